Background: an optimization exercise with open tools, aiming at small area and a short achievable clock period. Do not read the settings as production practice.
Where RTL was checked, it was by simulation tests only, not by an equivalence proof against the original.
Order is by start time. A run may have started before the one above it ended, and the first run may already hold edits.
The series may have gaps, and a smaller design here may also do less where the tests do not look.
Only the layout flow was run in runs 2 to 8; the RTL was not checked for function there.
Power figures rest on the tool's default switching activity, not on a simulated workload.

==> design/flow/design.v <==
`default_nettype none
package fifo_pkg;
	localparam int SAMPLE_W = 16;
	localparam int HOST_W = 32;
	localparam int LINE_W = 64;
	localparam int SAMPLES_PER_LINE = 4;
	localparam int HOSTS_PER_LINE = 2;
	localparam int RING_LINES = 64;
	localparam int RING_ADDR_W = $clog2(RING_LINES);
	typedef logic [SAMPLE_W-1:0] sample_t;
	typedef logic [HOST_W-1:0] host_word_t;
	typedef union packed {
		sample_t [SAMPLES_PER_LINE-1:0] samples;
		host_word_t [HOSTS_PER_LINE-1:0] words;
	} line_u;
	typedef struct packed {
		logic valid;
		line_u line;
	} line_beat_t;
	typedef logic [31:0] fill_t;
	typedef logic [RING_ADDR_W:0] ring_count_t;
endpackage
`default_nettype wire
`timescale 1ns/1ps
`default_nettype none
module sample_packer (
	input wire logic okClk,
	input wire logic arst_n,
	input wire logic sample_write,
	input fifo_pkg::sample_t sample_in,
	output fifo_pkg::line_beat_t packed_line,
	output logic [1:0] held_samples
);
	logic [1:0] held_q;
	logic beat_valid_q;
	fifo_pkg::line_u fill_line_q;
	fifo_pkg::line_u line_next;
	always_comb begin
		line_next = fill_line_q;
		line_next.samples[held_q] = sample_in;
	end
	always_ff @(posedge okClk or negedge arst_n) begin
		if (!arst_n) begin
			held_q <= 2'd0;
			beat_valid_q <= 1'b0;
		end else begin
			beat_valid_q <= sample_write && (held_q == 2'(fifo_pkg::SAMPLES_PER_LINE - 1));
			if (sample_write) begin
				held_q <= held_q + 2'd1;
			end
		end
	end
	always_ff @(posedge okClk) begin
		if (sample_write) begin
			fill_line_q <= line_next;
		end
	end
	assign packed_line = {beat_valid_q, fill_line_q};
	assign held_samples = held_q;
endmodule
`default_nettype wire
`timescale 1ns/1ps
`default_nettype none
module line_ring (
	input wire logic okClk,
	input wire logic arst_n,
	input fifo_pkg::line_beat_t packed_line,
	input wire logic line_wanted,
	output fifo_pkg::line_beat_t fetched_line,
	output fifo_pkg::ring_count_t ring_lines
);
	logic [fifo_pkg::LINE_W-1:0] ring_mem [fifo_pkg::RING_LINES];
	logic [fifo_pkg::RING_ADDR_W-1:0] wr_ptr;
	logic [fifo_pkg::RING_ADDR_W-1:0] rd_ptr;
	fifo_pkg::ring_count_t count_q;
	logic ring_full;
	logic ring_empty;
	logic do_write;
	logic do_read;
	logic fetch_valid_q;
	fifo_pkg::line_u fetch_line_q;
	assign ring_full = (count_q == fifo_pkg::ring_count_t'(fifo_pkg::RING_LINES));
	assign ring_empty = (count_q == '0);
	assign do_write = packed_line.valid && !ring_full;
	assign do_read = line_wanted && !ring_empty;
	always_ff @(posedge okClk or negedge arst_n) begin
		if (!arst_n) begin
			wr_ptr <= '0;
			rd_ptr <= '0;
			count_q <= '0;
			fetch_valid_q <= 1'b0;
		end else begin
			if (do_write) begin
				wr_ptr <= wr_ptr + fifo_pkg::RING_ADDR_W'(1);
			end
			if (do_read) begin
				rd_ptr <= rd_ptr + fifo_pkg::RING_ADDR_W'(1);
			end
			fetch_valid_q <= do_read;
			case ({do_write, do_read})
				2'b10: count_q <= count_q + fifo_pkg::ring_count_t'(1);
				2'b01: count_q <= count_q - fifo_pkg::ring_count_t'(1);
				default: count_q <= count_q;
			endcase
		end
	end
	always_ff @(posedge okClk) begin
		if (do_write) begin
			ring_mem[wr_ptr] <= packed_line.line;
		end
	end
	always_ff @(posedge okClk) begin
		if (do_read) begin
			fetch_line_q <= ring_mem[rd_ptr];
		end
	end
	assign fetched_line = {fetch_valid_q, fetch_line_q};
	assign ring_lines = count_q;
endmodule
`default_nettype wire
`timescale 1ns/1ps
`default_nettype none
module host_unpacker (
	input wire logic okClk,
	input wire logic arst_n,
	input fifo_pkg::line_beat_t fetched_line,
	input wire logic host_read,
	output logic line_wanted,
	output fifo_pkg::host_word_t host_data,
	output logic [1:0] pending_halves
);
	logic [1:0] held_q;
	logic pending_q;
	logic next_idx;
	fifo_pkg::line_u line_q;
	fifo_pkg::host_word_t host_q;
	assign line_wanted = (held_q == 2'd0) && !pending_q;
	assign next_idx = (held_q == 2'd1);
	always_ff @(posedge okClk or negedge arst_n) begin
		if (!arst_n) begin
			held_q <= 2'd0;
			pending_q <= 1'b1;
			host_q <= '0;
		end else begin
			pending_q <= line_wanted;
			if (fetched_line.valid) begin
				held_q <= 2'(fifo_pkg::HOSTS_PER_LINE);
			end else if (host_read && held_q != 2'd0) begin
				host_q <= line_q.words[next_idx];
				held_q <= held_q - 2'd1;
			end
		end
	end
	always_ff @(posedge okClk) begin
		if (fetched_line.valid) begin
			line_q <= fetched_line.line;
		end
	end
	assign host_data = host_q;
	assign pending_halves = held_q + (fetched_line.valid ? 2'(fifo_pkg::HOSTS_PER_LINE) : 2'd0);
endmodule
`default_nettype wire
`timescale 1ns/1ps
`default_nettype none
module fill_monitor (
	input wire logic okClk,
	input wire logic arst_n,
	input wire logic [1:0] held_samples,
	input fifo_pkg::ring_count_t ring_lines,
	input wire logic [1:0] pending_halves,
	output fifo_pkg::fill_t fill_words
);
	fifo_pkg::fill_t packer_words;
	fifo_pkg::fill_t ring_words;
	fifo_pkg::fill_t host_words;
	fifo_pkg::fill_t fill_next;
	fifo_pkg::fill_t fill_q;
	assign packer_words = fifo_pkg::fill_t'(held_samples);
	assign ring_words = fifo_pkg::fill_t'(ring_lines) * fifo_pkg::fill_t'(fifo_pkg::SAMPLES_PER_LINE);
	assign host_words = fifo_pkg::fill_t'(pending_halves) * fifo_pkg::fill_t'(fifo_pkg::SAMPLES_PER_LINE / fifo_pkg::HOSTS_PER_LINE);
	assign fill_next = packer_words + ring_words + host_words;
	always_ff @(posedge okClk or negedge arst_n) begin
		if (!arst_n) begin
			fill_q <= '0;
		end else begin
			fill_q <= fill_next;
		end
	end
	assign fill_words = fill_q;
endmodule
`default_nettype wire
`timescale 1ns/1ps
`default_nettype none
module stream_fifo_top (
	input wire logic okClk,
	input wire logic arst_n,
	input wire logic sample_write,
	input fifo_pkg::sample_t sample_in,
	input wire logic host_read,
	output fifo_pkg::host_word_t host_data,
	output fifo_pkg::fill_t fill_words
);
	fifo_pkg::line_beat_t packed_line;
	logic [1:0] held_samples;
	fifo_pkg::line_beat_t fetched_line;
	logic line_wanted;
	fifo_pkg::ring_count_t ring_lines;
	logic [1:0] pending_halves;
	sample_packer u_sample_packer (
		.okClk(okClk),
		.arst_n(arst_n),
		.sample_write(sample_write),
		.sample_in(sample_in),
		.packed_line(packed_line),
		.held_samples(held_samples)
	);
	line_ring u_line_ring (
		.okClk(okClk),
		.arst_n(arst_n),
		.packed_line(packed_line),
		.line_wanted(line_wanted),
		.fetched_line(fetched_line),
		.ring_lines(ring_lines)
	);
	host_unpacker u_host_unpacker (
		.okClk(okClk),
		.arst_n(arst_n),
		.fetched_line(fetched_line),
		.host_read(host_read),
		.line_wanted(line_wanted),
		.host_data(host_data),
		.pending_halves(pending_halves)
	);
	fill_monitor u_fill_monitor (
		.okClk(okClk),
		.arst_n(arst_n),
		.held_samples(held_samples),
		.ring_lines(ring_lines),
		.pending_halves(pending_halves),
		.fill_words(fill_words)
	);
endmodule
`default_nettype wire
==> design/flow/run.sh <==
#!/bin/bash
# synth_recipe.tcl (not shown) runs the flow's synth.tcl, then flattens the netlist and writes it again
# the make line also repeats each setting of config.mk as NAME=value (left out here)
make -C /OpenROAD-flow-scripts/flow DESIGN_CONFIG=/design/flow/config.mk WORK_HOME=/design/flow/orfs CLKGATE_MAP_FILE= SYNTH_SCRIPT=/design/flow/synth_recipe.tcl finish
==> design/flow/config.mk <==
export PLATFORM = sky130hd
export DESIGN_NAME = stream_fifo_top
export DESIGN_NICKNAME = stream_fifo_top
export VERILOG_FILES = /design/flow/design.v
export SDC_FILE = /design/flow/constraint.sdc
export NUM_CORES = 4
export LEC_CHECK = 0
export CAP_MARGIN = 20
export CORE_MARGIN = 2
export CORE_UTILIZATION = 40
export SLEW_MARGIN = 20
export SYNTH_MEMORY_MAX_BITS = 8192
==> design/flow/constraint.sdc <==
create_clock -name core_clock -period 4.5 [get_ports {okClk}]
set_input_delay 0.9000 -clock core_clock [delete_from_list [all_inputs] [get_ports {okClk}]]
set_output_delay 0.9000 -clock core_clock [all_outputs]
set_load 0.01 [all_outputs]
==> results of run 1 <==
per-stage QoR:
step	power, W	instances	hold slack, ns	util
2_1_floorplan	0.0717	7586	0.400	-
3_3_place_gp	0.0827	13077	0.401	0.429
3_5_place_dp	0.0834	13078	0.405	0.429
4_1_cts	0.119	13885	0.0793	0.463
5_1_grt	0.122	13894	0.369	0.463
6_report	0.118	13899	0.365	0.463
worst max-delay path: stages (launching register included):
cell and delay (ns):
dfrtp_4 1.07, buf_4 0.35, buf_4 0.57, mux4_2 0.58, o22ai_1 0.19, nor2_1 0.11
o21ai_0 0.31, a21boi_1 0.12
worst max path at each step:
stage,from,to,slack (ns),depth (start not counted)
after floorplan,u_line_ring.count_q[0],u_line_ring.ring_mem[59][0],-0.13,5
after global placement,u_line_ring.rd_ptr[0],u_line_ring.fetch_line_q[12],0.82,7
after detailed placement,u_line_ring.rd_ptr[0],u_line_ring.fetch_line_q[12],0.80,7
after CTS,u_line_ring.rd_ptr[0],u_line_ring.fetch_line_q[12],0.78,7
after global routing,u_line_ring.rd_ptr[0],u_line_ring.fetch_line_q[12],0.67,7
final,u_line_ring.rd_ptr[0],u_line_ring.fetch_line_q[12],0.84,7
layout by cell type, fill, tap and decap left out, drive strengths merged, types with 7 or more instances in the layout:
cell and count:
dfrtp 67, buf 423, clkinvlp 7, mux2 38, nand2 129, o211ai 47, mux2i 253, xnor2 12
clkinv 197, a22oi 294, nor2b 8, ha 17, o21ai 105, bufinv 37, nand3 102, nor3 65
o22ai 82, a2111oi 18, inv 85, clkdlybuf4s50 59, nor2 336, clkbuf 557, a22o 72, xor2 11
a21boi 64, o211a 46, a21oi 54, edfxtp 4288, diode 8, conb 22, mux4 896
routing by layer:
metal / global-route usage / vias to the layer above / share of wire
met2: 0.350 / 4275 / 0.47
met4: 0.0656 / 6 / 0.031
met5: 0 / - / 0.000079
met3: 0.0447 / 753 / 0.098
li1: - / 32703 / -
met1: 0.310 / 45110 / 0.40
sequential cells by signal, indices dropped and copies added (netlist names):
register / count
u_line_ring.count_q: 7
u_host_unpacker.host_q: 32
u_fill_monitor.fill_q: 10
u_line_ring.wr_ptr: 6
u_line_ring.fetch_line_q: 64
u_host_unpacker.pending_q: 1
u_sample_packer.held_q: 2
u_line_ring.rd_ptr: 6
u_sample_packer.fill_line_q: 64
u_sample_packer.beat_valid_q: 1
u_host_unpacker.line_q: 64
u_host_unpacker.held_q: 2
u_line_ring.ring_mem: 4096
u_line_ring.fetch_valid_q: 1
timing repair:
action | CTS | global route
resized for setup | 0 | 0
hold buffers | 0 | 1
endpoints found under the hold margin | 0 | 22
logic make-up (layout without fill, tap and decap cells):
kind of cell,count (synthesis),after routing
AOI/OAI and AO/OA,791,791
buffers and inverters,512,1366
and+or+nand+nor,676,676
DFF,4356,4356
xor gates and xnor gates,23,23
other,1,30
adders and majority gates,19,19
muxes,1187,1187
report_power, final:
part           internal, W  leakage [nW]  total [W]  switching [W]
sequential          0.0502          39.5     0.0514        0.00123
combinational       0.0123          13.4     0.0309         0.0186
clock               0.0205          6.86     0.0358         0.0153
layout make-up:
cell class	instances	area, µm²
antenna	8	20.0
clock buffer	557	11700
tap	5451	6820
clock inverter	250	2310
timing repair buffer	483	5670
inverter	76	285
sequential	4356	130000
fill	33743	220000
multi-input combinational	2718	32900
==> summary.txt, run 1 <==
Setup TNS 0 ns; Data required, critical path 5.24 ns; CP Launch Type flop; initial antenna violation count 29; DIE AREA 418,000 µm²; top-area cell type share of the netlist area 0.780; launch point of the worst reg-to-reg path u_line_ring.rd_ptr[0]; DR pass1 iterations 8; Routed WL 468 mm; share of cells above drive strength 1 0.244; number of setup buffers added after CTS 0; final critical-path share of the clock period 0.813; Synth area leaders edfxtp_1 78%, mux4_2 12%, mux2i_1 1.5%; register bit total from synthesis 4,356; IO Pins 84; total track usage 0.221; final worst setup slack 0.843 ns; Synth async-reset ratio 0.0156; Clock Pin Slew Worst Setup and Hold Paths 0.06 ns; root buf cell clkbuf_16; largest net degree at the start of global routing 81; Initial Utilization 0.402; pre-CTS setup slack 0.798 ns; PortBufs 61; Reg2Reg Setup Slack 0.84 ns; Commonest cells post-synth 4,288 x edfxtp_1, 896 x mux4_2, 336 x nor2_1; number of library cell types mapped by synthesis 54; post-synthesis mux area share 0.140; RePlAce Congestion 0.804; clk latency of the worst-skew pair 1.03 ns; max frequency 273 MHz; number of synthesized flops with an enable pin 4,288; Simple-Gate Fraction of Synth Area 0.0176; Worst Hold End u_host_unpacker.line_q[41]; DRC 0; Lkg Pwr 59.8 nW; Hold Crit Class reg2reg; element type at the critical path end flop; area growth from synthesis to layout 15.2%; number of global-route vias before repair 82,407; H-tree depth 5; Max VDD drop 0.000502 V; Final ANT Viol Nets 0; max-cap viol count 0; hold depth 0; Final #Nets 8,114; Worst-Margin Slew 1.15 ns; Rel. slew slack 0.229; top-count cell post-synth edfxtp_1; RSZ-0062 raised after global routing false; xor-xnor portion of the synthesized cell area 0.00122; Detailed Route Iter0 Violations 11,656; reg2reg end u_line_ring.fetch_line_q[12]; status finished clean; R2R cell count 7; Pwr Density 621 nW/µm²; dpl hpwl 252 mm; DR WL/cell 33.7 µm; Final Hold Viols 0; Synth area leader edfxtp_1; Final Skew 0.0646 ns; CP max FO 33; die width 646 µm; Worst Path Class, Setup reg2reg; Worst Hold Launch u_line_ring.fetch_line_q[41]; row cnt 235; adder and majority gate portion of the synthesized area 0.00153; Core Region 410,000 µm²; clock sinks 4,356; largest family of logic cells by synthesized area multiplexers; placed instance area 176,000 µm²; Compound-Gate Fraction of Synth Area 0.0343; final setup vio count 0; Max clock buf depth 4; arrival time worst endpoint 4.40 ns; Mapped Area 165,000 µm²; Tmin final 3.66 ns; Syn Inst Count 7,565; Die Height 646 µm; main flop type after synthesis edfxtp_1; Pins Over Slew Limit 0; synthesized area per cell 21.8 µm²; CTS tree built; GRT overflow 0; sequential area share after synthesis 0.790; cts bufs inserted 440; cell area after layout 190,000 µm²; Syn. warnings 4; first-pass GRT wire length 650 mm; Vias per Instance 5.96; vias 82,847
==> run 2: changes to the inputs <==
==> design/flow/design.v (replaced) <==
`timescale 1ns/1ps
`default_nettype none
module stream_fifo_top (
	input wire logic okClk,
	input wire logic arst_n,
	input wire logic sample_write,
	input wire logic [15:0] sample_in,
	input wire logic host_read,
	output logic [31:0] host_data,
	output logic [31:0] fill_words
);
	logic [1:0] pk_held;    
	logic beat;             
	logic [6:0] count;      
	logic fetch_v;          
	logic [1:0] up_held;    
	logic pending;          
	logic [7:0] wp;         
	logic [6:0] rw;         
	logic st_v;
	logic [15:0] st_d;
	logic [31:0] host_q;
	logic [8:0] fill_q;
	logic [15:0] mem [256];
	logic wanted, do_write, do_read, rd_ok;
	logic [8:0] fill_next;
	assign wanted = (up_held == 2'd0) && !pending;
	assign do_write = beat && (count != 7'd64);
	assign do_read = wanted && (count != 7'd0);
	assign rd_ok = host_read && (up_held != 2'd0) && !fetch_v;
	assign fill_next = {7'd0, pk_held} + {count, 2'b00} + {6'd0, up_held, 1'b0} + {6'd0, fetch_v, 2'b00};
	always_ff @(posedge okClk or negedge arst_n) begin
		if (!arst_n) begin
			pk_held <= 2'd0;
			beat <= 1'b0;
			count <= 7'd0;
			fetch_v <= 1'b0;
			up_held <= 2'd0;
			pending <= 1'b1;
			wp <= 8'd0;
			rw <= 7'd0;
			st_v <= 1'b0;
			host_q <= 32'd0;
			fill_q <= 9'd0;
		end else begin
			beat <= sample_write && (pk_held == 2'd3);
			if (sample_write) pk_held <= pk_held + 2'd1;
			case ({do_write, do_read})
				2'b10: count <= count + 7'd1;
				2'b01: count <= count - 7'd1;
				default: count <= count;
			endcase
			fetch_v <= do_read;
			pending <= wanted;
			if (fetch_v) begin
				up_held <= 2'd2;
			end else if (rd_ok) begin
				up_held <= up_held - 2'd1;
				host_q <= {mem[{rw, 1'b1}], mem[{rw, 1'b0}]};
				rw <= rw + 7'd1;
			end
			st_v <= sample_write;
			if (st_v) wp <= wp + 8'd1;
			fill_q <= fill_next;
		end
	end
	always_ff @(posedge okClk) begin
		st_d <= sample_in;
		if (st_v) mem[wp] <= st_d;
	end
	assign host_data = host_q;
	assign fill_words = {23'd0, fill_q};
endmodule
`default_nettype wire
==> summary.txt, run 2 <==
status finished clean; Initial Utilization 0.401; Post-CTS Hold Fix Bufs 0; RSZ-0062 raised after global routing false; share of cells above drive strength 1 0.263; Reg with most FFs mem; Post-CTS Resized 0; top-count cell post-synth edfxtp_1; die width 637 µm; main flop type after synthesis edfxtp_1; Max VDD drop 0.000409 V; sequential area share after synthesis 0.781; clk latency of the worst-skew pair 0.97 ns; leading registers by flop count mem: 4096 flops, host_q: 32 flops, st_d: 16 flops; FILL cells 32,561; IO Pins 84; Clock Pin Slew Worst Setup and Hold Paths 0.06 ns; Syn Inst Count 7,346; Setup TNS 0 ns; Final #Nets 7,988; DRC 0; Synth area leaders edfxtp_1 77%, mux4_2 13%, mux2i_1 2.6%; H-tree depth 5; CTS tree built; Syn. warnings 1; Pwr Density 600 nW/µm²; DR pass1 iterations 8; Pins Over Slew Limit 0; final critical-path share of the clock period 0.942; reg2reg end host_q[23]; Core Region 399,000 µm²; max incr delay on CP 1.04 ns; register bit total from synthesis 4,183; number of flip-flops under the largest register name 4,096; CP bufs+invs 2; dpl hpwl 266 mm; final setup vio count 0; Hold Crit Class in2async; number of setup buffers added after CTS 0; Routed WL 446 mm; CP max FO 51; max-cap viol count 0; GRT overflow 0; synthesized area per cell 21.8 µm²; Synth async-reset ratio 0.0170; number of synthesized flops with an enable pin 4,096; Max clock buf depth 4; Vias per Instance 5.89; CP most frequent cell buf_12; root buf cell clkbuf_16; Worst-Margin Slew 1.27 ns; cts bufs inserted 422; Pwr Total 0.111 W; Final Skew 0.0739 ns; first-pass GRT wire length 623 mm; DR WL/cell 32.8 µm; commonest non-fill, non-tap cell in the layout edfxtp_1; top-area cell type share of the netlist area 0.768; vias 80,006; max frequency 236 MHz; number of global-route vias before repair 79,525; Top delay family on crit path compound AO/OA/AOI/OAI gates; Data required, critical path 5.30 ns; commonest cells after routing, fill and taps aside 4,096 x edfxtp_1, 897 x mux4_2, 483 x buf_4, 428 x clkbuf_16, 411 x mux2i_1; CP Launch Type flop; Mapped Area 160,000 µm²; R2R cell count 7; Die Height 637 µm; Crit-path slowest cell dfrtp_4; element type at the critical path end flop; total track usage 0.216; RePlAce Congestion 0.842; Final Hold Viols 0; number of library cell types mapped by synthesis 55; arrival time worst endpoint 5.05 ns; PortBufs 60; Reg2Reg Setup Slack 0.26 ns; area growth from synthesis to layout 15.1%; critical-path cell list buf_12, buf_12, mux4_2, a22oi_1, a21oi_1, a211oi_1, o31ai_1; Synth area leader edfxtp_1; DIE AREA 406,000 µm²; largest net degree at the start of global routing 193; row cnt 232; Rel. slew slack 0.147; Worst Path Class, Setup reg2reg; Final ANT Viol Nets 0; launch point of the worst reg-to-reg path rw[1]; worst hold slack 0.0727 ns; Commonest cells post-synth 4,096 x edfxtp_1, 897 x mux4_2, 411 x mux2i_1; Detailed Route Iter0 Violations 10,283; clock sinks 4,183; Tmin final 4.24 ns; Lkg Pwr 58.0 nW; initial antenna violation count 23
run 2: changes by cell type after synthesis, sizes merged, moves of 60 or more:
cell	change
o221ai	+63
a21boi	-64
nand3	-74
mux2i	+158
inv	-67
a211oi	+101
a21oi	+69
o21ai	-60
edfxtp	-192
run 2: logic make-up (layout without fill, tap and decap cells):
logic type,count (synthesis),count (layout),share of synthesized area
buffers and inverters,469,1407,0.0153
DFF,4183,4183,0.781
adders and majority gates,19,19,0.00162
AOI/OAI and AO/OA,761,761,0.0334
and+or+nand+nor,574,574,0.0153
xor gates and xnor gates,27,27,0.00148
muxes,1312,1312,0.152
other,1,31,0.0000234
run 2: power breakdown:
group	leakage [nW]	internal (W)	total [W]	switching (W)
logic	13.5	0.0125	0.0312	0.0187
clock network	6.67	0.0199	0.0348	0.0149
registers	37.8	0.0434	0.0447	0.00129
total	58.0	0.0759	0.111	0.0349
run 2: worst register-to-register path, cell delays in order (launching register included):
cell and delay [ns]:
dfrtp_4 1.04, buf_12 0.30, buf_12 0.32, mux4_2 0.66, a22oi_1 0.54, a21oi_1 0.22
a211oi_1 0.82, o31ai_1 0.16
run 2: final cells by class:
type / count / area, µm² / area share
Clock inverter: 256 / 2450 / 0.0133
Antenna cell: 8 / 20.0 / 0.000109
Sequential cell: 4183 / 125000 / 0.679
Inverter: 9 / 33.8 / 0.000183
Tap cell: 5265 / 6590 / 0.0357
Multi-Input combinational cell: 2716 / 33100 / 0.180
Clock buffer: 525 / 11200 / 0.0609
Timing Repair Buffer: 617 / 5730 / 0.0311
run 2: per-stage QoR:
step	cells	instance area [µm²]	worst slack (ns)	utilization
global route	13573	184000	0.235	0.462
global placement	12787	171000	0.336	0.427
finish	13579	184000	0.260	0.462
floorplan	7368	160000	0.266	-
detailed placement	12788	171000	0.311	0.427
CTS	13569	184000	0.281	0.462
run 2: worst max path at each step:
stage,start,to,slack [ns],cells past startpoint
2_1_floorplan,st_d[0],mem[0][0],0.27,0
3_3_place_gp,rw[1],host_q[23],0.34,7
6_report,rw[1],host_q[23],0.26,7
3_5_place_dp,rw[1],host_q[23],0.31,7
5_1_grt,rw[1],host_q[23],0.23,7
4_1_cts,rw[1],host_q[23],0.28,7
run 2: metal layers:
metal | GRT usage | part of all wire
met1 | 0.307 | 0.40
met2 | 0.341 | 0.47
met3 | 0.0416 | 0.091
met4 | 0.0639 | 0.032
met5 | 0 | 0.00013
==> run 3: changes to the inputs <==
--- a/design/flow/design.v
+++ b/design/flow/design.v
@@ -16,12 +16,16 @@
 	logic [1:0] up_held;    
 	logic pending;          
 	logic [7:0] wp;         
+	logic [7:0] wp_n;       
 	logic [6:0] rw;         
-	logic st_v;
-	logic [15:0] st_d;
 	logic [31:0] host_q;
 	logic [8:0] fill_q;
-	logic [15:0] mem [256];
+	logic [4095:0] mem_q;
+	logic [4095:0] mem_d;
+	logic [255:0] slot_we;
+	logic [255:0] slot_keep;
+	logic [127:0] word_sel;
+	logic [31:0] rdata;
 	logic wanted, do_write, do_read, rd_ok;
 	logic [8:0] fill_next;
 	assign wanted = (up_held == 2'd0) && !pending;
@@ -38,8 +42,8 @@
 			up_held <= 2'd0;
 			pending <= 1'b1;
 			wp <= 8'd0;
+			wp_n <= 8'hff;
 			rw <= 7'd0;
-			st_v <= 1'b0;
 			host_q <= 32'd0;
 			fill_q <= 9'd0;
 		end else begin
@@ -56,17 +60,36 @@
 				up_held <= 2'd2;
 			end else if (rd_ok) begin
 				up_held <= up_held - 2'd1;
-				host_q <= {mem[{rw, 1'b1}], mem[{rw, 1'b0}]};
+				host_q <= rdata;
 				rw <= rw + 7'd1;
 			end
-			st_v <= sample_write;
-			if (st_v) wp <= wp + 8'd1;
+			if (sample_write) begin
+				wp <= wp + 8'd1;
+				wp_n <= wp_n - 8'd1;
+			end
 			fill_q <= fill_next;
 		end
 	end
+	always_comb begin
+		for (int k = 0; k < 256; k++) begin
+			slot_we[k] = sample_write && (wp == 8'(k));
+			slot_keep[k] = !sample_write || (wp_n != ~8'(k));
+		end
+		for (int k = 0; k < 256; k++) begin
+			mem_d[16*k +: 16] = (mem_q[16*k +: 16] & {16{slot_keep[k]}}) | (sample_in & {16{slot_we[k]}});
+		end
+	end
+	always_comb begin
+		for (int w = 0; w < 128; w++) begin
+			word_sel[w] = (rw == 7'(w));
+		end
+		rdata = '0;
+		for (int w = 0; w < 128; w++) begin
+			rdata = rdata | (mem_q[32*w +: 32] & {32{word_sel[w]}});
+		end
+	end
 	always_ff @(posedge okClk) begin
-		st_d <= sample_in;
-		if (st_v) mem[wp] <= st_d;
+		mem_q <= mem_d;
 	end
 	assign host_data = host_q;
 	assign fill_words = {23'd0, fill_q};
--- a/design/flow/config.mk
+++ b/design/flow/config.mk
@@ -7,6 +7,9 @@
 export LEC_CHECK = 0
 export CAP_MARGIN = 20
 export CORE_MARGIN = 2
-export CORE_UTILIZATION = 40
+export CORE_UTILIZATION = 55
+export CTS_BUF_LIST = sky130_fd_sc_hd__clkbuf_4 sky130_fd_sc_hd__clkbuf_8
+export PLACE_DENSITY = 0.7
+export SETUP_SLACK_MARGIN = 2.0
 export SLEW_MARGIN = 20
 export SYNTH_MEMORY_MAX_BITS = 8192
==> summary.txt, run 3 <==
Synth area leaders dfxtp_1 54%, a22o_1 25%, a22oi_1 6.7%; Compound-Gate Fraction of Synth Area 0.343; Synth area leader dfxtp_1; Simple-Gate Fraction of Synth Area 0.0572; post-synthesis mux area share 0.00283; main flop type after synthesis dfxtp_1; total track usage 0.899; top-count cell post-synth a22o_1; largest family of logic cells by synthesized area compound AO/OA/AOI/OAI gates; die width 530 µm; Syn. warnings 1; xor-xnor portion of the synthesized cell area 0.00190; Mapped Area 152,000 µm²; Commonest cells post-synth 4,359 x a22o_1, 4,096 x dfxtp_1, 1,353 x a22oi_1; GRT overflow 1,790; H-tree depth 6; Die Height 530 µm; tool error [ERROR GRT-0116] Global routing finished with congestion. Check the congestion regions in the DRC Viewer.; status stopped before the end; root buf cell clkbuf_8; Syn Inst Count 13,802; number of synthesized flops with an enable pin 0; row cnt 193; cts bufs inserted 670; PortBufs 60; register bit total from synthesis 4,174; stage reached global routing; Initial Utilization 0.552; placed instance area 166,000 µm²; dpl hpwl 794 mm; number of library cell types mapped by synthesis 82; Synth async-reset ratio 0.0187; largest net degree at the start of global routing 87; synthesized area per cell 11.0 µm²; IO Pins 84; number of global-route vias before repair 180,213; dpl cells 17,453; Max clock buf depth 4; first-pass GRT wire length 1750 mm; clock sinks 4,174; sequential area share after synthesis 0.551; adder and majority gate portion of the synthesized area 0.00237; RePlAce Congestion 1.37; top-area cell type share of the netlist area 0.538
run 3: cell types whose count changed after synthesis, sizes merged, moves of 146 or more:
| cell | change |
|---|---|
| dfxtp | +4080 |
| nand4 | +262 |
| edfxtp | -4096 |
| nand2 | +409 |
| a22o | +4330 |
| mux4 | -897 |
| a221oi | +232 |
| clkbuf | +1026 |
| nor2 | +146 |
| mux2i | -387 |
| a22oi | +1117 |
run 3: kinds of logic after synthesis:
| group | count (synthesis) |
|---|---|
| flops | 4174 |
| simple gates | 1773 |
| other cells | 1 |
| buf+inv | 1553 |
| fa+ha+maj | 27 |
| xor+xnor | 33 |
| compound gates | 6200 |
| mux | 41 |
run 3: metrics by stage:
| stage | utilization | hold WS, ns | worst slack [ns] |
|---|---|---|---|
| 2_1_floorplan | - | 0.395 | 2.00 |
| 3_3_place_gp | 0.600 | 0.432 | -0.506 |
| 3_5_place_dp | 0.601 | 0.447 | 0.0188 |
| 4_1_cts | 0.668 | 0.0280 | 1.12 |
run 3: worst max-delay path by stage:
stage                      from          to  slack, ns  cells past startpoint
after floorplan           rw[1]  host_q[30]       2.00                     10
after global placement    rw[0]  host_q[15]      -0.51                     12
after detailed placement  rw[3]  host_q[12]       0.02                     10
after CTS                 rw[0]  host_q[15]       1.12                     12
run 3: per-layer routing:
metal  global-route usage  GRT overflow
met1                0.918           362
met2                0.944           597
met3                0.866           369
met4                0.832           395
met5                0.779            67
run 3: what timing repair did:
action / in CTS
hold endpoints to repair: 37
setup buffers: 188
cloned: 2
endpoints found under the setup margin: 3541
pin swaps: 111
hold buffers: 1
gates resized for setup: 385
run 3: power groups by stage:
stage	Sequential, W	Combinational, W	Clock (W)
after floorplan	0.0424	0.00711	0
after detailed placement	0.0441	0.0142	0
after CTS	0.0432	0.0158	0.0355
after global placement	0.0440	0.0139	0
==> run 4: changes to the inputs <==
--- a/design/flow/design.v
+++ b/design/flow/design.v
@@ -16,16 +16,12 @@
 	logic [1:0] up_held;    
 	logic pending;          
 	logic [7:0] wp;         
-	logic [7:0] wp_n;       
 	logic [6:0] rw;         
+	logic [5:0] rl_d;       
 	logic [31:0] host_q;
 	logic [8:0] fill_q;
-	logic [4095:0] mem_q;
-	logic [4095:0] mem_d;
-	logic [255:0] slot_we;
-	logic [255:0] slot_keep;
-	logic [127:0] word_sel;
-	logic [31:0] rdata;
+	logic [15:0] mem [256];
+	logic [63:0] line_q;
 	logic wanted, do_write, do_read, rd_ok;
 	logic [8:0] fill_next;
 	assign wanted = (up_held == 2'd0) && !pending;
@@ -42,7 +38,6 @@
 			up_held <= 2'd0;
 			pending <= 1'b1;
 			wp <= 8'd0;
-			wp_n <= 8'hff;
 			rw <= 7'd0;
 			host_q <= 32'd0;
 			fill_q <= 9'd0;
@@ -60,36 +55,17 @@
 				up_held <= 2'd2;
 			end else if (rd_ok) begin
 				up_held <= up_held - 2'd1;
-				host_q <= rdata;
+				host_q <= rw[0] ? line_q[63:32] : line_q[31:0];
 				rw <= rw + 7'd1;
 			end
-			if (sample_write) begin
-				wp <= wp + 8'd1;
-				wp_n <= wp_n - 8'd1;
-			end
+			if (sample_write) wp <= wp + 8'd1;
 			fill_q <= fill_next;
 		end
 	end
-	always_comb begin
-		for (int k = 0; k < 256; k++) begin
-			slot_we[k] = sample_write && (wp == 8'(k));
-			slot_keep[k] = !sample_write || (wp_n != ~8'(k));
-		end
-		for (int k = 0; k < 256; k++) begin
-			mem_d[16*k +: 16] = (mem_q[16*k +: 16] & {16{slot_keep[k]}}) | (sample_in & {16{slot_we[k]}});
-		end
-	end
-	always_comb begin
-		for (int w = 0; w < 128; w++) begin
-			word_sel[w] = (rw == 7'(w));
-		end
-		rdata = '0;
-		for (int w = 0; w < 128; w++) begin
-			rdata = rdata | (mem_q[32*w +: 32] & {32{word_sel[w]}});
-		end
-	end
 	always_ff @(posedge okClk) begin
-		mem_q <= mem_d;
+		if (sample_write) mem[wp] <= sample_in;
+		rl_d <= rw[6:1];
+		line_q <= {mem[{rl_d, 2'd3}], mem[{rl_d, 2'd2}], mem[{rl_d, 2'd1}], mem[{rl_d, 2'd0}]};
 	end
 	assign host_data = host_q;
 	assign fill_words = {23'd0, fill_q};
==> design/flow/config.mk (replaced) <==
export PLATFORM = sky130hd
export DESIGN_NAME = stream_fifo_top
export DESIGN_NICKNAME = stream_fifo_top
export VERILOG_FILES = /design/flow/design.v
export SDC_FILE = /design/flow/constraint.sdc
export NUM_CORES = 4
export LEC_CHECK = 0
export CAP_MARGIN = 20
export CORE_MARGIN = 2
export CORE_UTILIZATION = 40
export SLEW_MARGIN = 20
export SYNTH_MEMORY_MAX_BITS = 8192
==> summary.txt, run 4 <==
CP Launch Type flop; row cnt 232; Setup TNS 0 ns; dpl hpwl 263 mm; Post-CTS Resized 0; CP max FO 16; Synth async-reset ratio 0.0165; share of cells above drive strength 1 0.283; xor-xnor portion of the synthesized cell area 0.00136; R2R cell count 4; main flop type after synthesis edfxtp_1; Compound-Gate Fraction of Synth Area 0.0297; sequential area share after synthesis 0.785; IO Pins 84; root buf cell clkbuf_16; CTS tree built; Final #Nets 7,734; Worst-Margin Slew 1.19 ns; Initial Utilization 0.402; Lkg Pwr 57.7 nW; number of setup buffers added after CTS 0; largest family of logic cells by synthesized area multiplexers; pre-CTS setup slack 0.990 ns; Non-Filler Instances 13,308; clk latency of the worst-skew pair 0.96 ns; largest net degree at the start of global routing 136; final setup vio count 0; Core Region 399,000 µm²; top-count cell post-synth edfxtp_1; Routed WL 432 mm; H-tree depth 5; Synth area leader edfxtp_1; Pins Over Slew Limit 0; register bit total from synthesis 4,236; DRC 0; PortBufs 60; leading registers by flop count mem: 4096 flops, line_q: 64 flops, host_q: 32 flops; DIE AREA 407,000 µm²; Max VDD drop 0.000504 V; Worst Path Class, Setup reg2reg; commonest non-fill, non-tap cell in the layout edfxtp_1; post-synthesis mux area share 0.154; Die Height 638 µm; arrival time worst endpoint 4.02 ns; number of library cell types mapped by synthesis 49; max-cap viol count 0; Data required, critical path 5.07 ns; Simple-Gate Fraction of Synth Area 0.0138; top-area cell type share of the netlist area 0.766; DR pass1 iterations 6; synthesized area per cell 22.6 µm²; cell area after layout 184,000 µm²; Detailed Route Iter0 Violations 10,514; first-pass GRT wire length 608 mm; status finished clean; Reg with most FFs mem; area growth from synthesis to layout 14.6%; die width 638 µm; max frequency 290 MHz; number of global-route vias before repair 78,633; Commonest cells post-synth 4,096 x edfxtp_1, 1,024 x mux4_2, 320 x nor2_1; Synth area leaders edfxtp_1 77%, mux4_2 14%, dfrtp_1 1.1%; final worst setup slack 1.05 ns; cts bufs inserted 412; total track usage 0.210; Syn. warnings 1; GRT overflow 0; Pwr Density 587 nW/µm²; placed instance area 171,000 µm²; RePlAce Congestion 0.831; dpl cells 12,545; Post-CTS Hold Fix Bufs 0; DR WL/cell 32.4 µm; adder and majority gate portion of the synthesized area 0.00162; final critical-path share of the clock period 0.768; element type at the critical path end flop; number of synthesized flops with an enable pin 4,096; Mapped Area 161,000 µm²; clock sinks 4,236; Tmin final 3.45 ns; Hold Crit Class in2async; Rel. slew slack 0.204; Max clock buf depth 4; Syn Inst Count 7,118; number of flip-flops under the largest register name 4,096; vias 78,395; Final Skew 0.0532 ns; RSZ-0062 raised after global routing false; Vias per Instance 5.89; commonest cells after routing, fill and taps aside 4,096 x edfxtp_1, 1,024 x mux4_2, 456 x buf_4, 419 x clkbuf_16, 254 x nor2_1; final core utilization 0.461; Final ANT Viol Nets 0; initial antenna violation count 22; Final Hold Viols 0; Clock Pin Slew Worst Setup and Hold Paths 0.07 ns
[run 4: cell types whose count changed after synthesis, sizes merged, moves of 490 or more]
cell / change
a22o: -4287
clkbuf: -1011
nand2: -490
mux4: +1024
dfxtp: -4026
edfxtp: +4096
a22oi: -1354
[run 4: worst paths after layout]
path | start | to | slack (ns)
worst max-delay path | wp[7] | mem[235][7] | 1.05
worst min-delay path | arst_n | fill_q[1] | 0.03
worst max register to register | wp[7] | mem[235][7] | 1.05
worst min register to register | rw[6] | rl_d[5] | 0.39
max in group asynchronous | arst_n | host_q[4] | 3.52
min in group core_clock | sample_in[5] | mem[209][5] | 0.28
[run 4: area by class of cell]
type                    instances  area [µm²]
fillers                     32624      215000
flip-flops and latches       4236      126000
multi-input cells            2452       32700
clock buffers                 526       11000
well taps                    5265        6590
repair buffers                587        5530
clock inverters               230        2050
inverters                       6        22.5
diodes                          6        15.0
[run 4: cell families after synthesis]
logic type,Yosys count
adders and majority gates,19
and+or+nand+nor,505
DFF,4236
buffers and inverters,452
xor gates and xnor gates,25
muxes,1193
AOI/OAI and AO/OA,687
other,1
[run 4: critical path: stages, from the launching register on]
cell,delay (ns)
dfrtp_1,0.51
nor2b_1,0.64
nand3_2,0.66
buf_4,0.46
nor2_2,0.78
[run 4: metrics by stage]
step,hold WS [ns],power (W)
floorplan,0.365,0.0638
global placement,0.376,0.0752
detailed placement,0.378,0.0754
CTS,0.00562,0.109
global route,0.0611,0.112
finish,0.0317,0.108
[run 4: metal layers]
metal	vias up	GRT usage	wire, µm
li1	31425	-	-
met1	42638	0.294	173000
met2	3707	0.337	207000
met3	623	0.0368	37300
met4	2	0.0629	14100
met5	-	0	8
[run 4: report_power, final]
| group | total, W | leakage [nW] | switching, W | internal, W |
|---|---|---|---|---|
| logic | 0.0288 | 13.0 | 0.0165 | 0.0123 |
| registers | 0.0455 | 38.2 | 0.00127 | 0.0443 |
| clock network | 0.0337 | 6.41 | 0.0146 | 0.0191 |
==> run 5: changes to the inputs <==
--- a/design/flow/design.v
+++ b/design/flow/design.v
@@ -17,11 +17,14 @@
 	logic pending;          
 	logic [7:0] wp;         
 	logic [6:0] rw;         
-	logic [5:0] rl_d;       
+	logic [7:0] sel_lo;     
+	logic [7:0] sel_hi;     
 	logic [31:0] host_q;
 	logic [8:0] fill_q;
 	logic [15:0] mem [256];
 	logic [63:0] line_q;
+	logic [63:0] grp_rd [8];
+	logic [63:0] line_rd;
 	logic wanted, do_write, do_read, rd_ok;
 	logic [8:0] fill_next;
 	assign wanted = (up_held == 2'd0) && !pending;
@@ -64,8 +67,24 @@
 	end
 	always_ff @(posedge okClk) begin
 		if (sample_write) mem[wp] <= sample_in;
-		rl_d <= rw[6:1];
-		line_q <= {mem[{rl_d, 2'd3}], mem[{rl_d, 2'd2}], mem[{rl_d, 2'd1}], mem[{rl_d, 2'd0}]};
+		for (int i = 0; i < 8; i++) begin
+			sel_lo[i] <= (rw[3:1] == 3'(i));
+			sel_hi[i] <= (rw[6:4] == 3'(i));
+		end
+		line_q <= line_rd;
+	end
+	always_comb begin
+		for (int g = 0; g < 8; g++) begin
+			grp_rd[g] = '0;
+			for (int i = 0; i < 8; i++) begin
+				grp_rd[g] = grp_rd[g] | ({64{sel_lo[i]}} &
+					{mem[{3'(g), 3'(i), 2'd3}], mem[{3'(g), 3'(i), 2'd2}], mem[{3'(g), 3'(i), 2'd1}], mem[{3'(g), 3'(i), 2'd0}]});
+			end
+		end
+		line_rd = '0;
+		for (int g = 0; g < 8; g++) begin
+			line_rd = line_rd | ({64{sel_hi[g]}} & grp_rd[g]);
+		end
 	end
 	assign host_data = host_q;
 	assign fill_words = {23'd0, fill_q};
--- a/design/flow/config.mk
+++ b/design/flow/config.mk
@@ -8,5 +8,6 @@
 export CAP_MARGIN = 20
 export CORE_MARGIN = 2
 export CORE_UTILIZATION = 40
+export SETUP_SLACK_MARGIN = 1.8
 export SLEW_MARGIN = 20
 export SYNTH_MEMORY_MAX_BITS = 8192
==> summary.txt, run 5 <==
status finished clean; Clock Pin Slew Worst Setup and Hold Paths 0.06 ns; clock sinks 4,246; Max clock buf depth 4; reg2reg end line_q[2]; largest net degree at the start of global routing 122; Rel. slew slack 0.273; commonest cells after routing, fill and taps aside 4,096 x edfxtp_1, 2,287 x a22oi_1, 583 x nand4_1, 425 x clkbuf_16, 258 x buf_4; Synth async-reset ratio 0.0165; arrival time worst endpoint 3.51 ns; PortBufs 60; Syn Inst Count 8,273; register bit total from synthesis 4,246; area growth from synthesis to layout 15.3%; Lkg Pwr 53.3 nW; pre-CTS setup slack 0.648 ns; number of flip-flops under the largest register name 4,096; Initial Utilization 0.401; Worst Path Class, Setup reg2reg; adder and majority gate portion of the synthesized area 0.00170; CP bufs+invs 1; total track usage 0.232; clk latency of the worst-skew pair 0.97 ns; critical-path cell list buf_4, a22oi_1, nand4_1, a22oi_1, nand4_1; max frequency 362 MHz; CP Launch Point sel_lo[5]; row cnt 227; Vias per Instance 6.25; post-synthesis mux area share 0.00230; number of library cell types mapped by synthesis 51; top-count cell post-synth edfxtp_1; Top delay family on crit path simple AND/OR/NAND/NOR gates; element type at the critical path end flop; Detailed Route Iter0 Violations 14,048; Tmin final 2.77 ns; commonest non-fill, non-tap cell in the layout edfxtp_1; leading registers by flop count mem: 4096 flops, line_q: 64 flops, host_q: 32 flops; RePlAce Congestion 0.928; Max VDD drop 0.000516 V; Commonest cells post-synth 4,096 x edfxtp_1, 2,304 x a22oi_1, 583 x nand4_1; Compound-Gate Fraction of Synth Area 0.115; Final Skew 0.0713 ns; Reg2Reg Setup Slack 1.73 ns; top-area cell type share of the netlist area 0.803; launch point of the worst reg-to-reg path sel_lo[5]; Setup TNS 0 ns; Final #Nets 8,582; dpl hpwl 279 mm; Die Height 623 µm; CP Launch Type flop; xor-xnor portion of the synthesized cell area 0.00137; worst hold slack 0.397 ns; Worst-Margin Slew 1.09 ns; final setup vio count 0; DRC 0; max-cap viol count 0; Pins Over Slew Limit 0; Hold Crit Class in2reg; first-pass GRT wire length 646 mm; CTS tree built; main flop type after synthesis edfxtp_1; Synth area leaders edfxtp_1 80%, a22oi_1 11%, nand4_1 2.4%; Reg with most FFs mem; share of cells above drive strength 1 0.144; initial antenna violation count 10; H-tree depth 5; Final ANT Viol Nets 0; WP depth 5; final worst setup slack 1.73 ns; sequential area share after synthesis 0.825; DIE AREA 388,000 µm²; RSZ-0062 raised after global routing true; Crit-path slowest cell dfxtp_4; DR WL/cell 33.3 µm; die width 623 µm; Pwr Density 602 nW/µm²; IO Pins 84; final core utilization 0.462; Synth area leader edfxtp_1; Final Hold Viols 0; Simple-Gate Fraction of Synth Area 0.0349; number of synthesized flops with an enable pin 4,096; Routed WL 465 mm; CP max FO 42; synthesized area per cell 18.5 µm²; DR pass1 iterations 6; Syn. warnings 2; R2R cell count 5; Setup crit end line_q[2]; largest family of logic cells by synthesized area compound AO/OA/AOI/OAI gates; Data required, critical path 5.25 ns; Mapped Area 153,000 µm²; vias 87,119; GRT overflow 0; Core Region 382,000 µm²; max incr delay on CP 0.56 ns; root buf cell clkbuf_16; number of global-route vias before repair 83,382; final critical-path share of the clock period 0.615; cts bufs inserted 417
==> run 5: changes by cell type in the layout (fill, tap and decap cells not counted), sizes merged, moves of 128 or more <==
cell and delta:
mux4 -1024, mux2i -133, a221oi -128, nand4 +575, buf -173, a21oi -176, a22oi +2304
==> run 5: power by group <==
part	leakage [nW]	total [W]	internal [W]	switching, W
Clock	6.67	0.0348	0.0199	0.0149
Combinational	8.30	0.0254	0.00711	0.0183
Sequential	38.3	0.0462	0.0444	0.00177
Total	53.3	0.106	0.0714	0.0349
==> run 5: per-stage QoR <==
| step | cells | power, W | area [µm²] |
|---|---|---|---|
| 4_1_cts | 13914 | 0.106 | 176000 |
| 3_5_place_dp | 13130 | 0.0713 | 161000 |
| 3_3_place_gp | 13130 | 0.0711 | 161000 |
| 2_1_floorplan | 8295 | 0.0587 | 153000 |
| 6_report | 13935 | 0.106 | 177000 |
| 5_1_grt | 13932 | 0.109 | 177000 |
==> run 5: how the worst min path moves through the flow <==
stage | startpoint | to | slack, ns | cells past startpoint
global placement | pk_held[0] | fill_q[0] | 0.41 | 0
global route | sample_in[10] | mem[253][10] | 0.39 | 1
detailed placement | pk_held[0] | fill_q[0] | 0.43 | 0
floorplan | pk_held[0] | fill_q[0] | 0.40 | 0
finish | sample_in[10] | mem[121][10] | 0.40 | 1
CTS | sample_in[5] | mem[56][5] | 0.37 | 1
==> run 5: final cells by class <==
cell class | count | area (µm²)
clock inverter | 258 | 2500
clock buffer | 511 | 11100
sequential | 4246 | 126000
timing repair buffer | 427 | 4760
tap | 5038 | 6300
antenna | 4 | 10.0
fill | 31721 | 205000
inverter | 10 | 37.5
multi-input combinational | 3441 | 25400
==> run 5: repair_timing <==
action	in CTS	in global routing
resized for setup	211	69
pin swaps	6	12
endpoints found under the hold margin	18	0
setup buffers	14	17
setup endpoints to repair	2703	1044
hold buffers	1	0
==> run 5: routing by layer <==
layer | wire length [µm] | GRT usage | vias to the layer above
li1 | - | - | 35436
met1 | 179000 | 0.325 | 44918
met2 | 215000 | 0.362 | 5910
met3 | 52800 | 0.0458 | 851
met4 | 17900 | 0.0799 | 4
met5 | 17 | 0 | -
==> run 5: cells by family (layout without fill, tap and decap cells) <==
group                      Yosys count  after routing
DFF                               4246           4246
AOI/OAI and AO/OA                 2357           2357
and+or+nand+nor                    983            983
buffers and inverters              608           1206
muxes                               35             35
xor gates and xnor gates            24             24
adders and majority gates           19             19
other                                1             27
==> run 6: changes to the inputs <==
--- a/design/flow/design.v
+++ b/design/flow/design.v
@@ -15,7 +15,8 @@
 	logic fetch_v;          
 	logic [1:0] up_held;    
 	logic pending;          
-	logic [7:0] wp;         
+	logic [15:0] wsel_lo;
+	logic [15:0] wsel_hi;
 	logic [6:0] rw;         
 	logic [7:0] sel_lo;     
 	logic [7:0] sel_hi;     
@@ -40,7 +41,8 @@
 			fetch_v <= 1'b0;
 			up_held <= 2'd0;
 			pending <= 1'b1;
-			wp <= 8'd0;
+			wsel_lo <= 16'd1;
+			wsel_hi <= 16'd1;
 			rw <= 7'd0;
 			host_q <= 32'd0;
 			fill_q <= 9'd0;
@@ -61,12 +63,17 @@
 				host_q <= rw[0] ? line_q[63:32] : line_q[31:0];
 				rw <= rw + 7'd1;
 			end
-			if (sample_write) wp <= wp + 8'd1;
+			if (sample_write) begin
+				wsel_lo <= {wsel_lo[14:0], wsel_lo[15]};
+				if (wsel_lo[15]) wsel_hi <= {wsel_hi[14:0], wsel_hi[15]};
+			end
 			fill_q <= fill_next;
 		end
 	end
 	always_ff @(posedge okClk) begin
-		if (sample_write) mem[wp] <= sample_in;
+		for (int k = 0; k < 256; k++) begin
+			if (sample_write && wsel_hi[k / 16] && wsel_lo[k % 16]) mem[k] <= sample_in;
+		end
 		for (int i = 0; i < 8; i++) begin
 			sel_lo[i] <= (rw[3:1] == 3'(i));
 			sel_hi[i] <= (rw[6:4] == 3'(i));
--- a/design/flow/config.mk
+++ b/design/flow/config.mk
@@ -8,6 +8,8 @@
 export CAP_MARGIN = 20
 export CORE_MARGIN = 2
 export CORE_UTILIZATION = 40
-export SETUP_SLACK_MARGIN = 1.8
+export CTS_CLUSTER_DIAMETER = 100
+export CTS_CLUSTER_SIZE = 30
+export SETUP_SLACK_MARGIN = 2.0
 export SLEW_MARGIN = 20
 export SYNTH_MEMORY_MAX_BITS = 8192
==> summary.txt, run 6 <==
PortBufs 60; total track usage 0.232; Core Region 385,000 µm²; leading registers by flop count mem: 4096 flops, line_q: 64 flops, host_q: 32 flops; critical-path cell list buf_12, a22oi_1, nand4_1, a22oi_1, nand4_1; Worst Path Class, Setup reg2reg; Synth async-reset ratio 0.0220; number of library cell types mapped by synthesis 49; DIE AREA 391,000 µm²; status finished clean; final core utilization 0.432; Syn Inst Count 8,267; commonest cells after routing, fill and taps aside 4,096 x edfxtp_1, 2,291 x a22oi_1, 579 x nand4_1, 250 x and3_1, 170 x clkbuf_16; vias 85,872; CTS tree built; share of cells above drive strength 1 0.0694; Syn. warnings 3; H-tree depth 4; number of flip-flops under the largest register name 4,096; CP max FO 103; Crit-path slowest cell dfxtp_4; Clock Pin Slew Worst Setup and Hold Paths 0.12 ns; GRT overflow 0; Hold Crit Class reg2reg; Pwr Density 531 nW/µm²; Data required, critical path 5.29 ns; DR WL/cell 35.2 µm; number of global-route vias before repair 80,467; Max VDD drop 0.000392 V; hold depth 0; Setup TNS 0 ns; max incr delay on CP 0.55 ns; RSZ-0062 raised after global routing true; Final Skew 0.0497 ns; max frequency 390 MHz; register bit total from synthesis 4,270; top-area cell type share of the netlist area 0.797; final critical-path share of the clock period 0.570; Final #Nets 8,153; Lkg Pwr 49.8 nW; cell area after layout 166,000 µm²; FILL cells 32,816; Worst-Margin Slew 1.22 ns; main flop type after synthesis edfxtp_1; Rel. slew slack 0.187; Detailed Route Iter0 Violations 15,159; initial antenna violation count 27; Mapped Area 154,000 µm²; Routed WL 468 mm; arrival time worst endpoint 3.36 ns; Max clock buf depth 4; Commonest cells post-synth 4,096 x edfxtp_1, 2,304 x a22oi_1, 579 x nand4_1; Pins Over Slew Limit 0; DRC 0; R2R cell count 5; CP Launch Type flop; cts bufs inserted 166; Final ANT Viol Nets 0; top-count cell post-synth edfxtp_1; dpl hpwl 278 mm; Vias per Instance 6.45; final setup vio count 0; row cnt 228; clk latency of the worst-skew pair 0.93 ns; Initial Utilization 0.401; element type at the critical path end flop; Synth area leader edfxtp_1; RePlAce Congestion 0.916; die width 625 µm; synthesized area per cell 18.7 µm²; max-cap viol count 0; placed instance area 161,000 µm²; Synth area leaders edfxtp_1 80%, a22oi_1 11%, nand4_1 2.3%; Die Height 625 µm; Reg with most FFs mem; number of synthesized flops with an enable pin 4,096; root buf cell clkbuf_16; Tmin final 2.57 ns; Final Hold Viols 0; clock sinks 4,270; largest net degree at the start of global routing 137; worst hold slack 0.453 ns; Pwr Total 0.0883 W; first-pass GRT wire length 644 mm; sequential area share after synthesis 0.823; IO Pins 84; area growth from synthesis to layout 7.67%; commonest non-fill, non-tap cell in the layout edfxtp_1; DR pass1 iterations 9
==> run 6: power breakdown <==
part           internal [W]  switching (W)
Combinational       0.00698         0.0165
Clock               0.00721         0.0117
Sequential           0.0442        0.00184
Total                0.0584         0.0300
==> run 6: final timing paths <==
kind	to	slack (ns)	start
worst max-delay path	line_q[0]	1.93	sel_lo[3]
worst min-delay path	fill_q[0]	0.45	pk_held[0]
worst max register to register	line_q[0]	1.93	sel_lo[3]
worst min register to register	fill_q[0]	0.45	pk_held[0]
max in group asynchronous	host_q[10]	3.03	arst_n
min in group asynchronous	fill_q[7]	0.54	arst_n
==> run 6: area by class of cell <==
cell class | instances | area [µm²] | area share
Antenna cell | 30 | 75.1 | 0.000452
Clock buffer | 253 | 4570 | 0.0275
Clock inverter | 13 | 143 | 0.000858
Inverter | 8 | 30.0 | 0.000181
Multi-Input combinational cell | 3393 | 24600 | 0.148
Sequential cell | 4270 | 127000 | 0.765
Tap cell | 5060 | 6330 | 0.0381
Timing Repair Buffer | 279 | 3370 | 0.0203
==> run 6: routing by layer <==
layer | vias up | wire (µm) | GRT usage
li1 | 34449 | - | -
met1 | 44825 | 180000 | 0.324
met2 | 5849 | 221000 | 0.370
met3 | 738 | 49900 | 0.0381
met4 | 11 | 17400 | 0.0758
met5 | - | 85 | 0
==> run 6: critical path, delay by kind of cell, from the launching register on <==
kind	cells	cell delay [ns]
compound gates	2	0.99
flops	1	0.55
simple gates	2	0.37
buf+inv	1	0.30
==> run 6: logic make-up after synthesis <==
logic type / count (synthesis) / share of synthesized area
AOI/OAI and AO/OA: 2373 / 0.115
xor gates and xnor gates: 17 / 0.000965
adders and majority gates: 15 / 0.00136
buffers and inverters: 626 / 0.0202
DFF: 4270 / 0.823
muxes: 50 / 0.00338
other: 1 / 0.0000243
and+or+nand+nor: 915 / 0.0365
==> run 6: stage by stage <==
step,instances,setup slack [ns]
after floorplan,8289,2.02
after global placement,12992,1.31
after detailed placement,12992,1.24
after CTS,13273,1.90
after global routing,13277,1.90
final,13306,1.93
==> run 6: timing repair <==
item	in CTS	in global routing
gates resized for setup	222	27
setup buffers	14	3
hold buffers	1	0
setup endpoints to repair	162	61
pin swaps	9	10
endpoints found under the hold margin	26	0
==> run 7: changes to the inputs <==
--- a/design/flow/design.v
+++ b/design/flow/design.v
@@ -12,8 +12,11 @@
 	logic [1:0] pk_held;    
 	logic beat;             
 	logic [6:0] count;      
+	logic [6:0] count_up;   
+	logic [6:0] count_dn;   
 	logic fetch_v;          
 	logic [1:0] up_held;    
+	logic up_empty;         
 	logic pending;          
 	logic [15:0] wsel_lo;
 	logic [15:0] wsel_hi;
@@ -28,18 +31,21 @@
 	logic [63:0] line_rd;
 	logic wanted, do_write, do_read, rd_ok;
 	logic [8:0] fill_next;
-	assign wanted = (up_held == 2'd0) && !pending;
-	assign do_write = beat && (count != 7'd64);
+	assign wanted = up_empty && !pending;
+	assign do_write = beat;
 	assign do_read = wanted && (count != 7'd0);
-	assign rd_ok = host_read && (up_held != 2'd0) && !fetch_v;
+	assign rd_ok = host_read && !up_empty && !fetch_v;
 	assign fill_next = {7'd0, pk_held} + {count, 2'b00} + {6'd0, up_held, 1'b0} + {6'd0, fetch_v, 2'b00};
 	always_ff @(posedge okClk or negedge arst_n) begin
 		if (!arst_n) begin
 			pk_held <= 2'd0;
 			beat <= 1'b0;
 			count <= 7'd0;
+			count_up <= 7'd1;
+			count_dn <= 7'h7f;
 			fetch_v <= 1'b0;
 			up_held <= 2'd0;
+			up_empty <= 1'b1;
 			pending <= 1'b1;
 			wsel_lo <= 16'd1;
 			wsel_hi <= 16'd1;
@@ -50,16 +56,26 @@
 			beat <= sample_write && (pk_held == 2'd3);
 			if (sample_write) pk_held <= pk_held + 2'd1;
 			case ({do_write, do_read})
-				2'b10: count <= count + 7'd1;
-				2'b01: count <= count - 7'd1;
-				default: count <= count;
+				2'b10: begin
+					count <= count_up;
+					count_up <= count_up + 7'd1;
+					count_dn <= count;
+				end
+				2'b01: begin
+					count <= count_dn;
+					count_up <= count;
+					count_dn <= count_dn - 7'd1;
+				end
+				default: ;
 			endcase
 			fetch_v <= do_read;
 			pending <= wanted;
 			if (fetch_v) begin
 				up_held <= 2'd2;
+				up_empty <= 1'b0;
 			end else if (rd_ok) begin
 				up_held <= up_held - 2'd1;
+				up_empty <= (up_held == 2'd1);
 				host_q <= rw[0] ? line_q[63:32] : line_q[31:0];
 				rw <= rw + 7'd1;
 			end
==> summary.txt, run 7 <==
commonest cells after routing, fill and taps aside 4,096 x edfxtp_1, 2,293 x a22oi_1, 578 x nand4_1, 252 x and3_1, 176 x clkbuf_16; commonest non-fill, non-tap cell in the layout edfxtp_1; Setup TNS 0 ns; element type at the critical path end flop; Commonest cells post-synth 4,096 x edfxtp_1, 2,311 x a22oi_1, 578 x nand4_1; uppermost layer routed met5; largest net degree at the start of global routing 137; Synth async-reset ratio 0.0254; Detailed Route Iter0 Violations 14,173; number of synthesized flops with an enable pin 4,096; CTS tree built; H-tree depth 4; footprint of the multi-input gates 24,700 µm²; sw frac 0.335; Rel. slew slack 0.178; Vias per Instance 6.36; Lkg Pwr 50.1 nW; top-count cell post-synth edfxtp_1; Mapped Area 154,000 µm²; Post-CTS Hold Fix Bufs 0; CP bufs+invs 1; die width 625 µm; GRT overflow 0; Crit-path slowest cell dfxtp_4; number of library cell types mapped by synthesis 43; top-area cell type share of the netlist area 0.797; root buf cell clkbuf_16; Syn. warnings 3; Die Height 625 µm; status finished clean; met2 WL post-DR 218 mm; Int Pwr 0.0589 W; Top delay family on crit path compound AO/OA/AOI/OAI gates; final setup vio count 0; CP Launch Type flop; RSZ-0062 raised after global routing true; Core Region 385,000 µm²; number of global-route vias before repair 79,667; Final Skew 0.0727 ns; RePlAce Congestion 0.897; Flop pwr share 0.521; share of cells above drive strength 1 0.0693; Hold Crit Class in2async; clock sinks 4,285; CP max FO 98; Reg with most FFs mem; Comb power frac 0.261; Final #Nets 8,218; Reg area 127,000 µm²; first-pass GRT wire length 631 mm; Data required, critical path 5.26 ns; met3 WL 48.1 mm; critical-path cell list buf_12, a22oi_1, nand4_1, a22oi_1, nand4_1; vias 85,150; leading registers by flop count mem: 4096 flops, line_q: 64 flops, host_q: 32 flops; Initial Utilization 0.401; DR pass1 iterations 8; switching pwr 0.0296 W; max-cap viol count 0; worst hold slack 0.00870 ns; arrival time worst endpoint 3.34 ns; register bit total from synthesis 4,285; number of flip-flops under the largest register name 4,096; Synth area leaders edfxtp_1 80%, a22oi_1 11%, nand4_1 2.3%; Final ANT Viol Nets 0; main flop type after synthesis edfxtp_1; cts bufs inserted 168; Max clock buf depth 4; Routed WL 457 mm; Pwr Density 530 nW/µm²; Reg2Reg Setup Slack 1.92 ns; Synth area leader edfxtp_1; DIE AREA 391,000 µm²; synthesized area per cell 18.5 µm²; Max VDD drop 0.000429 V; Clock Pin Slew Worst Setup and Hold Paths 0.12 ns; M1 wire length 179 mm; DRC 0; Pins Over Slew Limit 0; clk latency of the worst-skew pair 0.91 ns; Final Hold Viols 0; max frequency 388 MHz; dpl hpwl 269 mm; Clock power frac 0.218; row cnt 228; total track usage 0.226; DR WL/cell 34.2 µm; area growth from synthesis to layout 8.12%; Worst Path Class, Setup reg2reg; PortBufs 60; final critical-path share of the clock period 0.573; initial antenna violation count 31; Tmin final 2.58 ns; Syn Inst Count 8,344; max incr delay on CP 0.54 ns; sequential area share after synthesis 0.825; Worst-Margin Slew 1.23 ns; IO Pins 84; FILL cells 33,022
## run 7: cell types whose count changed after synthesis, sizes merged, moves of 7 or more
cell    delta
o21ai     +15
nand2     +14
mux2i      +8
clkbuf   +323
nor2       +7
a21oi      +9
buf      -314
dfstp      +9
a22oi      +7
## run 7: cell type report
class                           instances  share of cell area
Sequential cell                      4285               0.763
Multi-Input combinational cell       3444               0.148
Tap cell                             5060              0.0379
Clock buffer                          273              0.0284
Timing Repair Buffer                  278              0.0208
Clock inverter                         12             0.00114
Antenna cell                           20            0.000300
Inverter                               10            0.000247
## run 7: path summary, 6_finish.rpt
| kind | from | endpoint | depth (start not counted) |
|---|---|---|---|
| worst max-delay path | sel_lo[0] | line_q[0] | 5 |
| worst min-delay path | arst_n | count_up[3] | 1 |
| worst max register to register | sel_lo[0] | line_q[0] | 5 |
| worst min register to register | pk_held[0] | fill_q[0] | 0 |
| max in group asynchronous | arst_n | host_q[9] | 2 |
| min in group core_clock | sample_in[1] | mem[245][1] | 1 |
## run 7: power by group through the flow
stage                     logic, W  registers (W)  clock network [W]
after floorplan             0.0124         0.0456                  0
after global placement      0.0215         0.0473                  0
after detailed placement    0.0216         0.0473                  0
after CTS                   0.0222         0.0462             0.0194
after global routing        0.0241         0.0461             0.0207
final                       0.0231         0.0461             0.0193
## run 7: kinds of logic (layout without fill, tap and decap cells)
| kind of cell | count (synthesis) | count (layout) | synth area share |
|---|---|---|---|
| other | 1 | 43 | 0.0000243 |
| XOR/XNOR | 13 | 13 | 0.000737 |
| adder cells (fa/ha/maj) | 11 | 11 | 0.000989 |
| flip-flops | 4285 | 4285 | 0.825 |
| AO/OA/AOI/OAI | 2399 | 2399 | 0.116 |
| AND/OR/NAND/NOR | 940 | 940 | 0.0371 |
| multiplexers | 58 | 58 | 0.00390 |
| buffers and inverters | 637 | 573 | 0.0170 |
## run 7: metal layers
layer  vias up  track usage
met5         -            0
met3       543       0.0335
li1      34712            -
met1     44492        0.322
met2      5395        0.366
met4         8       0.0563
## run 7: metrics by stage
step           worst slack, ns  cell area [µm²]  utilization  std cells  total power [W]
2_1_floorplan             2.08           154000            -       8366           0.0580
3_3_place_gp              1.44           161000        0.419      13044           0.0688
3_5_place_dp              1.40           161000        0.419      13044           0.0689
4_1_cts                   1.82           167000        0.432      13341           0.0879
5_1_grt                   1.92           167000        0.433      13363           0.0909
6_report                  1.92           167000        0.433      13382           0.0885
## run 7: repair_timing
action	CTS	global route
hold endpoints to repair	0	0
resized for setup	197	25
setup buffers	12	18
cloned	0	1
endpoints found under the setup margin	182	100
pin swaps	0	2
==> run 8: changes to the inputs <==
--- a/design/flow/config.mk
+++ b/design/flow/config.mk
@@ -7,7 +7,7 @@
 export LEC_CHECK = 0
 export CAP_MARGIN = 20
 export CORE_MARGIN = 2
-export CORE_UTILIZATION = 40
+export CORE_UTILIZATION = 48
 export CTS_CLUSTER_DIAMETER = 100
 export CTS_CLUSTER_SIZE = 30
 export SETUP_SLACK_MARGIN = 2.0
==> summary.txt, run 8 <==
status finished clean; Final #Nets 8,221; final setup vio count 0; row cnt 208; max incr delay on CP 0.72 ns; final core utilization 0.517; Pins Over Slew Limit 0; Syn. warnings 3; Reg2Reg Setup Slack 1.85 ns; root buf cell clkbuf_16; register bit total from synthesis 4,285; Final ANT Viol Nets 0; top-count cell post-synth edfxtp_1; cts bufs inserted 166; Pwr Density 529 nW/µm²; total track usage 0.268; Reg with most FFs mem; GRT overflow 0; CP max FO 56; number of flip-flops under the largest register name 4,096; critical-path cell list buf_12, buf_4, a22oi_1, nand4_1, a22oi_1, nand4_1; Final Skew 0.0647 ns; arrival time worst endpoint 3.40 ns; H-tree depth 4; Rel. slew slack 0.173; Setup TNS 0 ns; Final Hold Viols 0; max frequency 377 MHz; DR pass1 iterations 8; RSZ-0062 raised after global routing true; Data required, critical path 5.25 ns; main flop type after synthesis edfxtp_1; Worst Path Class, Setup reg2reg; Worst Hold End mem[17][4]; FILL cells 25,452; Hold Crit Class in2reg; Synth area leader edfxtp_1; synthesized area per cell 18.5 µm²; commonest cells after routing, fill and taps aside 4,096 x edfxtp_1, 2,281 x a22oi_1, 578 x nand4_1, 237 x and3_1, 172 x clkbuf_16; Max clock buf depth 4; leading registers by flop count mem: 4096 flops, line_q: 64 flops, host_q: 32 flops; initial antenna violation count 31; number of library cell types mapped by synthesis 43; DIE AREA 326,000 µm²; Die Height 571 µm; hold depth 1; launch point of the worst reg-to-reg path sel_lo[3]; reg2reg end line_q[38]; number of global-route vias before repair 79,435; sequential area share after synthesis 0.825; CTS tree built; number of synthesized flops with an enable pin 4,096; element type at the critical path end flop; Max VDD drop 0.000567 V; final critical-path share of the clock period 0.589; dpl hpwl 260 mm; max-cap viol count 0; Clock Pin Slew Worst Setup and Hold Paths 0.12 ns; Worst-Margin Slew 1.24 ns; worst hold slack 0.377 ns; Initial Utilization 0.482; area growth from synthesis to layout 7.45%; die width 571 µm; Detailed Route Iter0 Violations 13,719; RePlAce Congestion 0.879; share of cells above drive strength 1 0.0701; Crit-path slowest cell a22oi_1; Mapped Area 154,000 µm²; R2R cell count 6; commonest non-fill, non-tap cell in the layout edfxtp_1; top-area cell type share of the netlist area 0.797; Syn Inst Count 8,344; Lkg Pwr 50.1 nW; Synth area leaders edfxtp_1 80%, a22oi_1 11%, nand4_1 2.3%; DR WL/cell 35.4 µm; vias 84,780; Commonest cells post-synth 4,096 x edfxtp_1, 2,311 x a22oi_1, 578 x nand4_1; first-pass GRT wire length 620 mm; CP Launch Type flop; Routed WL 448 mm; Synth async-reset ratio 0.0254; largest net degree at the start of global routing 130; Vias per Instance 6.71; clk latency of the worst-skew pair 0.93 ns; IO Pins 84; DRC 0; Worst Hold Launch sample_in[4]; clock sinks 4,285; Core Region 321,000 µm²; Tmin final 2.65 ns; PortBufs 60
-- run 8: cell types whose count changed in the layout (fill, tap and decap cells not counted), moves of 8 or more --
| cell | previous run | this run |
|---|---|---|
| buf_4 | 118 | 129 |
| buf_6 | 20 | 10 |
| and3_1 | 252 | 237 |
| a22oi_1 | 2293 | 2281 |
| dfrtp_1 | 55 | 71 |
| clkdlybuf4s15_2 | 0 | 8 |
| dfrtp_2 | 42 | 26 |
| and3_2 | 8 | 23 |
| a22oi_2 | 18 | 30 |
-- run 8: metrics by stage --
stage	instance area [µm²]	setup slack [ns]	total power (W)	std cells
floorplan	154000	2.08	0.0580	8366
global placement	161000	1.43	0.0688	12302
detailed placement	161000	1.37	0.0689	12302
CTS	166000	1.90	0.0874	12598
global route	166000	1.90	0.0903	12615
finish	166000	1.85	0.0878	12635
-- run 8: final cells by class --
cell class,instances,area [µm²],area share
Sequential cell,4285,127000,0.768
Multi-Input combinational cell,3444,24700,0.149
Tap cell,4305,5390,0.0325
Clock buffer,275,4690,0.0283
Timing Repair Buffer,283,3440,0.0207
Clock inverter,9,131,0.000792
Antenna cell,24,60.1,0.000362
Inverter,10,41.3,0.000249
-- run 8: cell families (layout without fill, tap and decap cells) --
logic type	count (synthesis)	in the layout	synth area share
AO/OA/AOI/OAI	2399	2399	0.116
XOR/XNOR	13	13	0.000737
adder cells (fa/ha/maj)	11	11	0.000989
buffers and inverters	637	577	0.0170
flip-flops	4285	4285	0.825
multiplexers	58	58	0.00390
other	1	47	0.0000243
AND/OR/NAND/NOR	940	940	0.0371
-- run 8: power breakdown --
part / internal [W] / switching, W / total, W
combinational: 0.00695 / 0.0158 / 0.0228
clock: 0.00733 / 0.0117 / 0.0190
sequential: 0.0444 / 0.00163 / 0.0460
total: 0.0587 / 0.0292 / 0.0878
-- run 8: timing repair --
| action | 4_1_cts | 5_1_grt |
|---|---|---|
| endpoints found under the setup margin | 316 | 183 |
| resized for setup | 182 | 34 |
| endpoints found under the hold margin | 21 | 0 |
| pin swaps | 2 | 6 |
| setup buffers | 11 | 13 |
| hold buffers | 1 | 0 |
| gates cloned | 0 | 0 |
-- run 8: layer usage --
metal / track usage / vias up / share of wire
met1: 0.392 / 44410 / 0.40
li1: - / 34707 / -
met2: 0.415 / 5116 / 0.47
met5: 0 / - / 0.00068
met4: 0.0784 / 4 / 0.030
met3: 0.0435 / 543 / 0.10
-- run 8: worst max-delay path by stage --
stage            startpoint             to  slack, ns  cells past startpoint
2_1_floorplan  sample_write    mem[100][0]       2.08                      4
3_3_place_gp   sample_write   mem[227][10]       1.43                      4
3_5_place_dp   sample_write    mem[239][0]       1.37                      4
4_1_cts          host_q[18]  host_data[18]       1.90                      1
5_1_grt           sel_lo[6]     line_q[31]       1.90                      7
6_report          sel_lo[3]     line_q[38]       1.85                      6
-- run 8: worst max-delay path: cells and delay by family (launching register included) --
family | cells | cell delay, ns
buffers and inverters | 2 | 0.57
AO/OA/AOI/OAI | 2 | 0.98
flip-flops | 1 | 0.53
AND/OR/NAND/NOR | 2 | 0.36
==> run 9: changes to the inputs <==
--- a/design/flow/design.v
+++ b/design/flow/design.v
@@ -21,8 +21,10 @@
 	logic [15:0] wsel_lo;
 	logic [15:0] wsel_hi;
 	logic [6:0] rw;         
-	logic [7:0] sel_lo;     
+	logic [7:0] sel_lo_a;
+	logic [7:0] sel_lo_b;
 	logic [7:0] sel_hi;     
+	logic [6:0] rw_nx;
 	logic [31:0] host_q;
 	logic [8:0] fill_q;
 	logic [15:0] mem [256];
@@ -35,6 +37,7 @@
 	assign do_write = beat;
 	assign do_read = wanted && (count != 7'd0);
 	assign rd_ok = host_read && !up_empty && !fetch_v;
+	assign rw_nx = rd_ok ? rw + 7'd1 : rw;
 	assign fill_next = {7'd0, pk_held} + {count, 2'b00} + {6'd0, up_held, 1'b0} + {6'd0, fetch_v, 2'b00};
 	always_ff @(posedge okClk or negedge arst_n) begin
 		if (!arst_n) begin
@@ -77,7 +80,7 @@
 				up_held <= up_held - 2'd1;
 				up_empty <= (up_held == 2'd1);
 				host_q <= rw[0] ? line_q[63:32] : line_q[31:0];
-				rw <= rw + 7'd1;
+				rw <= rw_nx;
 			end
 			if (sample_write) begin
 				wsel_lo <= {wsel_lo[14:0], wsel_lo[15]};
@@ -91,7 +94,13 @@
 			if (sample_write && wsel_hi[k / 16] && wsel_lo[k % 16]) mem[k] <= sample_in;
 		end
 		for (int i = 0; i < 8; i++) begin
-			sel_lo[i] <= (rw[3:1] == 3'(i));
+			sel_lo_a[i] <= (rw_nx[3:1] == 3'(i));
+			sel_lo_b[i] <= (rw[3:1] == 3'(i));
+		end
+		for (int i = 0; i < 4; i++) begin
+			sel_hi[i] <= (rw_nx[6:4] == 3'(i));
+		end
+		for (int i = 4; i < 8; i++) begin
 			sel_hi[i] <= (rw[6:4] == 3'(i));
 		end
 		line_q <= line_rd;
@@ -100,7 +109,7 @@
 		for (int g = 0; g < 8; g++) begin
 			grp_rd[g] = '0;
 			for (int i = 0; i < 8; i++) begin
-				grp_rd[g] = grp_rd[g] | ({64{sel_lo[i]}} &
+				grp_rd[g] = grp_rd[g] | ({64{(g < 4) ? sel_lo_a[i] : sel_lo_b[i]}} &
 					{mem[{3'(g), 3'(i), 2'd3}], mem[{3'(g), 3'(i), 2'd2}], mem[{3'(g), 3'(i), 2'd1}], mem[{3'(g), 3'(i), 2'd0}]});
 			end
 		end
--- a/design/flow/config.mk
+++ b/design/flow/config.mk
@@ -7,7 +7,7 @@
 export LEC_CHECK = 0
 export CAP_MARGIN = 20
 export CORE_MARGIN = 2
-export CORE_UTILIZATION = 48
+export CORE_UTILIZATION = 40
 export CTS_CLUSTER_DIAMETER = 100
 export CTS_CLUSTER_SIZE = 30
 export SETUP_SLACK_MARGIN = 2.0
==> summary.txt, run 9 <==
Final Skew 0.0644 ns; max-cap viol count 0; RSZ-0062 raised after global routing true; H-tree depth 4; Worst-Margin Slew 1.23 ns; arrival time worst endpoint 1.71 ns; Syn Inst Count 8,363; Data required, critical path 3.60 ns; Simple-Gate Fraction of Synth Area 0.0374; Synth area leaders edfxtp_1 80%, a22oi_1 11%, nand4_1 2.3%; Top delay family on crit path flip-flops; Max VDD drop 0.000457 V; Clock Pin Slew Worst Setup and Hold Paths 0.11 ns; Final ANT Viol Nets 0; dpl hpwl 259 mm; PortBufs 60; Reg area 128,000 µm²; DR WL/cell 33.4 µm; cts bufs inserted 169; CP max FO 2; Commonest cells post-synth 4,096 x edfxtp_1, 2,309 x a22oi_1, 578 x nand4_1; top-count cell post-synth edfxtp_1; Routed WL 448 mm; RePlAce Congestion 0.887; Reg with most FFs mem; commonest non-fill, non-tap cell in the layout edfxtp_1; Max clock buf depth 4; top-area cell type share of the netlist area 0.796; FILL cells 32,885; CP Launch Type flop; register bit total from synthesis 4,293; Initial Utilization 0.401; commonest cells after routing, fill and taps aside 4,096 x edfxtp_1, 2,278 x a22oi_1, 578 x nand4_1, 245 x and3_1, 176 x clkbuf_16; IO Pins 84; worst hold slack 0.0538 ns; Tmin final 2.61 ns; die width 626 µm; GRT overflow 0; Synth async-reset ratio 0.0254; Hold Crit Class in2async; Compound-Gate Fraction of Synth Area 0.116; DRC 0; CP bufs+invs 1; area growth from synthesis to layout 8.17%; DIE AREA 391,000 µm²; Lkg Pwr 50.3 nW; Mapped Area 155,000 µm²; max incr delay on CP 0.58 ns; Final Hold Viols 0; synthesized area per cell 18.5 µm²; first-pass GRT wire length 622 mm; largest family of logic cells by synthesized area compound AO/OA/AOI/OAI gates; critical-path cell list clkbuf_2; CTS tree built; adder and majority gate portion of the synthesized area 0.000988; Synth area leader edfxtp_1; Setup TNS 0 ns; footprint of the multi-input gates 24,800 µm²; largest net degree at the start of global routing 106; initial antenna violation count 37; status finished clean; Core Region 385,000 µm²; main flop type after synthesis edfxtp_1; total track usage 0.221; Worst Path Class, Setup reg2out; Pwr Total 0.0857 W; Final #Nets 8,242; Syn. warnings 3; clock sinks 4,293; number of library cell types mapped by synthesis 51; number of global-route vias before repair 80,179; Crit-path slowest cell dfrtp_2; clk latency of the worst-skew pair 0.94 ns; number of flip-flops under the largest register name 4,096; root buf cell clkbuf_16; final setup vio count 0; sequential area share after synthesis 0.825; Vias per Instance 6.35; share of cells above drive strength 1 0.0703; vias 85,075; cell area after layout 167,000 µm²; Die Height 626 µm; max frequency 383 MHz; placed instance area 162,000 µm²; post-synthesis mux area share 0.00385; xor-xnor portion of the synthesized cell area 0.000737; element type at the critical path end output port; Pins Over Slew Limit 0; leading registers by flop count mem: 4096 flops, line_q: 64 flops, host_q: 32 flops; final critical-path share of the clock period 0.581; Detailed Route Iter0 Violations 14,768; Rel. slew slack 0.177; number of synthesized flops with an enable pin 4,096; row cnt 228; DR pass1 iterations 8; Pwr Density 513 nW/µm²
## run 9: cell types whose count changed after synthesis, moves of 3 or more
cell	before	now
clkbuf_1	470	553
buf_2	80	5
a21oi_1	43	9
nand2_1	22	54
o21ai_0	20	51
nor2_1	47	22
buf_1	49	36
dfxtp_1	80	88
inv_1	10	15
buf_6	3	0
nand3_1	4	7
nor3b_1	9	6
## run 9: power breakdown
part	switching [W]	total [W]	internal (W)
Sequential	0.00225	0.0467	0.0445
Combinational	0.0137	0.0196	0.00583
Clock	0.0118	0.0194	0.00755
## run 9: logic make-up after synthesis
| family | Yosys count |
|---|---|
| DFF | 4293 |
| AOI/OAI and AO/OA | 2404 |
| and+or+nand+nor | 952 |
| buffers and inverters | 632 |
| muxes | 57 |
| xor gates and xnor gates | 13 |
| adders and majority gates | 11 |
| other | 1 |
## run 9: path summary, 6_finish.rpt
kind / startpoint / to / slack, ns / depth (start not counted)
setup / recovery: host_q[15] / host_data[15] / 1.89 / 1
hold / removal: arst_n / fill_q[7] / 0.05 / 1
setup reg to reg: sel_lo_a[7] / line_q[25] / 1.92 / 5
hold reg to reg: pk_held[0] / fill_q[0] / 0.46 / 0
max in group asynchronous: arst_n / wsel_hi[12] / 3.39 / 2
min in group core_clock: sample_in[4] / mem[61][4] / 0.46 / 1
## run 9: layout make-up
| class | count | area share |
|---|---|---|
| Clock buffer | 276 | 0.0287 |
| Sequential cell | 4293 | 0.764 |
| Antenna cell | 15 | 0.000225 |
| Tap cell | 5060 | 0.0379 |
| Clock inverter | 15 | 0.00129 |
| Multi-Input combinational cell | 3460 | 0.149 |
| Inverter | 15 | 0.000359 |
| Timing Repair Buffer | 272 | 0.0194 |
## run 9: timing repair
| action | in CTS | in global routing |
|---|---|---|
| gates resized for setup | 192 | 30 |
| pin swaps | 1 | 4 |
| hold buffers | 0 | 0 |
| endpoints found under the setup margin | 270 | 135 |
| setup buffers | 17 | 5 |
## run 9: per-layer routing
| layer | GRT usage | part of all wire | up-vias |
|---|---|---|---|
| li1 | - | - | 34775 |
| met1 | 0.314 | 0.39 | 44459 |
| met2 | 0.348 | 0.47 | 5274 |
| met3 | 0.0371 | 0.11 | 559 |
| met4 | 0.0657 | 0.032 | 8 |
| met5 | 0 | 0.00011 | - |
## run 9: metrics by stage
step,std cells,util,worst slack [ns]
floorplan,8385,-,2.07
finish,13406,0.434,1.89
CTS,13386,0.433,1.70
detailed placement,13078,0.420,1.36
global route,13394,0.434,1.89
global placement,13077,0.420,1.38
==> run 10: changes to the inputs <==
--- a/design/flow/config.mk
+++ b/design/flow/config.mk
@@ -8,8 +8,8 @@
 export CAP_MARGIN = 20
 export CORE_MARGIN = 2
 export CORE_UTILIZATION = 40
-export CTS_CLUSTER_DIAMETER = 100
-export CTS_CLUSTER_SIZE = 30
-export SETUP_SLACK_MARGIN = 2.0
+export CTS_CLUSTER_DIAMETER = 80
+export CTS_CLUSTER_SIZE = 25
+export SETUP_SLACK_MARGIN = 2.3
 export SLEW_MARGIN = 20
 export SYNTH_MEMORY_MAX_BITS = 8192
==> summary.txt, run 10 <==
DR WL/cell 34.9 µm; commonest non-fill, non-tap cell in the layout edfxtp_1; final critical-path share of the clock period 0.555; dpl hpwl 262 mm; Reg with most FFs mem; Max VDD drop 0.000531 V; Reg2Reg Setup Slack 2.19 ns; arrival time worst endpoint 1.60 ns; launch point of the worst reg-to-reg path sel_lo_b[3]; Setup TNS 0 ns; PortBufs 60; Worst-Margin Slew 1.26 ns; final core utilization 0.447; Commonest cells post-synth 4,096 x edfxtp_1, 2,309 x a22oi_1, 578 x nand4_1; Final Skew 0.0629 ns; Final Hold Viols 0; worst hold slack 0.448 ns; RSZ-0062 raised after global routing true; DR pass1 iterations 6; Final #Nets 8,445; Crit-path slowest cell dfrtp_2; Syn Inst Count 8,363; Core Region 385,000 µm²; max-cap viol count 0; number of library cell types mapped by synthesis 51; Detailed Route Iter0 Violations 13,376; Lkg Pwr 51.5 nW; max frequency 400 MHz; H-tree depth 4; commonest cells after routing, fill and taps aside 4,096 x edfxtp_1, 2,148 x a22oi_1, 578 x nand4_1, 234 x and3_4, 223 x buf_4; Final ANT Viol Nets 0; RePlAce Congestion 0.875; Worst Hold End mem[194][7]; pre-CTS setup slack 1.63 ns; CP max FO 2; Hold Crit Class in2reg; Synth area leader edfxtp_1; top-area cell type share of the netlist area 0.796; die width 626 µm; total track usage 0.234; Die Height 626 µm; reg2reg end line_q[25]; Mapped Area 155,000 µm²; Routed WL 476 mm; vias 86,903; Initial Utilization 0.401; FILL cells 32,370; leading registers by flop count mem: 4096 flops, line_q: 64 flops, host_q: 32 flops; Pwr Density 523 nW/µm²; largest net degree at the start of global routing 105; row cnt 228; Worst Hold Launch sample_in[7]; CP bufs+invs 1; clock sinks 4,293; Synth area leaders edfxtp_1 80%, a22oi_1 11%, nand4_1 2.3%; Rel. slew slack 0.160; clk latency of the worst-skew pair 0.95 ns; top-count cell post-synth edfxtp_1; share of cells above drive strength 1 0.140; main flop type after synthesis edfxtp_1; cts bufs inserted 198; Clock Pin Slew Worst Setup and Hold Paths 0.10 ns; Tmin final 2.50 ns; Pins Over Slew Limit 0; critical-path cell list buf_6; max incr delay on CP 0.51 ns; status finished clean; number of flip-flops under the largest register name 4,096; Synth async-reset ratio 0.0254; element type at the critical path end output port; Syn. warnings 3; Top delay family on crit path flip-flops; CTS tree built; R2R cell count 5; synthesized area per cell 18.5 µm²; root buf cell clkbuf_16; number of synthesized flops with an enable pin 4,096; DIE AREA 391,000 µm²; final worst setup slack 2.00 ns; footprint of the multi-input gates 26,700 µm²; Data required, critical path 3.60 ns; first-pass GRT wire length 649 mm; hold depth 1; initial antenna violation count 14; DRC 0; final setup vio count 0; GRT overflow 0; number of global-route vias before repair 81,703; IO Pins 84; Vias per Instance 6.38; Max clock buf depth 4; register bit total from synthesis 4,293; area growth from synthesis to layout 11.4%; sequential area share after synthesis 0.825; Worst Path Class, Setup reg2out; Reg area 128,000 µm²; CP Launch Type flop
-- run 10: cell counts after synthesis --
No cell type changed its count.
-- run 10: area by class of cell --
cell class / count / share of cell area
clock inverter: 22 / 0.00138
multi-input combinational: 3460 / 0.155
tap: 5060 / 0.0368
sequential: 4293 / 0.742
inverter: 15 / 0.000349
timing repair buffer: 446 / 0.0317
clock buffer: 329 / 0.0326
antenna: 6 / 0.0000873
-- run 10: worst max-delay path by stage --
| stage | start | cells after the start | end | slack (ns) |
|---|---|---|---|---|
| 4_1_cts | host_q[0] | 1 | host_data[0] | 1.92 |
| 5_1_grt | host_q[0] | 1 | host_data[0] | 1.98 |
| 3_5_place_dp | sample_write | 3 | mem[2][8] | 1.63 |
| 6_report | host_q[10] | 1 | host_data[10] | 2.00 |
| 2_1_floorplan | sample_write | 4 | mem[252][0] | 2.30 |
| 3_3_place_gp | host_read | 6 | sel_lo_a[3] | 1.58 |
-- run 10: report_power, final --
group | switching, W | internal (W) | total [W]
clock network | 0.0122 | 0.00870 | 0.0209
logic | 0.0154 | 0.00715 | 0.0225
registers | 0.00208 | 0.0445 | 0.0466
total | 0.0297 | 0.0603 | 0.0900
-- run 10: per-stage QoR --
stage                     instance area (µm²)  power (W)  instances
after CTS                              171000     0.0888      13574
after global placement                 163000     0.0667      13117
final                                  172000     0.0900      13631
after detailed placement               163000     0.0668      13117
after floorplan                        156000     0.0561       8385
after global routing                   172000     0.0920      13625
-- run 10: timing repair --
action,in CTS,in global routing
setup buffers,98,45
gates resized for setup,326,120
pin swaps,14,57
hold buffers,1,0
cloned,7,3
endpoints found under the hold margin,12,0
endpoints found under the setup margin,544,148
-- run 10: cell families (layout without fill, tap and decap cells) --
logic type / Yosys count / count (layout) / synth area share
other: 1 / 29 / 0.0000243
adders and majority gates: 11 / 11 / 0.000988
and+or+nand+nor: 952 / 952 / 0.0374
buffers and inverters: 632 / 812 / 0.0160
AOI/OAI and AO/OA: 2404 / 2404 / 0.116
muxes: 57 / 57 / 0.00385
xor gates and xnor gates: 13 / 13 / 0.000737
DFF: 4293 / 4293 / 0.825
-- run 10: routing by layer --
layer  GRT usage  wire length [µm]
met5           0                11
met4      0.0850             19200
met3      0.0416             50600
met2       0.361            218000
met1       0.332            188000
==> run 11: changes to the inputs <==
--- a/design/flow/config.mk
+++ b/design/flow/config.mk
@@ -10,6 +10,6 @@
 export CORE_UTILIZATION = 40
 export CTS_CLUSTER_DIAMETER = 80
 export CTS_CLUSTER_SIZE = 25
-export SETUP_SLACK_MARGIN = 2.3
+export SETUP_SLACK_MARGIN = 2.15
 export SLEW_MARGIN = 20
 export SYNTH_MEMORY_MAX_BITS = 8192
==> summary.txt, run 11 <==
status finished clean; Max VDD drop 0.000452 V; initial antenna violation count 23; M1 wire length 182 mm; Synth area leader edfxtp_1; number of global-route vias before repair 80,384; uppermost layer routed met5; Synth area leaders edfxtp_1 80%, a22oi_1 11%, nand4_1 2.3%; Commonest cells post-synth 4,096 x edfxtp_1, 2,309 x a22oi_1, 578 x nand4_1; commonest non-fill, non-tap cell in the layout edfxtp_1; synthesized area per cell 18.5 µm²; cell area after layout 169,000 µm²; Detailed Route Iter0 Violations 13,477; sequential area share after synthesis 0.825; element type at the critical path end output port; Initial Utilization 0.401; FILL cells 32,701; leading registers by flop count mem: 4096 flops, line_q: 64 flops, host_q: 32 flops; CTS tree built; final worst setup slack 2.04 ns; pre-CTS setup slack 1.26 ns; final critical-path share of the clock period 0.548; Setup TNS 0 ns; placed instance area 162,000 µm²; reg2reg end line_q[14]; top-count cell post-synth edfxtp_1; Syn Inst Count 8,363; DR WL/cell 33.7 µm; vias 85,575; first-pass GRT wire length 626 mm; IO Pins 84; CP max FO 2; Final #Nets 8,311; Reg2Reg Setup Slack 2.07 ns; max frequency 406 MHz; launch point of the worst reg-to-reg path sel_lo_a[1]; Die Height 626 µm; Final Hold Viols 0; arrival time worst endpoint 1.56 ns; total track usage 0.222; Data required, critical path 3.60 ns; critical-path cell list buf_6; row cnt 228; Reg with most FFs mem; RePlAce Congestion 0.833; Max clock buf depth 4; top-area cell type share of the netlist area 0.796; Rel. slew slack 0.137; DIE AREA 391,000 µm²; Mapped Area 155,000 µm²; WP depth 1; Routed WL 455 mm; met2 WL post-DR 214 mm; Crit-path slowest cell dfrtp_1; clock sinks 4,293; DRC 0; share of cells above drive strength 1 0.108; Worst Path Class, Setup reg2out; Worst-Margin Slew 1.30 ns; met3 WL 45.6 mm; Pins Over Slew Limit 0; number of synthesized flops with an enable pin 4,096; Synth async-reset ratio 0.0254; Tmin final 2.46 ns; Syn. warnings 3; DR pass1 iterations 6; register bit total from synthesis 4,293; PortBufs 60; CP Launch Type flop; number of library cell types mapped by synthesis 51; dpl hpwl 247 mm; Pwr Density 521 nW/µm²; clk latency of the worst-skew pair 0.95 ns; Pwr Total 0.0880 W; CP bufs+invs 1; cts bufs inserted 200; die width 626 µm; max-cap viol count 0; Final Skew 0.0769 ns; number of flip-flops under the largest register name 4,096; Clock Pin Slew Worst Setup and Hold Paths 0.09 ns; max incr delay on CP 0.45 ns; root buf cell clkbuf_16; GRT overflow 0; area growth from synthesis to layout 9.31%; Hold Crit Class in2async; commonest cells after routing, fill and taps aside 4,096 x edfxtp_1, 2,272 x a22oi_1, 578 x nand4_1, 253 x and3_2, 209 x clkbuf_16; Final ANT Viol Nets 0; Vias per Instance 6.33; Top delay family on crit path flip-flops; RSZ-0062 raised after global routing true; largest net degree at the start of global routing 120; Core Region 385,000 µm²; Lkg Pwr 50.9 nW; final setup vio count 0; H-tree depth 4; main flop type after synthesis edfxtp_1; R2R cell count 5
-- run 11: cell types whose count changed in the layout (fill, tap and decap cells not counted), sizes merged --
cell and change:
dlygate4sd3 -1, clkinv +5, bufbuf -5, diode +16
clkbuf +9, bufinv +2, inv -5, buf -130
clkinvlp +1
-- run 11: what timing repair did --
action | CTS | global route
pin swaps | 2 | 9
setup endpoints to repair | 665 | 133
cloned | 0 | 2
setup buffers | 20 | 26
resized for setup | 267 | 19
hold buffers | 0 | 0
endpoints found under the hold margin | 0 | 0
-- run 11: logic make-up (layout without fill, tap and decap cells) --
kind of cell / count (synthesis) / in the layout / synth area share
DFF: 4293 / 4293 / 0.825
AOI/OAI and AO/OA: 2404 / 2404 / 0.116
and+or+nand+nor: 952 / 952 / 0.0374
buffers and inverters: 632 / 688 / 0.0160
muxes: 57 / 57 / 0.00385
xor gates and xnor gates: 13 / 13 / 0.000737
adders and majority gates: 11 / 11 / 0.000988
other: 1 / 45 / 0.0000243
-- run 11: final cells by class --
type,instances,area (µm²),share of cell area
diodes,22,55.1,0.000326
clock inverters,25,312,0.00184
clock buffers,338,5690,0.0337
repair buffers,310,3660,0.0216
well taps,5060,6330,0.0375
flip-flops and latches,4293,128000,0.756
inverters,15,60.1,0.000356
multi-input cells,3460,25200,0.149
-- run 11: per-stage QoR --
stage,hold slack (ns),instances,utilization
4_1_cts,0.0133,13471,0.437
3_3_place_gp,0.484,13087,0.420
5_1_grt,0.0500,13511,0.438
6_report,0.0166,13523,0.439
3_5_place_dp,0.482,13088,0.420
2_1_floorplan,0.396,8385,-
-- run 11: worst max-delay path by stage --
| stage | startpoint | end | slack [ns] |
|---|---|---|---|
| after global routing | host_q[6] | host_data[6] | 2.00 |
| after CTS | host_q[6] | host_data[6] | 1.97 |
| after detailed placement | sample_write | mem[88][6] | 1.26 |
| after floorplan | sample_write | mem[252][0] | 2.16 |
| after global placement | sample_write | mem[88][6] | 1.28 |
| final | host_q[6] | host_data[6] | 2.04 |
-- run 11: metal layers --
layer,up-vias,global-route usage
li1,35023,-
met5,-,0
met2,4801,0.351
met3,559,0.0381
met4,6,0.0685
met1,45186,0.315
-- run 11: power by group --
group | internal, W | switching, W | total (W)
clock network | 0.00892 | 0.0122 | 0.0211
logic | 0.00624 | 0.0139 | 0.0201
registers | 0.0445 | 0.00230 | 0.0468
==> run 12: changes to the inputs <==
--- a/design/flow/config.mk
+++ b/design/flow/config.mk
@@ -10,6 +10,7 @@
 export CORE_UTILIZATION = 40
 export CTS_CLUSTER_DIAMETER = 80
 export CTS_CLUSTER_SIZE = 25
-export SETUP_SLACK_MARGIN = 2.15
+export SETUP_SLACK_MARGIN = 2.3
 export SLEW_MARGIN = 20
 export SYNTH_MEMORY_MAX_BITS = 8192
+export TNS_END_PERCENT = 10
==> summary.txt, run 12 <==
status finished clean; M1 GR Usage 0.319; Hold Crit Class in2reg; Final Skew 0.0477 ns; final critical-path share of the clock period 0.562; Crit-path slowest cell dfrtp_2; max incr delay on CP 0.52 ns; number of flip-flops under the largest register name 4,096; Core Region 385,000 µm²; clock sinks 4,293; Pins Over Slew Limit 0; final setup vio count 0; top-count cell post-synth edfxtp_1; Top delay family on crit path flip-flops; Synth area leader edfxtp_1; Reg with most FFs mem; max-cap viol count 0; Reg2Reg Setup Slack 2.01 ns; arrival time worst endpoint 1.63 ns; area growth from synthesis to layout 9.94%; Final ANT Viol Nets 0; commonest non-fill, non-tap cell in the layout edfxtp_1; initial antenna violation count 25; number of synthesized flops with an enable pin 4,096; Clock Pin Slew Worst Setup and Hold Paths 0.10 ns; dpl cells 13,083; DRC 0; vias 85,705; Rel. slew slack 0.162; CP max FO 2; DR pass1 iterations 8; Final Hold Viols 0; Detailed Route Iter0 Violations 12,219; Routed WL 457 mm; pre-CTS setup slack 1.34 ns; Die Height 626 µm; Data required, critical path 3.60 ns; PortBufs 60; DR WL/cell 33.6 µm; most used routing layer met2; launch point of the worst reg-to-reg path wsel_lo[15]; cts bufs inserted 202; main flop type after synthesis edfxtp_1; WP depth 1; Mapped Area 155,000 µm²; dpl hpwl 247 mm; Setup crit end host_data[31]; Max clock buf depth 4; Worst Path Class, Setup reg2out; Setup TNS 0 ns; CP Launch Type flop; register bit total from synthesis 4,293; H-tree depth 4; total track usage 0.226; RePlAce Congestion 0.832; R2R cell count 1; Lkg Pwr 51.3 nW; first-pass GRT wire length 632 mm; Vias per Instance 6.31; final core utilization 0.441; DIE AREA 391,000 µm²; largest net degree at the start of global routing 160; Synth area leaders edfxtp_1 80%, a22oi_1 11%, nand4_1 2.3%; Initial Utilization 0.401; met3 usage 0.0427; Non-Filler Instances 13,584; number of library cell types mapped by synthesis 51; top-area cell type share of the netlist area 0.796; Tmin final 2.53 ns; Syn Inst Count 8,363; Pwr Total 0.0887 W; sequential area share after synthesis 0.825; die width 626 µm; share of cells above drive strength 1 0.115; clk latency of the worst-skew pair 0.93 ns; max frequency 395 MHz; reg2reg end mem[127][6]; met2 Usage GRT 0.356; final worst setup slack 1.97 ns; CP Launch Point host_q[31]; Worst-Margin Slew 1.26 ns; Pwr Density 522 nW/µm²; Final #Nets 8,370; Synth async-reset ratio 0.0254; Commonest cells post-synth 4,096 x edfxtp_1, 2,309 x a22oi_1, 578 x nand4_1; row cnt 228; CP bufs+invs 1; root buf cell clkbuf_16; GRT overflow 0; number of global-route vias before repair 81,408; leading registers by flop count mem: 4096 flops, line_q: 64 flops, host_q: 32 flops; commonest cells after routing, fill and taps aside 4,096 x edfxtp_1, 2,261 x a22oi_1, 578 x nand4_1, 215 x and3_2, 205 x clkbuf_16; Max VDD drop 0.000441 V; Syn. warnings 3; element type at the critical path end output port; CTS tree built; RSZ-0062 raised after global routing true; synthesized area per cell 18.5 µm²; critical-path cell list buf_6; IO Pins 84
==> run 12: cell types whose count changed in the layout (fill, tap and decap cells not counted), moves of 17 or more <==
cell / previous run / this run
and3_4: 3 / 24
and3_1: 3 / 20
diode_2: 22 / 42
and3_2: 253 / 215
clkbuf_1: 129 / 106
buf_4: 152 / 185
==> run 12: metrics by stage <==
stage,cell area [µm²],hold slack [ns]
2_1_floorplan,155000,0.396
3_3_place_gp,162000,0.411
3_5_place_dp,162000,0.429
4_1_cts,170000,0.379
5_1_grt,170000,0.395
6_report,170000,0.428
==> run 12: cells by family (layout without fill, tap and decap cells) <==
family / Yosys count / in the layout / share of synthesized area
flops: 4293 / 4293 / 0.825
buf+inv: 632 / 729 / 0.0160
compound gates: 2404 / 2404 / 0.116
other cells: 1 / 65 / 0.0000243
fa+ha+maj: 11 / 11 / 0.000988
simple gates: 952 / 952 / 0.0374
mux: 57 / 57 / 0.00385
xor+xnor: 13 / 13 / 0.000737
==> run 12: area by class of cell <==
| cell class | instances | area, µm² |
|---|---|---|
| Timing Repair Buffer | 367 | 4480 |
| Tap cell | 5060 | 6330 |
| Sequential cell | 4293 | 128000 |
| Clock buffer | 315 | 5580 |
| Clock inverter | 32 | 394 |
| Fill cell | 32745 | 215000 |
| Multi-Input combinational cell | 3460 | 25300 |
| Antenna cell | 42 | 105 |
| Inverter | 15 | 60.1 |
==> run 12: worst min-delay path by stage <==
stage,slack (ns),cells past startpoint,endpoint,startpoint
after CTS,0.38,1,mem[61][15],sample_in[15]
final,0.43,1,mem[61][15],sample_in[15]
after detailed placement,0.43,0,fill_q[0],pk_held[0]
after global routing,0.40,1,mem[249][15],sample_in[15]
after global placement,0.41,0,fill_q[0],pk_held[0]
after floorplan,0.40,0,fill_q[0],pk_held[0]
==> run 12: layer usage <==
metal	up-vias	wire, µm
li1	35116	-
met1	45064	181000
met2	4942	213000
met3	577	48000
met4	6	14600
met5	-	41
==> run 12: repair_timing <==
item                                   4_1_cts  5_1_grt
setup buffers                              100        0
hold buffers                                 1        0
endpoints found under the hold margin       42        0
cloned                                      11        0
setup endpoints to repair                 1083      994
resized for setup                          272        8
pin swaps                                   15        0
==> run 12: where the power goes <==
part	leakage, nW	total (W)	internal (W)	switching, W
clock	2.85	0.0210	0.00879	0.0122
combinational	9.58	0.0212	0.00670	0.0145
sequential	38.9	0.0465	0.0445	0.00198
total	51.3	0.0887	0.0600	0.0287
==> run 13: changes to the inputs <==
--- a/design/flow/config.mk
+++ b/design/flow/config.mk
@@ -9,8 +9,7 @@
 export CORE_MARGIN = 2
 export CORE_UTILIZATION = 40
 export CTS_CLUSTER_DIAMETER = 80
-export CTS_CLUSTER_SIZE = 25
-export SETUP_SLACK_MARGIN = 2.3
+export CTS_CLUSTER_SIZE = 30
+export SETUP_SLACK_MARGIN = 2.15
 export SLEW_MARGIN = 20
 export SYNTH_MEMORY_MAX_BITS = 8192
-export TNS_END_PERCENT = 10
==> summary.txt, run 13 <==
status finished clean; max frequency 405 MHz; top-area cell type share of the netlist area 0.796; Syn. warnings 3; element type at the critical path end output port; Max VDD drop 0.000447 V; area growth from synthesis to layout 9.22%; Lkg Pwr 50.8 nW; Pwr Total 0.0878 W; number of global-route vias before repair 80,266; largest net degree at the start of global routing 120; Setup TNS 0 ns; leading registers by flop count mem: 4096 flops, line_q: 64 flops, host_q: 32 flops; Worst-Margin Slew 1.23 ns; Data required, critical path 3.60 ns; RePlAce Congestion 0.833; Pwr Density 520 nW/µm²; Core Region 385,000 µm²; GRT overflow 0; CTS tree built; Worst Path Class, Setup reg2out; max incr delay on CP 0.47 ns; RSZ-0062 raised after global routing true; top-count cell post-synth edfxtp_1; Tmin final 2.47 ns; die width 626 µm; CP bufs+invs 1; total track usage 0.222; DR WL/cell 33.6 µm; Synth async-reset ratio 0.0254; most used routing layer met2; clk latency of the worst-skew pair 0.95 ns; M1 GR Usage 0.317; DR pass1 iterations 6; Initial Utilization 0.401; arrival time worst endpoint 1.57 ns; PortBufs 60; met3 usage 0.0373; DRC 0; Simple-Gate Fraction of Synth Area 0.0374; commonest non-fill, non-tap cell in the layout edfxtp_1; Syn Inst Count 8,363; dpl hpwl 247 mm; number of synthesized flops with an enable pin 4,096; Final Skew 0.0827 ns; clock sinks 4,293; Compound-Gate Fraction of Synth Area 0.116; Synth area leader edfxtp_1; register bit total from synthesis 4,293; first-pass GRT wire length 625 mm; Crit-path slowest cell dfrtp_1; number of library cell types mapped by synthesis 51; Hold Crit Class in2reg; adder and majority gate portion of the synthesized area 0.000988; Final Hold Viols 0; Detailed Route Iter0 Violations 13,318; share of cells above drive strength 1 0.111; Reg with most FFs mem; Final #Nets 8,292; cts bufs inserted 181; Max clock buf depth 4; commonest cells after routing, fill and taps aside 4,096 x edfxtp_1, 2,272 x a22oi_1, 578 x nand4_1, 252 x and3_2, 186 x clkbuf_16; Routed WL 454 mm; CP Launch Type flop; IO Pins 84; DIE AREA 391,000 µm²; row cnt 228; Mapped Area 155,000 µm²; largest family of logic cells by synthesized area compound AO/OA/AOI/OAI gates; final critical-path share of the clock period 0.549; Clock Pin Slew Worst Setup and Hold Paths 0.12 ns; Synth area leaders edfxtp_1 80%, a22oi_1 11%, nand4_1 2.3%; H-tree depth 4; Vias per Instance 6.34; FILL cells 32,771; Pins Over Slew Limit 0; post-synthesis mux area share 0.00385; max-cap viol count 0; synthesized area per cell 18.5 µm²; main flop type after synthesis edfxtp_1; CP max FO 2; xor-xnor portion of the synthesized cell area 0.000737; Commonest cells post-synth 4,096 x edfxtp_1, 2,309 x a22oi_1, 578 x nand4_1; final setup vio count 0; Die Height 626 µm; initial antenna violation count 23; met2 Usage GRT 0.348; root buf cell clkbuf_16; Top delay family on crit path flip-flops; vias 85,494; Rel. slew slack 0.181; sequential area share after synthesis 0.825; Final ANT Viol Nets 0; critical-path cell list buf_6; number of flip-flops under the largest register name 4,096
==> run 13: cell counts after synthesis <==
No cell type changed its count.
==> run 13: timing repair <==
action	in CTS	in global routing
pin swaps	2	7
setup buffers	19	29
hold endpoints to repair	16	0
hold buffers	1	0
resized for setup	267	21
cloned	0	0
endpoints found under the setup margin	629	74
==> run 13: path summary, 6_finish.rpt <==
| kind | start | endpoint | slack, ns | depth (start not counted) |
|---|---|---|---|---|
| max | host_q[4] | host_data[4] | 2.03 | 1 |
| min | sample_in[7] | mem[182][7] | 0.41 | 1 |
| max reg2reg | sel_lo_a[4] | line_q[14] | 2.07 | 5 |
| min reg2reg | up_empty | pending | 0.51 | 1 |
| max in group asynchronous | arst_n | host_q[9] | 2.93 | 3 |
| min in group asynchronous | arst_n | fill_q[4] | 0.59 | 2 |
==> run 13: final cells by class <==
class	count	area, µm²	area share
well taps	5060	6330	0.0375
clock inverters	67	911	0.00540
diodes	26	65.1	0.000386
repair buffers	310	3610	0.0214
inverters	15	60.1	0.000356
flip-flops and latches	4293	128000	0.756
multi-input cells	3460	25200	0.149
clock buffers	263	4970	0.0295
==> run 13: through the flow <==
stage / cells / cell area, µm² / hold WS [ns] / utilization / worst slack [ns]
floorplan: 8385 / 155000 / 0.396 / - / 2.16
global placement: 13087 / 162000 / 0.484 / 0.420 / 1.28
detailed placement: 13088 / 162000 / 0.482 / 0.420 / 1.26
CTS: 13438 / 168000 / 0.333 / 0.437 / 1.96
global route: 13477 / 169000 / 0.370 / 0.438 / 2.01
finish: 13494 / 169000 / 0.405 / 0.438 / 2.03
==> run 13: metal layers <==
metal	up-vias	routed length, µm
li1	34957	-
met1	45134	182000
met2	4818	213000
met3	579	45200
met4	6	14500
met5	-	57
==> run 13: cell families after synthesis <==
logic type	count (synthesis)
DFF	4293
AOI/OAI and AO/OA	2404
and+or+nand+nor	952
buffers and inverters	632
muxes	57
xor gates and xnor gates	13
adders and majority gates	11
other	1
==> run 13: report_power, final <==
part | total [W] | switching (W) | leakage (nW) | internal [W]
logic | 0.0200 | 0.0138 | 9.12 | 0.00622
registers | 0.0467 | 0.00226 | 38.9 | 0.0445
clock network | 0.0210 | 0.0124 | 2.81 | 0.00855

re-timing with driven ports:
Ports are ideal in the flow. The routed layouts listed here were re-timed in OpenROAD.
Step 1, drivers: a clkbuf_16 drives okClk and a buf_2 each remaining input, both assumed.
Step 2, shift: input delay + t, output delay - t, t = (earliest + latest rising clock arrival at the registers) / 2. This alone moves slack from input paths to output paths.
Slacks: ideal / step 1 / step 2; pairs: ideal / step 1.
run	t, ns	setup slack, ns	worst hold slack (ns)	cell pins on the clock port's net
run 1	1.091	0.843 / 0.843 / 0.843	0.365 / 0.343 / 0.365	1
run 2	1.060	0.260 / 0.260 / 0.260	0.073 / -0.022 / 0.427	1
run 4	1.052	1.046 / 1.046 / 1.046	0.032 / -0.050 / 0.391	1
run 5	1.050	1.734 / 1.734 / 0.805	0.397 / 0.320 / 0.418	1
run 6	1.008	1.934 / 1.868 / 1.207	0.453 / 0.430 / 0.453	1
run 7	1.009	1.920 / 1.874 / 1.314	0.009 / -0.065 / 0.439	1
run 8	1.002	1.849 / 1.843 / 1.264	0.377 / 0.349 / 0.469	1
run 9	1.014	1.886 / 1.780 / 1.269	0.054 / -0.014 / 0.464	1
run 10	1.028	2.001 / 1.897 / 1.513	0.448 / 0.418 / 0.448	1
run 11	1.014	2.036 / 1.940 / 1.251	0.017 / -0.021 / 0.504	1
run 12	1.032	1.971 / 1.851 / 1.300	0.428 / 0.349 / 0.450	1
run 13	1.011	2.031 / 1.934 / 1.263	0.405 / 0.366 / 0.513	1
After both steps setup and hold are still met in every run listed. For run 5, which loses most, drivers alone change the setup slack by 0.000 ns; drivers and shift together by -0.929 ns.
